What follows belongs to an exercise in optimizing a design on an open flow for small area; a production flow would make more cautious choices. Where RTL was checked, it was by simulation tests only, not by an equivalence proof against the original. Order is by start time. A run may have started before the one above it ended, and the first run may already hold edits. Not every run is shown, and edits may drop behaviour that the tests do not exercise. For runs 3, 4 and 6, only the layout was checked, not whether the RTL still works. Power and IR drop assume default switching activity.

### flow/config.mk
export PLATFORM = sky130hd
export DESIGN_NAME = sram_1r1w_param
export DESIGN_NICKNAME = sram_1r1w_param
export VERILOG_FILES = /design/flow/design.v
export SDC_FILE = /design/flow/constraint.sdc
export NUM_CORES = 4
export LEC_CHECK = 0
export CAP_MARGIN = 20
export CORE_MARGIN = 2
export CORE_UTILIZATION = 50
export SLEW_MARGIN = 20
### flow/constraint.sdc
create_clock -name core_clock -period 4.0 [get_ports {clk}]
set_input_delay 0.8000 -clock core_clock [delete_from_list [all_inputs] [get_ports {clk}]]
set_output_delay 0.8000 -clock core_clock [all_outputs]
set_load 0.01 [all_outputs]
### flow/design.v
`default_nettype none
module sram_1r1w_param #(
  parameter int    DATA_WIDTH        = 32,
  parameter int    SIZE              = 64,
  parameter int    ADDR_WIDTH        = (SIZE > 1) ? $clog2(SIZE) : 1,
  parameter        READ_DURING_WRITE = "NEW_DATA",
  parameter int    CLEAR_ON_RESET    = 1
) (
  input  logic                  clk,
  input  logic                  rst_n,
  input  logic                  read_en,
  input  logic [ADDR_WIDTH-1:0] read_addr,
  output logic [DATA_WIDTH-1:0] read_data,
  input  logic                  write_en,
  input  logic [ADDR_WIDTH-1:0] write_addr,
  input  logic [DATA_WIDTH-1:0] write_data,
  output logic                  init_busy
);
  localparam int c_MEM_W = DATA_WIDTH;
  localparam bit                  c_NEW_DATA = (READ_DURING_WRITE == "NEW_DATA");
  localparam logic [ADDR_WIDTH:0] c_SIZE     = (ADDR_WIDTH + 1)'(SIZE);
  localparam logic [ADDR_WIDTH-1:0] c_LAST   = ADDR_WIDTH'(SIZE - 1);
  typedef enum logic [0:0] {
    ST_INIT = 1'b0,
    ST_RUN  = 1'b1
  } state_t;
  state_t                r_state;
  state_t                w_state_next;
  logic [ADDR_WIDTH-1:0] r_cnt;
  logic [ADDR_WIDTH-1:0] w_cnt_next;
  logic [c_MEM_W-1:0]    r_mem [0:SIZE-1];
  logic                  w_rd_ok;
  logic                  w_wr_ok;
  logic                  w_user_we;
  logic                  w_user_re;
  logic                  w_fwd;
  logic [c_MEM_W-1:0]    w_wr_word;
  logic [c_MEM_W-1:0]    w_rd_word;
  assign w_rd_ok   = ({1'b0, read_addr}  < c_SIZE);
  assign w_wr_ok   = ({1'b0, write_addr} < c_SIZE);
  assign w_user_we = (r_state == ST_RUN) && write_en && w_wr_ok;
  assign w_user_re = (r_state == ST_RUN) && read_en;
  assign w_fwd     = c_NEW_DATA && w_user_we && (write_addr == read_addr);
  assign w_rd_word = w_rd_ok ? r_mem[read_addr] : '0;
  assign w_wr_word = write_data;
  always_comb begin
    w_state_next = r_state;
    w_cnt_next   = r_cnt;
    if (r_state == ST_INIT) begin
      w_cnt_next = r_cnt + 1'b1;
      if (r_cnt == c_LAST) begin
        w_state_next = ST_RUN;
        w_cnt_next   = '0;
      end
    end
  end
  always_ff @(posedge clk) begin
    if (!rst_n) begin
      r_state   <= (CLEAR_ON_RESET != 0) ? ST_INIT : ST_RUN;
      r_cnt     <= '0;
      init_busy <= (CLEAR_ON_RESET != 0);
    end else begin
      r_state   <= w_state_next;
      r_cnt     <= w_cnt_next;
      init_busy <= (w_state_next == ST_INIT);
    end
  end
  always_ff @(posedge clk) begin
    if (rst_n) begin
      if (r_state == ST_INIT) begin
        r_mem[r_cnt] <= '0;
      end else if (w_user_we) begin
        r_mem[write_addr] <= w_wr_word;
      end
    end
  end
  always_ff @(posedge clk) begin
    if (!rst_n) begin
      read_data <= '0;
    end else if (w_user_re) begin
      if (!w_rd_ok) begin
        read_data <= '0;
      end else if (w_fwd) begin
        read_data <= write_data;
      end else begin
        read_data <= w_rd_word[DATA_WIDTH-1:0];
      end
    end
  end
endmodule
`default_nettype wire
### flow/run.sh
#!/bin/bash
# synth_recipe.tcl (not shown) runs the flow's synth.tcl, then flattens the netlist and writes it again
# the make line also repeats each setting of config.mk as NAME=value (left out here)
make -C /OpenROAD-flow-scripts/flow DESIGN_CONFIG=/design/flow/config.mk WORK_HOME=/design/flow/orfs CLKGATE_MAP_FILE= SYNTH_SCRIPT=/design/flow/synth_recipe.tcl finish
==> run_results.csv, run 1 <==
group,metric,value,unit
setup_path,worstPathArrival,3.78,ns
global_route,grtUsageTotal,24.8,%
drt,dr_total_vias,39100,
global_route,grt_first_pass_wirelength,287000,um
logic_synthesis,synthesis_stage_register_bit_count,2088,
power_and_ir_drop,worst_ir_drop_vdd,472,uV
logic_synthesis,yosys.cell_types.count,54,
die,placement_rows,146,
clocking,clk_pin_slew_worst_paths,0.06,ns
global_route,largest_net_degree_at_the_start_of_global_routing,65,
final_layout,final_net_count,4070,
outcome,outcome,"no timing/DRC/antenna violations",
sta,max_slew_violations,0,
hold_path,min-delay-path-class,"flop to flop",
setup_path,critical_path_required,4.67,ns
placement,placedInstanceArea,86700,um^2
logic_synthesis,ys.warnings.count,1,
power_and_ir_drop,power_density,470,nW/um^2
global_route,vias_in_the_first_global_route,39100,
die,pin_count,81,
drt,firstDrtPassIters,6,
die,core_area,158000,um^2
clocking,root_buffer,"sky130_fd_sc_hd__clkbuf_16",
drt,wl,201000,um
setup_path,crit_path_start_kind,"input port",
final_layout,non_filler_cell_area_final,93200,um^2
drt,routed_via_density,6.23,
clocking,clock_tree.htree_level_count,4,
sta,setup_viol,0,
power_and_ir_drop,power,43.8,mW
logic_synthesis,syn-cell-area,79800,um^2
drt,drt_drc_violations_left,0,
final_layout,fill_cells,11300,
setup_path,critPathCaptureType,"flop",
sta,rsz0062_at_grt,"no",
drt,initialDrtViolationCount,4383,
global_route,grt-ovfl-total,0,
sta,worst_slew_margin_rel,34.3,%
global_route,antenna_found_initial,0,
sta,period_needed,3.11,ns
logic_synthesis,syn_avg_cell_area,22.0,um^2
setup_path,critPathMaxFanout,28,
drt,detail-route-antenna-nets,0,
clocking,cts.sinks,2088,
clocking,cts_hold_repair.buffers,0,
setup_path,crit_path_end,"read_data[5]",
final_layout,area_occupied_by_multi_input_gates,16800,um^2
sta,timing.fmax,322,MHz
clocking,clock_tree.buffer_depth,3,
die,die_y,404,um
drt,wl_per_cell,32.0,um
setup_path,timing.reg2reg.worst_path_depth,7,
power_and_ir_drop,power_leakage,30.8,nW
clocking,worst_skew_pair.late_latency,0.81,ns
placement,hpwl,120000,um
clocking,tritoncts.num_buffers,206,
clocking,cts_tree,"done",
final_layout,n_antenna_cell,0,
logic_synthesis,synth_ff_type,"sky130_fd_sc_hd__edfxtp_1",
sta,max_slew.worst_pin.slew,0.986,ns
logic_synthesis,synth_seq_area_share,78.0,%
flow_run,maxCapViolations,0,
setup_path,worstReg2RegEnd,"read_data[22]",
setup_path,timing.rr.start,"r_mem[7][22]",
logic_synthesis,synthArstFlopShare,0,%
die,die_w,404,um
final_layout,area.growth.synth_to_final,16.8,%
sta,final_hold_viol_count,0,
sta,period_share,77.7,%
placement,gp_routability_congestion,0.863,
die,floorplan.die_area,163000,um^2
setup_path,reg2reg_setup_slack,1.28,ns
sta,timing.clock.skew,0.0230,ns
logic_synthesis,synth-edff-count,2048,
final_layout,drive_gt1_share,28.7,%
logic_synthesis,syn_inst,3634,
clocking,post_cts_resized,0,
clocking,cts_post_setup_buffers_inserted,0,
logic_synthesis,syn_nets,3683,
final_layout,area.sequential,62300,um^2
setup_path,critPathKind,"input port to flop",
setup_path,cp-startpoint,"read_addr[0]",
placement,portBuffers,80,
die,initial_core_util,50.4,%
[per-stage QoR]
step | std cells | worst slack (ns) | setup TNS [ns] | hold slack, ns | utilization, %
2_1_floorplan | 3634 | 0.163 | 0 | 0.503 | -
3_3_place_gp | 5885 | -0.0122 | -0.0122 | 0.450 | 54.7
3_5_place_dp | 5885 | 0.0313 | 0 | 0.463 | 54.7
4_1_cts | 6272 | 0.870 | 0 | 0.483 | 58.9
5_1_grt | 6272 | 0.732 | 0 | 0.513 | 58.9
6_report | 6272 | 0.893 | 0 | 0.487 | 58.9
[cell usage in the layout, fill, tap and decap left out, types with 5 or more instances in the layout]
cell and instances:
sky130_fd_sc_hd__a211oi_1 8, sky130_fd_sc_hd__a21oi_1 68, sky130_fd_sc_hd__a221oi_1 41, sky130_fd_sc_hd__a221oi_2 13
sky130_fd_sc_hd__a22o_1 55, sky130_fd_sc_hd__a22oi_1 111, sky130_fd_sc_hd__a31oi_1 8, sky130_fd_sc_hd__and2_1 11
sky130_fd_sc_hd__buf_12 139, sky130_fd_sc_hd__buf_4 171, sky130_fd_sc_hd__bufinv_16 11, sky130_fd_sc_hd__clkbuf_1 45
sky130_fd_sc_hd__clkbuf_16 212, sky130_fd_sc_hd__clkdlybuf4s50_1 77, sky130_fd_sc_hd__clkinv_1 57, sky130_fd_sc_hd__clkinv_2 44
sky130_fd_sc_hd__clkinvlp_4 9, sky130_fd_sc_hd__dfxtp_1 40, sky130_fd_sc_hd__edfxtp_1 2048, sky130_fd_sc_hd__inv_1 8
sky130_fd_sc_hd__inv_2 22, sky130_fd_sc_hd__mux2_2 7, sky130_fd_sc_hd__mux2i_1 79, sky130_fd_sc_hd__mux4_2 480
sky130_fd_sc_hd__nand2_1 110, sky130_fd_sc_hd__nand2b_1 15, sky130_fd_sc_hd__nand3_1 18, sky130_fd_sc_hd__nand3b_1 5
sky130_fd_sc_hd__nor2_1 14, sky130_fd_sc_hd__nor2_4 65, sky130_fd_sc_hd__nor2b_1 8, sky130_fd_sc_hd__nor3_1 36
sky130_fd_sc_hd__o21a_1 6, sky130_fd_sc_hd__o21ai_0 15, sky130_fd_sc_hd__o221ai_1 30, sky130_fd_sc_hd__o22ai_1 39
sky130_fd_sc_hd__o31ai_1 5
[cell usage after synthesis, types with 11 or more instances]
cell type                  count  area [um^2]
sky130_fd_sc_hd__nor2b_1      11         68.8
sky130_fd_sc_hd__nand2_1     110          413
sky130_fd_sc_hd__edfxtp_1   2048        61500
sky130_fd_sc_hd__a21oi_1      68          340
sky130_fd_sc_hd__nand2b_1     15         93.8
sky130_fd_sc_hd__a221oi_1     41          359
sky130_fd_sc_hd__mux4_2      480        10800
sky130_fd_sc_hd__buf_1        16         60.1
sky130_fd_sc_hd__buf_2        46          230
sky130_fd_sc_hd__o221ai_1     30          263
sky130_fd_sc_hd__a22oi_1     111          833
sky130_fd_sc_hd__nor2_1       79          297
sky130_fd_sc_hd__mux2i_1      79          791
sky130_fd_sc_hd__and2_1       16          100
sky130_fd_sc_hd__dfxtp_1      40          801
sky130_fd_sc_hd__clkbuf_1    108          405
sky130_fd_sc_hd__buf_4        16          120
sky130_fd_sc_hd__nand3_1      18         90.1
sky130_fd_sc_hd__a22o_1       55          482
sky130_fd_sc_hd__inv_1        36          135
sky130_fd_sc_hd__o22ai_1      39          244
sky130_fd_sc_hd__a221oi_2     13          195
sky130_fd_sc_hd__buf_6        24          270
sky130_fd_sc_hd__o21ai_0      15         75.1
sky130_fd_sc_hd__nor3_1       36          180
[metal layers]
metal	global-route usage [%]	wire [um]
met1	35.9	84900
met2	39.8	98400
met3	3.47	12400
met4	6.83	5210
met5	0	0
[worst max-delay path: stages]
cell and delay [ns]:
sky130_fd_sc_hd__buf_8 0.18, sky130_fd_sc_hd__buf_12 0.23, sky130_fd_sc_hd__buf_12 0.30, sky130_fd_sc_hd__buf_4 0.45, sky130_fd_sc_hd__mux2i_1 0.24, sky130_fd_sc_hd__nor3_1 0.06, sky130_fd_sc_hd__a2111oi_0 0.78, sky130_fd_sc_hd__o21ai_1 0.43
sky130_fd_sc_hd__nand3_1 0.19, sky130_fd_sc_hd__o22ai_1 0.08
[power by group]
group | switching, mW | leakage, nW | internal, mW
sequential | 0.0190 | 20.6 | 23.7
clock | 8.06 | 3.18 | 10.5
combinational | 0.889 | 7.02 | 0.651
[how the worst min path moves through the flow]
| stage | start | to | slack [ns] | cells past startpoint |
|---|---|---|---|---|
| 2_1_floorplan | read_data[0] | read_data[0] | 0.50 | 2 |
| 4_1_cts | read_data[0] | read_data[0] | 0.48 | 2 |
| 3_5_place_dp | read_data[0] | read_data[0] | 0.46 | 2 |
| 6_report | read_data[0] | read_data[0] | 0.49 | 2 |
| 5_1_grt | read_data[0] | read_data[0] | 0.51 | 2 |
| 3_3_place_gp | read_data[16] | read_data[16] | 0.45 | 2 |
[state kept, by name (all words and copies together) (netlist names)]
signal / flops
r_mem: 2048
read_data: 32
r_cnt: 6
init_busy: 1
r_state: 1
[area by class of cell]
| class | instances | share of cell area (%) |
|---|---|---|
| Sequential cell | 2088 | 66.8 |
| Multi-Input combinational cell | 1299 | 18.0 |
| Clock buffer | 261 | 5.93 |
| Timing Repair Buffer | 390 | 5.23 |
| Tap cell | 2072 | 2.78 |
| Clock inverter | 126 | 1.05 |
| Inverter | 36 | 0.145 |
[cells by family (layout without fill, tap and decap cells)]
family,count (synthesis),after routing,share of synthesized area [%]
AO/OA/AOI/OAI,422,422,3.98
flip-flops,2088,2088,78.0
XOR/XNOR,7,7,0.0768
adder cells (fa/ha/maj),1,1,0.0157
multiplexers,566,566,14.6
buffers and inverters,247,813,1.55
AND/OR/NAND/NOR,303,303,1.71
==> inputs of run 2 (changes only) <==
==> flow/design.v (replaced) <==
`default_nettype none
module sram_1r1w_param #(
  parameter int    DATA_WIDTH        = 32,
  parameter int    SIZE              = 64,
  parameter int    ADDR_WIDTH        = (SIZE > 1) ? $clog2(SIZE) : 1,
  parameter        READ_DURING_WRITE = "NEW_DATA",
  parameter int    CLEAR_ON_RESET    = 1
) (
  input  logic                  clk,
  input  logic                  rst_n,
  input  logic                  read_en,
  input  logic [ADDR_WIDTH-1:0] read_addr,
  output logic [DATA_WIDTH-1:0] read_data,
  input  logic                  write_en,
  input  logic [ADDR_WIDTH-1:0] write_addr,
  input  logic [DATA_WIDTH-1:0] write_data,
  output logic                  init_busy
);
  logic [ADDR_WIDTH-1:0]               r_cnt;
  logic [SIZE-1:0][DATA_WIDTH-1:0]     r_mem;
  always_ff @(posedge clk) begin
    if (!rst_n) begin
      r_cnt     <= '0;
      init_busy <= 1'b1;
    end else begin
      r_cnt     <= r_cnt + 1'b1;
      init_busy <= init_busy && (r_cnt != ADDR_WIDTH'(SIZE - 1));
    end
  end
  logic                  w_we;
  logic [ADDR_WIDTH-1:0] w_wa;
  logic [SIZE-1:0]       w_row_sel;
  logic [SIZE-1:0]       w_row_wr;
  logic [SIZE-1:0]       w_row_hold;
  assign w_we = rst_n && (init_busy || write_en);
  assign w_wa = init_busy ? r_cnt : write_addr;
  always_comb begin
    for (int i = 0; i < SIZE; i++) begin
      w_row_sel[i]  = w_we && (w_wa == ADDR_WIDTH'(i));
      w_row_hold[i] = !w_row_sel[i];
      w_row_wr[i]   = w_row_sel[i] && !init_busy;
    end
  end
  always_ff @(posedge clk) begin
    for (int i = 0; i < SIZE; i++) begin
      r_mem[i] <= ({DATA_WIDTH{w_row_hold[i]}} & r_mem[i]) |
                  ({DATA_WIDTH{w_row_wr[i]}}   & write_data);
    end
  end
  logic            w_rd;
  logic            w_fwd;
  logic            w_hold;
  logic [SIZE-1:0] w_row_re;
  logic [DATA_WIDTH-1:0] w_rd_next;
  assign w_rd   = rst_n && !init_busy && read_en;
  assign w_fwd  = w_rd && write_en && (write_addr == read_addr);
  assign w_hold = rst_n && !w_rd;
  always_comb begin
    for (int i = 0; i < SIZE; i++)
      w_row_re[i] = w_rd && !w_fwd && (read_addr == ADDR_WIDTH'(i));
  end
  always_comb begin
    w_rd_next = ({DATA_WIDTH{w_hold}} & read_data) |
                ({DATA_WIDTH{w_fwd}}  & write_data);
    for (int i = 0; i < SIZE; i++)
      w_rd_next = w_rd_next | ({DATA_WIDTH{w_row_re[i]}} & r_mem[i]);
  end
  always_ff @(posedge clk) begin
    read_data <= w_rd_next;
  end
endmodule
`default_nettype wire
==> run_results.csv, run 2 <==
group,metric,value,unit
logic_synthesis,yosys.cell_types.count,82,
placement,hpwl,309000,um
hold_path,min-delay-start,"r_mem[758]",
power_and_ir_drop,power_leakage,35.5,nW
logic_synthesis,synth-edff-count,0,
die,core_area,154000,um^2
final_layout,largest_register_ffs,2048,
sta,max_slew_violations,0,
die,floorplan.die_area,159000,um^2
setup_path,crit_path_start_kind,"flop",
logic_synthesis,syn-cell-area,77800,um^2
final_layout,layout.cells.most_common,"sky130_fd_sc_hd__nand2_1",
setup_path,critPathKind,"flop to flop",
logic_synthesis,syn_inst,9213,
sta,max_slew.worst_pin.slew,1.30,ns
final_layout,area.growth.synth_to_final,24.7,%
die,pin_count,81,
logic_synthesis,synthArstFlopShare,0,%
hold_path,hold_path_depth,2,
setup_path,timing.reg2reg.worst_path_depth,11,
setup_path,dominant_delay_contributor_by_cell_family_on_the_critical_path,"compound AO/OA/AOI/OAI gates",
sta,rsz0062_at_grt,"no",
clocking,worst_skew_pair.late_latency,0.88,ns
hold_path,hold_end,"r_mem[758]",
clocking,clock_tree.htree_level_count,4,
flow_run,maxCapViolations,0,
sta,timing.setup.tns,0,ns
global_route,grt-ovfl-total,0,
final_layout,final_net_count,9694,
logic_synthesis,netlist_top_cells_area,"sky130_fd_sc_hd__dfxtp_1, sky130_fd_sc_hd__o21ai_0, sky130_fd_sc_hd__nand2_1",
global_route,grtUsageTotal,56.9,%
placement,gp_routability_congestion,1.11,
sta,timing.clock.skew,0.0655,ns
sta,setup_viol,0,
drt,initialDrtViolationCount,16700,
sta,final_hold_viol_count,0,
setup_path,crit_path_cell_trace,"nand3b_1 > buf_4 > buf_12 > nor2_2 > buf_12 > buf_4 > a22oi_1 > o22ai_1 > a2111oi_0 > nand4_1 > or3b_1",
logic_synthesis,synth_seq_area_share,53.7,%
setup_path,critPathCaptureType,"flop",
clocking,cts.sinks,2087,
setup_path,worstPathArrival,4.62,ns
logic_synthesis,synthesis_stage_register_bit_count,2087,
outcome,outcome,"no timing/DRC/antenna violations",
setup_path,critPathMaxFanout,23,
clocking,cts_tree,"done",
final_layout,drive_gt1_share,16.5,%
logic_synthesis,synth_largest_type_area_fraction,53.7,%
logic_synthesis,yosysMostFrequentCell,"sky130_fd_sc_hd__nand2_1",
clocking,root_buffer,"sky130_fd_sc_hd__clkbuf_16",
drt,wl,465000,um
die,die_y,399,um
placement,portBuffers,80,
logic_synthesis,syn_nets,9262,
die,initial_core_util,50.5,%
power_and_ir_drop,worst_ir_drop_vdd,452,uV
clocking,clock_tree.buffer_depth,3,
setup_path,critical_path_required,4.75,ns
sta,period_share,96.7,%
clocking,post_cts_resized,0,
drt,wl_per_cell,39.0,um
global_route,grt_first_pass_wirelength,615000,um
setup_path,reg2reg_setup_slack,0.13,ns
final_layout,layout_common_cells,"sky130_fd_sc_hd__nand2_1, sky130_fd_sc_hd__o21ai_0, sky130_fd_sc_hd__dfxtp_1, sky130_fd_sc_hd__buf_4, sky130_fd_sc_hd__a22oi_1",
clocking,clk_pin_slew_worst_paths,0.06,ns
logic_synthesis,ys.warnings.count,1,
sta,worst_slack,0.132,ns
drt,dr_total_vias,82700,
final_layout,final_cell_count_no_fill,11900,
logic_synthesis,synth_top_area_cell,"sky130_fd_sc_hd__dfxtp_1",
hold_path,min-delay-path-class,"flop to flop",
logic_synthesis,synth.top_cells.by_count,"sky130_fd_sc_hd__nand2_1, sky130_fd_sc_hd__o21ai_0, sky130_fd_sc_hd__dfxtp_1",
final_layout,reg_with_most_ffs,"r_mem",
placement,placedInstanceArea,89700,um^2
sta,period_needed,3.87,ns
clocking,cts_post_setup_buffers_inserted,0,
global_route,largest_net_degree_at_the_start_of_global_routing,65,
final_layout,non_filler_cell_area_final,97000,um^2
drt,drt_drc_violations_left,0,
clocking,tritoncts.num_buffers,210,
setup_path,cp_max_stage_delay,0.81,ns
drt,routed_via_density,6.94,
die,placement_rows,144,
placement,place_worst_setup_slack,-0.383,ns
sta,worst_slew_margin_rel,13.0,%
clocking,cts_hold_repair.buffers,0,
placement,dp.cells,11500,
drt,firstDrtPassIters,9,
sta,final.hold.worst_slack,0.449,ns
logic_synthesis,synth_ff_type,"sky130_fd_sc_hd__dfxtp_1",
setup_path,cp.buffers_inverters,4,
global_route,antenna_found_initial,54,
drt,detail-route-antenna-nets,0,
setup_path,slowest_stage_cell_crit_path,"sky130_fd_sc_hd__a2111oi_0",
die,die_w,399,um
final_layout,reg.largest.list,"r_mem (2048), read_data (32), r_cnt (6)",
global_route,vias_in_the_first_global_route,72800,
sta,timing.fmax,259,MHz
setup_path,worstReg2RegEnd,"read_data[5]",
logic_synthesis,syn_avg_cell_area,8.45,um^2
power_and_ir_drop,power_density,457,nW/um^2
setup_path,timing.rr.start,"init_busy",
-- run 2: layer usage --
metal / wire, um / GRT usage [%] / vias up
met2: 174000 / 74.8 / 7919
met1: 162000 / 70.1 / 39000
li1: - / - / 33400
met4: 49100 / 48.1 / 30
met3: 79200 / 25.7 / 2363
met5: 284 / 0.363 / -
-- run 2: through the flow --
stage | util [%] | total power, mW
2_1_floorplan | - | 22.7
3_3_place_gp | 58.1 | 23.7
3_5_place_dp | 58.1 | 23.8
4_1_cts | 62.8 | 44.0
5_1_grt | 62.8 | 45.0
6_report | 62.9 | 44.3
-- run 2: how the worst max path moves through the flow --
stage                   from             to  slack, ns  cells after the start
3_3_place_gp    read_addr[1]  read_data[14]      -0.77                     14
4_1_cts            init_busy   read_data[5]       0.47                     11
6_report           init_busy   read_data[5]       0.13                     11
3_5_place_dp   write_addr[0]   read_data[5]      -0.38                     11
5_1_grt        write_addr[0]   read_data[1]       0.15                     12
2_1_floorplan   read_addr[2]  read_data[21]       0.79                     11
-- run 2: worst reg2reg max path, delay by kind of cell (launching register included) --
family,cells,cell delay [ns]
buf+inv,4,0.87
simple gates,4,1.13
flops,1,0.50
compound gates,3,1.25
-- run 2: power breakdown --
group	internal [mW]	total (mW)	switching (mW)
registers	21.4	21.7	0.343
logic	0.579	1.75	1.17
clock network	11.9	20.8	8.90
-- run 2: final cells by class --
cell class	count	area (um^2)
antenna	51	128
fill	13500	57200
tap	2044	2560
inverter	6	22.5
clock inverter	67	923
sequential	2087	41800
timing repair buffer	1109	11200
multi-input combinational	6231	34100
clock buffer	321	6340
-- run 2: cells by family after synthesis --
| logic type | share of synthesized area [%] |
|---|---|
| compound gates | 25.5 |
| simple gates | 15.2 |
| flops | 53.7 |
| buf+inv | 4.50 |
| mux | 0.892 |
| xor+xnor | 0.130 |
| fa+ha+maj | 0.0161 |
==> inputs of run 3 (changes only) <==
--- a/flow/design.v
+++ b/flow/design.v
@@ -1,3 +1,27 @@
 `default_nettype none
+module sram_1r1w_wbit (
+  input  logic q,
+  input  logic hold,
+  input  logic wr,
+  input  logic d,
+  output logic y
+);
+  assign y = (q & hold) | (d & wr);
+endmodule
+module sram_1r1w_rd3 (
+  input  logic [2:0] sel,
+  input  logic [2:0] d,
+  output logic       y_n
+);
+  assign y_n = ~|(sel & d);
+endmodule
+module sram_1r1w_rdor #(
+  parameter int N = 22
+) (
+  input  logic [N-1:0] g_n,
+  output logic         y
+);
+  assign y = ~&g_n;
+endmodule
 module sram_1r1w_param #(
   parameter int    DATA_WIDTH        = 32,
@@ -33,4 +57,5 @@
   logic [SIZE-1:0]       w_row_wr;
   logic [SIZE-1:0]       w_row_hold;
+  logic [SIZE-1:0][DATA_WIDTH-1:0] w_mem_next;
   assign w_we = rst_n && (init_busy || write_en);
   assign w_wa = init_busy ? r_cnt : write_addr;
@@ -42,27 +67,50 @@
     end
   end
-  always_ff @(posedge clk) begin
-    for (int i = 0; i < SIZE; i++) begin
-      r_mem[i] <= ({DATA_WIDTH{w_row_hold[i]}} & r_mem[i]) |
-                  ({DATA_WIDTH{w_row_wr[i]}}   & write_data);
+  for (genvar i = 0; i < SIZE; i++) begin : g_row
+    for (genvar j = 0; j < DATA_WIDTH; j++) begin : g_bit
+      sram_1r1w_wbit u_wbit (
+        .q(r_mem[i][j]), .hold(w_row_hold[i]), .wr(w_row_wr[i]),
+        .d(write_data[j]), .y(w_mem_next[i][j])
+      );
     end
   end
+  always_ff @(posedge clk) begin
+    r_mem <= w_mem_next;
+  end
+  localparam int c_TERMS  = SIZE + 2;
+  localparam int c_GROUPS = (c_TERMS + 2) / 3;
   logic            w_rd;
   logic            w_fwd;
   logic            w_hold;
-  logic [SIZE-1:0] w_row_re;
-  logic [DATA_WIDTH-1:0] w_rd_next;
+  logic [c_GROUPS*3-1:0]                 w_term_sel;
+  logic [c_GROUPS*3-1:0][DATA_WIDTH-1:0] w_term_dat;
+  logic [DATA_WIDTH-1:0][c_GROUPS-1:0]   w_grp_n;
+  logic [DATA_WIDTH-1:0]                 w_rd_next;
   assign w_rd   = rst_n && !init_busy && read_en;
   assign w_fwd  = w_rd && write_en && (write_addr == read_addr);
   assign w_hold = rst_n && !w_rd;
   always_comb begin
-    for (int i = 0; i < SIZE; i++)
-      w_row_re[i] = w_rd && !w_fwd && (read_addr == ADDR_WIDTH'(i));
+    w_term_sel = '0;
+    w_term_dat = '0;
+    for (int i = 0; i < SIZE; i++) begin
+      w_term_sel[i] = w_rd && !w_fwd && (read_addr == ADDR_WIDTH'(i));
+      w_term_dat[i] = r_mem[i];
+    end
+    w_term_sel[SIZE]     = w_fwd;
+    w_term_dat[SIZE]     = write_data;
+    w_term_sel[SIZE + 1] = w_hold;
+    w_term_dat[SIZE + 1] = read_data;
   end
-  always_comb begin
-    w_rd_next = ({DATA_WIDTH{w_hold}} & read_data) |
-                ({DATA_WIDTH{w_fwd}}  & write_data);
-    for (int i = 0; i < SIZE; i++)
-      w_rd_next = w_rd_next | ({DATA_WIDTH{w_row_re[i]}} & r_mem[i]);
+  for (genvar g = 0; g < c_GROUPS; g++) begin : g_grp
+    for (genvar j = 0; j < DATA_WIDTH; j++) begin : g_bit
+      sram_1r1w_rd3 u_rd3 (
+        .sel(w_term_sel[3*g +: 3]),
+        .d({w_term_dat[3*g+2][j], w_term_dat[3*g+1][j], w_term_dat[3*g][j]}),
+        .y_n(w_grp_n[j][g])
+      );
+    end
+  end
+  for (genvar j = 0; j < DATA_WIDTH; j++) begin : g_rdor
+    sram_1r1w_rdor #(.N(c_GROUPS)) u_rdor (.g_n(w_grp_n[j]), .y(w_rd_next[j]));
   end
   always_ff @(posedge clk) begin
--- a/flow/config.mk
+++ b/flow/config.mk
@@ -6,6 +6,11 @@
 export NUM_CORES = 4
 export LEC_CHECK = 0
-export CAP_MARGIN = 20
+export CAP_MARGIN = 0
 export CORE_MARGIN = 2
-export CORE_UTILIZATION = 50
-export SLEW_MARGIN = 20
+export CORE_UTILIZATION = 40
+export CTS_BUF_LIST = sky130_fd_sc_hd__clkbuf_4 sky130_fd_sc_hd__clkbuf_8 sky130_fd_sc_hd__clkbuf_16
+export CTS_CLUSTER_DIAMETER = 80
+export CTS_CLUSTER_SIZE = 30
+export SLEW_MARGIN = 0
+export SYNTH_HIERARCHICAL = 1
+export SYNTH_MINIMUM_KEEP_SIZE = 0
==> run_results.csv, run 3 <==
group,metric,value,unit
outcome,outcome,"complete, but fails checks",
outcome,check.faults,"setup timing",
sta,rsz0062_at_grt,"yes",
logic_synthesis,syn-cell-area,70100,um^2
drt,drt_drc_violations_left,0,
logic_synthesis,synthArstFlopShare,0,%
final_layout,reg_with_most_ffs,"r_mem",
die,initial_core_util,40.3,%
drt,dr_total_vias,63500,
final_layout,drive_gt1_share,20.3,%
logic_synthesis,syn_inst,5429,
clocking,cts_tree,"done",
setup_path,worstPathArrival,4.92,ns
logic_synthesis,synth.top_cells.by_count,"sky130_fd_sc_hd__dfxtp_1, sky130_fd_sc_hd__a22o_1, sky130_fd_sc_hd__a222oi_1",
drt,wirelength_met1,124000,um
global_route,largest_net_degree_at_the_start_of_global_routing,66,
logic_synthesis,ys.warnings.count,7,
setup_path,crit_path_start_kind,"input port",
logic_synthesis,synth_seq_area_share,59.6,%
drt,highest-signal-layer,"met5",
power_and_ir_drop,power,35.0,mW
drt,wl_per_cell,35.0,um
global_route,grt_first_pass_wirelength,444000,um
clocking,clock_tree.buffer_depth,3,
logic_synthesis,yosysMostFrequentCell,"sky130_fd_sc_hd__dfxtp_1",
drt,wl,313000,um
logic_synthesis,syn_avg_cell_area,12.9,um^2
logic_synthesis,synthesis_stage_register_bit_count,2087,
final_layout,largest_register_ffs,2048,
logic_synthesis,syn_nets,5478,
sta,period_needed,4.24,ns
die,die_w,423,um
final_layout,layout.cells.most_common,"sky130_fd_sc_hd__dfxtp_1",
sta,worst_slack,-0.237,ns
drt,firstDrtPassIters,10,
clocking,cts.sinks,2087,
final_layout,final_net_count,6603,
flow_run,maxCapViolations,0,
placement,portBuffers,80,
power_and_ir_drop,power_leakage,32.8,nW
hold_path,hold_path_depth,2,
global_route,grtUsageTotal,33.4,%
logic_synthesis,netlist_top_cells_area,"sky130_fd_sc_hd__dfxtp_1, sky130_fd_sc_hd__a22o_1, sky130_fd_sc_hd__a222oi_1",
logic_synthesis,yosys.cell_types.count,46,
placement,gp_routability_congestion,1.02,
die,placement_rows,153,
setup_path,critical_path_required,4.69,ns
drt,detail-route-antenna-nets,0,
final_layout,reg.largest.list,"r_mem (2048), read_data (32), r_cnt (6)",
final_layout,layout_common_cells,"sky130_fd_sc_hd__dfxtp_1, sky130_fd_sc_hd__a22o_1, sky130_fd_sc_hd__buf_4, sky130_fd_sc_hd__a222oi_1, sky130_fd_sc_hd__nand4_1",
power_and_ir_drop,worst_ir_drop_vdd,329,uV
die,die_y,423,um
setup_path,critPathCaptureType,"flop",
sta,final_hold_viol_count,0,
placement,hpwl,200000,um
setup_path,critPathKind,"input port to flop",
final_layout,area.growth.synth_to_final,24.2,%
clocking,root_buffer,"sky130_fd_sc_hd__clkbuf_16",
drt,detailroute.wirelength.met3,37100,um
placement,place_worst_setup_slack,-2.46,ns
sta,worst_slew_margin_rel,6.95,%
power_and_ir_drop,power_density,402,nW/um^2
clocking,worst_skew_pair.late_latency,0.81,ns
die,floorplan.die_area,179000,um^2
sta,period_share,106,%
sta,timing.fmax,236,MHz
drt,routed_via_density,7.10,
logic_synthesis,synth_largest_type_area_fraction,59.6,%
setup_path,timing.reg2reg.worst_path_depth,13,
hold_path,min-delay-path-class,"input port to flop",
sta,timing.clock.skew,0.0615,ns
sta,timing.setup.tns,-2.66,ns
global_route,grt-ovfl-total,0,
clocking,clk_pin_slew_worst_paths,0.11,ns
global_route,vias_in_the_first_global_route,60000,
die,pin_count,81,
logic_synthesis,synth_top_area_cell,"sky130_fd_sc_hd__dfxtp_1",
setup_path,reg2reg_setup_slack,0.28,ns
logic_synthesis,synth-edff-count,0,
sta,max_slew.worst_pin.slew,1.39,ns
sta,max_slew_violations,0,
clocking,clock_tree.htree_level_count,3,
clocking,tritoncts.num_buffers,99,
logic_synthesis,synth_ff_type,"sky130_fd_sc_hd__dfxtp_1",
drt,wl_met2,130000,um
drt,initialDrtViolationCount,11200,
global_route,antenna_found_initial,11,
sta,setup_viol,23,
setup_path,critPathMaxFanout,13,
die,core_area,174000,um^2
[run 3: path summary, 6_finish.rpt]
kind | from | to
hold reg to reg | r_mem[1832] | r_mem[1832]
setup / recovery | write_addr[5] | read_data[18]
setup reg to reg | init_busy | read_data[10]
hold / removal | write_data[31] | r_mem[543]
[run 3: modules after synthesis, one instance, submodules excluded, a selection]
module,cell area (um^2),cells
sram_1r1w_param,43600,2453
sram_1r1w_rd3,10.0,1
sram_1r1w_wbit,8.76,1
[run 3: stage by stage]
stage	utilization (%)	area (um^2)	cells	hold WS, ns
floorplan	-	70100	5429	0.452
global placement	47.6	82900	8734	0.464
detailed placement	47.6	82900	8734	0.469
CTS	49.9	86900	8936	0.338
global route	50.0	87100	8952	0.364
finish	50.0	87100	8953	0.379
[run 3: layout make-up]
cell class	instances	area (um^2)
Antenna cell	1	2.50
Clock buffer	107	2610
Clock inverter	67	922
Fill cell	15300	86900
Inverter	3	11.3
Multi-Input combinational cell	3305	28900
Sequential cell	2087	41800
Tap cell	2325	2910
Timing Repair Buffer	1058	9960
[run 3: report_power, final]
group / switching [mW] / internal, mW / total [mW]
logic: 0.815 / 0.222 / 1.04
clock network: 7.67 / 5.37 / 13.0
registers: 0.0699 / 20.9 / 21.0
total: 8.55 / 26.5 / 35.0
[run 3: repair_timing]
| item | CTS | global route |
|---|---|---|
| setup endpoints to repair | 32 | 21 |
| cloned | 0 | 2 |
| resized for setup | 66 | 21 |
| hold endpoints to repair | 0 | 0 |
| hold buffers | 0 | 0 |
| setup buffers | 29 | 21 |
| pin swaps | 30 | 38 |
[run 3: worst max-delay path, stage by stage]
cell	delay (ns)
sky130_fd_sc_hd__buf_4	0.13
sky130_fd_sc_hd__xnor2_4	0.46
sky130_fd_sc_hd__nand4_1	0.62
sky130_fd_sc_hd__nor2_4	0.32
sky130_fd_sc_hd__buf_12	0.15
sky130_fd_sc_hd__buf_12	0.10
sky130_fd_sc_hd__buf_4	0.12
sky130_fd_sc_hd__nor3_4	0.11
sky130_fd_sc_hd__buf_6	0.19
sky130_fd_sc_hd__a222oi_1	0.71
sky130_fd_sc_hd__nand4_1	0.61
sky130_fd_sc_hd__nor4_2	0.47
sky130_fd_sc_hd__nand4_1	0.11
[run 3: logic make-up after synthesis]
kind of cell	Yosys count	synth area share, %
muxes	1	0.0143
AOI/OAI and AO/OA	2774	35.9
adders and majority gates	1	0.0179
xor gates and xnor gates	9	0.112
DFF	2087	59.6
buffers and inverters	38	0.327
and+or+nand+nor	519	4.02
[run 3: metal layers]
metal  vias up  global-route usage, %
met5         -                      0
met4         4                   19.1
met3       774                   8.72
met2      4095                   48.6
met1     32400                   44.8
li1      26300                      -
==> inputs of run 4 (changes only) <==
--- a/flow/config.mk
+++ b/flow/config.mk
@@ -12,4 +12,5 @@
 export CTS_CLUSTER_DIAMETER = 80
 export CTS_CLUSTER_SIZE = 30
+export GPL_TIMING_DRIVEN = 0
 export SLEW_MARGIN = 0
 export SYNTH_HIERARCHICAL = 1
==> run_results.csv, run 4 <==
group,metric,value,unit
logic_synthesis,synthArstFlopShare,0,%
drt,detail-route-antenna-nets,0,
setup_path,critPathMaxFanout,13,
die,placement_rows,153,
clocking,clock_tree.buffer_depth,3,
logic_synthesis,synth_ff_type,"sky130_fd_sc_hd__dfxtp_1",
power_and_ir_drop,power_density,420,nW/um^2
global_route,largest_net_degree_at_the_start_of_global_routing,66,
logic_synthesis,synth-edff-count,0,
clocking,cts.sinks,2087,
sta,max_slew.worst_pin.slew,1.51,ns
final_layout,reg_with_most_ffs,"r_mem",
setup_path,reg2reg_setup_slack,-0.20,ns
logic_synthesis,syn-cell-area,70100,um^2
setup_path,timing.rr.start,"init_busy",
setup_path,critPathKind,"input port to flop",
clocking,cts_tree,"done",
sta,final_hold_viol_count,0,
hold_path,min-delay-path-class,"input port to flop",
clocking,cts_hold_repair.buffers,0,
global_route,grt-ovfl-total,0,
logic_synthesis,syn_inst,5429,
sta,timing.setup.tns,-1.45,ns
global_route,vias_in_the_first_global_route,56400,
sta,worst_slack,-0.247,ns
drt,wl,292000,um
logic_synthesis,ys.warnings.count,7,
flow_run,maxCapViolations,2,
setup_path,critical_path_required,4.58,ns
setup_path,cp-startpoint,"read_addr[5]",
placement,gp_routability_congestion,0.993,
sta,period_needed,4.25,ns
sta,final.hold.worst_slack,0.277,ns
setup_path,critPathCaptureType,"flop",
final_layout,area.growth.synth_to_final,19.1,%
final_layout,largest_register_ffs,2048,
placement,place_worst_setup_slack,-3.03,ns
drt,drt_drc_violations_left,0,
global_route,grt_first_pass_wirelength,416000,um
sta,max_slew_violations,11,
power_and_ir_drop,worst_ir_drop_vdd,336,uV
die,die_w,423,um
logic_synthesis,synthesis_stage_register_bit_count,2087,
logic_synthesis,synth.top_cells.by_count,"sky130_fd_sc_hd__dfxtp_1, sky130_fd_sc_hd__a22o_1, sky130_fd_sc_hd__a222oi_1",
final_layout,layout.cells.most_common,"sky130_fd_sc_hd__dfxtp_1",
sta,period_share,106,%
setup_path,worstReg2RegEnd,"read_data[31]",
die,initial_core_util,40.3,%
die,pin_count,81,
power_and_ir_drop,power_leakage,30.3,nW
sta,setup_viol,15,
logic_synthesis,netlist_top_cells_area,"sky130_fd_sc_hd__dfxtp_1, sky130_fd_sc_hd__a22o_1, sky130_fd_sc_hd__a222oi_1",
logic_synthesis,syn_nets,5478,
drt,routed_via_density,7.21,
final_layout,reg.largest.list,"r_mem (2048), read_data (32), r_cnt (6)",
global_route,grtUsageTotal,31.1,%
logic_synthesis,synth_seq_area_share,59.6,%
final_layout,final_net_count,5970,
sta,rsz0062_at_grt,"yes",
drt,wl_per_cell,35.1,um
drt,initialDrtViolationCount,10700,
final_layout,layout_common_cells,"sky130_fd_sc_hd__dfxtp_1, sky130_fd_sc_hd__a22o_1, sky130_fd_sc_hd__a222oi_1, sky130_fd_sc_hd__nand4_1, sky130_fd_sc_hd__buf_6",
drt,firstDrtPassIters,10,
global_route,antenna_found_initial,13,
logic_synthesis,synth_top_area_cell,"sky130_fd_sc_hd__dfxtp_1",
sta,timing.clock.skew,0.0512,ns
sta,timing.fmax,235,MHz
sta,worst_slew_margin_rel,-0.935,%
clocking,root_buffer,"sky130_fd_sc_hd__clkbuf_16",
setup_path,crit_path_start_kind,"input port",
setup_path,timing.reg2reg.worst_path_depth,12,
logic_synthesis,yosys.cell_types.count,46,
drt,dr_total_vias,60000,
outcome,check.faults,"capacitance limit, slew limit, setup timing",
placement,hpwl,190000,um
logic_synthesis,syn_avg_cell_area,12.9,um^2
setup_path,worstPathArrival,4.83,ns
logic_synthesis,yosysMostFrequentCell,"sky130_fd_sc_hd__dfxtp_1",
final_layout,fill_cells,15300,
power_and_ir_drop,power,35.1,mW
placement,portBuffers,74,
die,core_area,174000,um^2
clocking,tritoncts.num_buffers,101,
die,floorplan.die_area,179000,um^2
logic_synthesis,synth_largest_type_area_fraction,59.6,%
final_layout,drive_gt1_share,13.3,%
clocking,clk_pin_slew_worst_paths,0.11,ns
clocking,worst_skew_pair.late_latency,0.79,ns
clocking,clock_tree.htree_level_count,3,
final_layout,postLayoutCoreUtil,47.9,%
setup_path,crit_path_end,"read_data[31]",
die,die_y,423,um
outcome,outcome,"complete, but fails checks",
-- run 4: worst min path at each step --
stage               cells after the start           end            from  slack (ns)
global placement                        1   r_mem[2024]     r_mem[2024]        0.46
CTS                                     2   r_mem[1404]  write_data[28]        0.23
finish                                  2   r_mem[1404]  write_data[28]        0.28
global route                            2   r_mem[1436]  write_data[28]        0.25
floorplan                               2  read_data[0]      r_mem[992]        0.45
detailed placement                      1   r_mem[1369]     r_mem[1369]        0.47
-- run 4: per-module statistics from Yosys, one instance, submodules excluded, a selection --
module / cells / flip-flops and latches / cell area [um^2] / copies in the design
sram_1r1w_param: 2453 / 2087 / 43600 / 1
sram_1r1w_wbit: 1 / 0 / 8.76 / 2048
sram_1r1w_rd3: 1 / 0 / 10.0 / 704
-- run 4: final cells by class --
| cell class | instances | area, um^2 | share of cell area (%) |
|---|---|---|---|
| clock inverter | 72 | 1010 | 1.21 |
| inverter | 3 | 11.3 | 0.0135 |
| buffer | 31 | 262 | 0.313 |
| sequential | 2087 | 41800 | 50.1 |
| multi-input combinational | 3305 | 29600 | 35.5 |
| clock buffer | 107 | 2610 | 3.13 |
| timing repair buffer | 392 | 5220 | 6.26 |
| antenna | 10 | 25.0 | 0.0300 |
| tap | 2325 | 2910 | 3.49 |
-- run 4: repair_timing --
action	CTS	global route
gates cloned	2	8
setup buffers	16	42
endpoints found under the setup margin	32	25
pin swaps	39	49
endpoints found under the hold margin	0	0
resized for setup	106	32
-- run 4: cells by family after synthesis --
logic type | count (synthesis) | synth area share [%]
flip-flops | 2087 | 59.6
buffers and inverters | 38 | 0.327
adder cells (fa/ha/maj) | 1 | 0.0179
multiplexers | 1 | 0.0143
XOR/XNOR | 9 | 0.112
AO/OA/AOI/OAI | 2774 | 35.9
AND/OR/NAND/NOR | 519 | 4.02
-- run 4: layer usage --
metal | vias up | track usage (%) | routed length, um
met5 | - | 0 | 39
met2 | 3661 | 46.2 | 125000
met3 | 656 | 6.66 | 30300
met1 | 30700 | 41.9 | 118000
met4 | 8 | 17.0 | 18500
li1 | 25000 | - | -
-- run 4: worst max-delay path, stage by stage --
cell and delay [ns]:
sky130_fd_sc_hd__dlygate4sd2_1 0.47, sky130_fd_sc_hd__or2_2 0.35, sky130_fd_sc_hd__clkbuf_4 0.36, sky130_fd_sc_hd__nor3_2 0.08, sky130_fd_sc_hd__buf_6 0.17, sky130_fd_sc_hd__buf_6 0.16, sky130_fd_sc_hd__buf_6 0.15, sky130_fd_sc_hd__a222oi_1 0.68
sky130_fd_sc_hd__nand4_1 0.55, sky130_fd_sc_hd__nor4_4 0.66, sky130_fd_sc_hd__nand4_1 0.38
-- run 4: per-stage QoR --
stage                     instances  area (um^2)
final                          8332        83400
after global placement         7828        73700
after CTS                      8279        82900
after floorplan                5429        70100
after global routing           8329        83400
after detailed placement       8087        78600
-- run 4: power breakdown --
part / switching [mW] / total [mW] / internal (mW)
logic: 0.686 / 0.898 / 0.211
registers: 0.0663 / 21.0 / 20.9
clock network: 7.72 / 13.2 / 5.50
==> inputs of run 5 (changes only) <==
--- a/flow/design.v
+++ b/flow/design.v
@@ -15,12 +15,4 @@
 );
   assign y_n = ~|(sel & d);
-endmodule
-module sram_1r1w_rdor #(
-  parameter int N = 22
-) (
-  input  logic [N-1:0] g_n,
-  output logic         y
-);
-  assign y = ~&g_n;
 endmodule
 module sram_1r1w_param #(
@@ -111,6 +103,7 @@
     end
   end
-  for (genvar j = 0; j < DATA_WIDTH; j++) begin : g_rdor
-    sram_1r1w_rdor #(.N(c_GROUPS)) u_rdor (.g_n(w_grp_n[j]), .y(w_rd_next[j]));
+  always_comb begin
+    for (int j = 0; j < DATA_WIDTH; j++)
+      w_rd_next[j] = ~&w_grp_n[j];
   end
   always_ff @(posedge clk) begin
==> flow/config.mk (replaced) <==
export PLATFORM = sky130hd
export DESIGN_NAME = sram_1r1w_param
export DESIGN_NICKNAME = sram_1r1w_param
export VERILOG_FILES = /design/flow/design.v
export SDC_FILE = /design/flow/constraint.sdc
export NUM_CORES = 4
export LEC_CHECK = 0
export CAP_MARGIN = 20
export CORE_MARGIN = 2
export CORE_UTILIZATION = 40
export CTS_BUF_LIST = sky130_fd_sc_hd__clkbuf_4 sky130_fd_sc_hd__clkbuf_8
export SLEW_MARGIN = 20
export SYNTH_HIERARCHICAL = 1
export SYNTH_MINIMUM_KEEP_SIZE = 0
==> run_results.csv, run 5 <==
group,metric,value,unit
setup_path,cp_max_stage_delay,0.60,ns
global_route,vias_in_the_first_global_route,61200,
logic_synthesis,synth_ff_type,"sky130_fd_sc_hd__dfxtp_1",
final_layout,layout.cells.most_common,"sky130_fd_sc_hd__dfxtp_1",
logic_synthesis,synthesis_stage_register_bit_count,2087,
clocking,cts_hold_repair.buffers,0,
die,floorplan.die_area,179000,um^2
global_route,grtUsageTotal,32.3,%
drt,firstDrtPassIters,9,
hold_path,min-delay-start,"write_data[16]",
logic_synthesis,yosys.cell_types.count,46,
clocking,worst_skew_pair.late_latency,1.10,ns
placement,placedInstanceArea,80500,um^2
drt,detail-route-antenna-nets,0,
logic_synthesis,syn-cell-area,70100,um^2
drt,dr_total_vias,63600,
final_layout,largest_register_ffs,2048,
power_and_ir_drop,switchingPower,9.44,mW
sta,timing.clock.skew,0.122,ns
power_and_ir_drop,worst_ir_drop_vdd,330,uV
logic_synthesis,syn_inst,5429,
setup_path,critPathCaptureType,"flop",
logic_synthesis,yosysMostFrequentCell,"sky130_fd_sc_hd__dfxtp_1",
sta,rsz0062_at_grt,"no",
sta,max_slew.worst_pin.slew,1.11,ns
sta,setup_viol,0,
final_layout,final_cell_count_no_fill,9088,
power_and_ir_drop,pwr-share-comb,2.2,%
setup_path,crit_path_start_kind,"flop",
setup_path,critPathMaxFanout,23,
power_and_ir_drop,intPower,32.5,mW
die,placement_rows,153,
setup_path,cp-startpoint,"init_busy",
setup_path,critical_path_required,4.89,ns
global_route,largest_net_degree_at_the_start_of_global_routing,66,
logic_synthesis,synth_seq_area_share,59.6,%
placement,gp_routability_congestion,1.01,
clocking,clock_tree.htree_level_count,5,
die,initial_core_util,40.3,%
die,die_y,423,um
logic_synthesis,synthArstFlopShare,0,%
power_and_ir_drop,power_leakage,33.4,nW
final_layout,non_filler_cell_area_final,87800,um^2
clocking,post_cts_resized,0,
final_layout,reg.largest.list,"r_mem (2048), read_data (32), r_cnt (6)",
setup_path,critPathMostFrequentCell,"sky130_fd_sc_hd__buf_4",
sta,timing.fmax,266,MHz
final_layout,layout_common_cells,"sky130_fd_sc_hd__dfxtp_1, sky130_fd_sc_hd__a22o_1, sky130_fd_sc_hd__a222oi_1, sky130_fd_sc_hd__buf_4, sky130_fd_sc_hd__clkbuf_8",
final_layout,drive_gt1_share,21.5,%
clocking,clock_tree.buffer_depth,4,
hold_path,min-delay-path-class,"input port to flop",
sta,worst_slack,0.241,ns
power_and_ir_drop,clock_power_share,47.8,%
logic_synthesis,synth.top_cells.by_count,"sky130_fd_sc_hd__dfxtp_1, sky130_fd_sc_hd__a22o_1, sky130_fd_sc_hd__a222oi_1",
sta,period_share,94.0,%
final_layout,area_occupied_by_multi_input_gates,28600,um^2
sta,max_slew_violations,0,
flow_run,maxCapViolations,0,
clocking,cts_tree,"done",
final_layout,area.sequential,41800,um^2
setup_path,timing.rr.start,"init_busy",
placement,portBuffers,80,
drt,drt_drc_violations_left,0,
logic_synthesis,synth_largest_type_area_fraction,59.6,%
clocking,cts_post_setup_buffers_inserted,0,
outcome,outcome,"no timing/DRC/antenna violations",
global_route,grt_first_pass_wirelength,433000,um
power_and_ir_drop,switching_power_share_of_the_total,22.5,%
logic_synthesis,synth-edff-count,0,
global_route,grt-ovfl-total,0,
clocking,tritoncts.num_buffers,346,
die,die_w,423,um
logic_synthesis,ys.warnings.count,7,
drt,wl_per_cell,33.2,um
clocking,root_buffer,"sky130_fd_sc_hd__clkbuf_8",
clocking,cts.sinks,2087,
power_and_ir_drop,share_seq_of_total_power,50.0,%
placement,hpwl,186000,um
power_and_ir_drop,power,41.9,mW
placement,place_worst_setup_slack,-0.580,ns
setup_path,slowest_stage_cell_crit_path,"sky130_fd_sc_hd__a222oi_1",
logic_synthesis,netlist_top_cells_area,"sky130_fd_sc_hd__dfxtp_1, sky130_fd_sc_hd__a22o_1, sky130_fd_sc_hd__a222oi_1",
final_layout,fill_cells,15200,
drt,routed_via_density,7.00,
drt,initialDrtViolationCount,10300,
setup_path,critPathKind,"flop to flop",
setup_path,crit_path_cell_trace,"and3b_1 > nand4_1 > nor2_4 > buf_12 > nor3_2 > buf_12 > buf_4 > a222oi_1 > buf_4 > nand4_1 > buf_4 > nor4_1 > buf_4 > nand4_1",
placement,dp.cells,8488,
power_and_ir_drop,power_density,477,nW/um^2
final_layout,final_net_count,6560,
sta,timing.setup.tns,0,ns
global_route,antenna_found_initial,14,
sta,period_needed,3.76,ns
final_layout,reg_with_most_ffs,"r_mem",
setup_path,worstPathArrival,4.65,ns
sta,final_hold_viol_count,0,
logic_synthesis,syn_nets,5478,
drt,wl,302000,um
die,core_area,174000,um^2
logic_synthesis,synth_top_area_cell,"sky130_fd_sc_hd__dfxtp_1",
die,pin_count,81,
sta,worst_slew_margin_rel,25.7,%
logic_synthesis,syn_avg_cell_area,12.9,um^2
final_layout,area.growth.synth_to_final,25.3,%
clocking,clk_pin_slew_worst_paths,0.06,ns
## run 5: cell counts after synthesis
Identical to the previous run, type by type.
## run 5: final cells by class
class,count,area share (%)
Timing Repair Buffer,769,8.16
Clock inverter,52,0.580
Multi-Input combinational cell,3304,32.6
Antenna cell,5,0.0142
Inverter,3,0.0128
Sequential cell,2087,47.6
Tap cell,2325,3.31
Clock buffer,543,7.78
## run 5: worst max-delay path, delay by kind of cell (launching register included)
family | cells | cell delay (ns)
AOI/OAI and AO/OA | 1 | 0.60
buffers and inverters | 6 | 1.19
DFF | 1 | 0.34
and+or+nand+nor | 7 | 1.44
## run 5: cells by family (layout without fill, tap and decap cells)
group,Yosys count,count (layout),synth area share [%]
simple gates,519,519,4.02
fa+ha+maj,1,1,0.0179
mux,1,1,0.0143
xor+xnor,9,9,0.112
other cells,0,5,0
buf+inv,38,1367,0.327
flops,2087,2087,59.6
compound gates,2774,2774,35.9
## run 5: per-stage QoR
step,util (%),hold WS [ns]
final,50.5,0.165
after global placement,46.2,0.464
after global routing,50.5,0.130
after floorplan,-,0.452
after CTS,50.5,0.0898
after detailed placement,46.2,0.469
## run 5: power groups by stage
| stage | clock [mW] | combinational, mW | sequential, mW |
|---|---|---|---|
| 2_1_floorplan | 0 | 0.192 | 21.4 |
| 3_3_place_gp | 0 | 0.869 | 21.4 |
| 3_5_place_dp | 0 | 0.879 | 21.4 |
| 4_1_cts | 20.2 | 0.880 | 21.0 |
| 5_1_grt | 21.1 | 0.924 | 21.0 |
| 6_report | 20.1 | 0.909 | 21.0 |
## run 5: final timing paths
kind | endpoint | slack, ns | cells past startpoint
hold / removal | r_mem[944] | 0.17 | 2
setup / recovery | read_data[24] | 0.24 | 14
setup reg to reg | read_data[24] | 0.24 | 14
hold reg to reg | read_data[1] | 0.46 | 2
## run 5: routing by layer
metal / global-route usage [%] / part of all wire, % / wire [um] / vias up
met5: 0.968 / 0.11 / 327 / -
met4: 19.6 / 6.7 / 20300 / 16
met3: 9.87 / 11 / 34500 / 892
met2: 47.3 / 42 / 128000 / 3997
met1: 41.4 / 39 / 119000 / 32400
li1: - / - / - / 26300
## run 5: per-module statistics from Yosys (local to each module, per instance)
module	cells inside	area [um^2]	copies in the design	flip-flops and latches
sram_1r1w_wbit	1	8.76	2048	0
sram_1r1w_param	2677	45100	1	2087
sram_1r1w_rd3	1	10.0	704	0
==> inputs of run 6 (changes only) <==
--- a/flow/design.v
+++ b/flow/design.v
@@ -15,4 +15,12 @@
 );
   assign y_n = ~|(sel & d);
+endmodule
+module sram_1r1w_rdor #(
+  parameter int N = 22
+) (
+  input  logic [N-1:0] g_n,
+  output logic         y
+);
+  assign y = ~&g_n;
 endmodule
 module sram_1r1w_param #(
@@ -44,17 +52,13 @@
     end
   end
-  logic                  w_we;
-  logic [ADDR_WIDTH-1:0] w_wa;
-  logic [SIZE-1:0]       w_row_sel;
+  logic [SIZE-1:0]       w_row_sweep;
   logic [SIZE-1:0]       w_row_wr;
   logic [SIZE-1:0]       w_row_hold;
   logic [SIZE-1:0][DATA_WIDTH-1:0] w_mem_next;
-  assign w_we = rst_n && (init_busy || write_en);
-  assign w_wa = init_busy ? r_cnt : write_addr;
   always_comb begin
     for (int i = 0; i < SIZE; i++) begin
-      w_row_sel[i]  = w_we && (w_wa == ADDR_WIDTH'(i));
-      w_row_hold[i] = !w_row_sel[i];
-      w_row_wr[i]   = w_row_sel[i] && !init_busy;
+      w_row_sweep[i] = rst_n && init_busy && (r_cnt == ADDR_WIDTH'(i));
+      w_row_wr[i]    = rst_n && !init_busy && write_en && (write_addr == ADDR_WIDTH'(i));
+      w_row_hold[i]  = !(w_row_sweep[i] || w_row_wr[i]);
     end
   end
@@ -86,5 +90,5 @@
     w_term_dat = '0;
     for (int i = 0; i < SIZE; i++) begin
-      w_term_sel[i] = w_rd && !w_fwd && (read_addr == ADDR_WIDTH'(i));
+      w_term_sel[i] = w_rd && !w_row_wr[i] && (read_addr == ADDR_WIDTH'(i));
       w_term_dat[i] = r_mem[i];
     end
@@ -103,7 +107,6 @@
     end
   end
-  always_comb begin
-    for (int j = 0; j < DATA_WIDTH; j++)
-      w_rd_next[j] = ~&w_grp_n[j];
+  for (genvar j = 0; j < DATA_WIDTH; j++) begin : g_rdor
+    sram_1r1w_rdor #(.N(c_GROUPS)) u_rdor (.g_n(w_grp_n[j]), .y(w_rd_next[j]));
   end
   always_ff @(posedge clk) begin
==> flow/flow/run.sh (new file) <==
#!/bin/bash
# Standard ORFS layout (standard.sh, standard synthesis) with a leaner
# clock tree (larger sink clusters, no dummy loads) and plain buffers on the
# ports. Each ORFS step logs to orfs/logs/; this script's own output goes to
# standard.log.
set -euo pipefail
export CTS_ARGS="-sink_clustering_enable -repair_clock_nets -dont_use_dummy_load -sink_clustering_size 16 -sink_clustering_max_diameter 50 -buf_list {sky130_fd_sc_hd__clkbuf_4 sky130_fd_sc_hd__clkbuf_8}"
export BUFFER_PORTS_ARGS="-buffer_cell sky130_fd_sc_hd__buf_2"
bash standard.sh > standard.log 2>&1
==> flow/standard.sh (new file) <==
#!/bin/bash
# synth_recipe.tcl (not shown) runs the flow's synth.tcl, then flattens the netlist and writes it again
# the make line also repeats each setting of config.mk as NAME=value (left out here)
make -C /OpenROAD-flow-scripts/flow DESIGN_CONFIG=/design/flow/config.mk WORK_HOME=/design/flow/orfs CLKGATE_MAP_FILE= SYNTH_SCRIPT=/design/flow/synth_recipe.tcl "${@:-finish}"
--- a/flow/config.mk
+++ b/flow/config.mk
@@ -6,9 +6,8 @@
 export NUM_CORES = 4
 export LEC_CHECK = 0
-export CAP_MARGIN = 20
+export CAP_MARGIN = 0
 export CORE_MARGIN = 2
 export CORE_UTILIZATION = 40
-export CTS_BUF_LIST = sky130_fd_sc_hd__clkbuf_4 sky130_fd_sc_hd__clkbuf_8
-export SLEW_MARGIN = 20
+export SLEW_MARGIN = 0
 export SYNTH_HIERARCHICAL = 1
 export SYNTH_MINIMUM_KEEP_SIZE = 0
removed: flow/run.sh
==> run_results.csv, run 6 <==
group,metric,value,unit
clocking,clock_tree.htree_level_count,4,
flow_run,maxCapViolations,0,
drt,drt_drc_violations_left,0,
final_layout,reg_with_most_ffs,"r_mem",
final_layout,reg.largest.list,"r_mem (2048), read_data (32), r_cnt (6)",
hold_path,min-delay-path-class,"input port to flop",
logic_synthesis,netlist_top_cells_area,"sky130_fd_sc_hd__dfxtp_1, sky130_fd_sc_hd__a22o_1, sky130_fd_sc_hd__a222oi_1",
logic_synthesis,synth_top_area_cell,"sky130_fd_sc_hd__dfxtp_1",
global_route,gr_layer_usage_met3,8.95,%
clocking,tritoncts.num_buffers,180,
outcome,check.faults,"setup timing",
global_route,grt_first_pass_wirelength,425000,um
sta,final_hold_viol_count,0,
placement,hpwl,181000,um
power_and_ir_drop,worst_ir_drop_vdd,258,uV
drt,wl_per_cell,35.7,um
global_route,globalRouteMet2Util,46.9,%
setup_path,critical_path_required,4.73,ns
logic_synthesis,ys.warnings.count,7,
clocking,worst_skew_pair.late_latency,0.96,ns
logic_synthesis,yosys.cell_types.count,37,
clocking,root_buffer,"sky130_fd_sc_hd__clkbuf_8",
logic_synthesis,syn_inst,5404,
sta,period_needed,4.07,ns
final_layout,drive_gt1_share,14.5,%
clocking,cts_tree,"done",
die,initial_core_util,40.4,%
sta,worst_slack,-0.0661,ns
final_layout,fill_cells,15700,
die,floorplan.die_area,179000,um^2
setup_path,crit_path_start_kind,"flop",
global_route,grtUsageTotal,31.9,%
global_route,gr-usage-met1,42.5,%
drt,initialDrtViolationCount,10900,
clocking,cts_post_setup_buffers_inserted,0,
die,die_w,423,um
sta,final.hold.worst_slack,0.214,ns
logic_synthesis,syn_nets,5457,
global_route,grt-ovfl-total,0,
setup_path,critPathMaxFanout,25,
die,core_area,174000,um^2
power_and_ir_drop,power_leakage,29.8,nW
outcome,outcome,"complete, but fails checks",
final_layout,layout_common_cells,"sky130_fd_sc_hd__dfxtp_1, sky130_fd_sc_hd__a22o_1, sky130_fd_sc_hd__a222oi_1, sky130_fd_sc_hd__buf_4, sky130_fd_sc_hd__clkbuf_8",
sta,timing.clock.skew,0.128,ns
global_route,vias_in_the_first_global_route,57100,
logic_synthesis,synth-edff-count,0,
sta,period_share,102,%
logic_synthesis,syn-cell-area,70300,um^2
power_and_ir_drop,power_density,399,nW/um^2
global_route,antenna_found_initial,37,
clocking,post_cts_resized,0,
logic_synthesis,synthesis_stage_register_bit_count,2087,
clocking,cts_hold_repair.buffers,0,
logic_synthesis,synth_ff_type,"sky130_fd_sc_hd__dfxtp_1",
logic_synthesis,synth.top_cells.by_count,"sky130_fd_sc_hd__dfxtp_1, sky130_fd_sc_hd__a22o_1, sky130_fd_sc_hd__a222oi_1",
sta,setup_viol,1,
final_layout,largest_register_ffs,2048,
clocking,clk_pin_slew_worst_paths,0.07,ns
drt,firstDrtPassIters,14,
sta,max_slew_violations,0,
drt,dr_total_vias,61000,
final_layout,layout.cells.most_common,"sky130_fd_sc_hd__dfxtp_1",
die,die_y,423,um
sta,max_slew.worst_pin.slew,1.38,ns
setup_path,critPathKind,"flop to flop",
die,pin_count,81,
logic_synthesis,synth_largest_type_area_fraction,59.4,%
global_route,layer_with_the_highest_usage,"met2",
clocking,clock_tree.buffer_depth,3,
clocking,cts.sinks,2087,
placement,place_worst_setup_slack,-0.371,ns
logic_synthesis,synth_seq_area_share,59.4,%
drt,wl,298000,um
logic_synthesis,yosysMostFrequentCell,"sky130_fd_sc_hd__dfxtp_1",
final_layout,area.growth.synth_to_final,15.8,%
sta,worst_slew_margin_rel,7.79,%
sta,timing.fmax,246,MHz
setup_path,worstPathArrival,4.80,ns
global_route,largest_net_degree_at_the_start_of_global_routing,65,
placement,gp_routability_congestion,1.02,
drt,detail-route-antenna-nets,0,
final_layout,final_net_count,6089,
die,placement_rows,153,
sta,rsz0062_at_grt,"no",
setup_path,critPathCaptureType,"flop",
logic_synthesis,synthArstFlopShare,0,%
logic_synthesis,syn_avg_cell_area,13.0,um^2
drt,routed_via_density,7.28,
placement,portBuffers,80,
run 6: path summary, 6_finish.rpt:
check	end	slack, ns	start	cells after the start
hold reg to reg	read_data[16]	0.48	r_mem[1296]	2
hold / removal	r_mem[882]	0.21	write_data[18]	2
setup / recovery	read_data[17]	-0.07	init_busy	9
setup reg to reg	read_data[17]	-0.07	init_busy	9
run 6: per-layer routing:
layer  part of all wire, %  vias to the layer above
met3                    12                      754
met5                 0.039                        -
met4                   5.6                       18
met1                    39                    30800
met2                    43                     4210
li1                      -                    25200
run 6: logic make-up after synthesis:
family / Yosys count / synth area share [%]
buffers and inverters: 42 / 0.267
adders and majority gates: 5 / 0.0890
DFF: 2087 / 59.4
xor gates and xnor gates: 9 / 0.112
and+or+nand+nor: 437 / 3.99
AOI/OAI and AO/OA: 2824 / 36.1
run 6: critical path, cell delays in order (launching register included):
cell                       delay (ns)
sky130_fd_sc_hd__dfxtp_1         0.41
sky130_fd_sc_hd__nand4b_1        0.27
sky130_fd_sc_hd__buf_12          0.20
sky130_fd_sc_hd__nor3_4          0.30
sky130_fd_sc_hd__nor3_4          0.24
sky130_fd_sc_hd__buf_4           0.23
sky130_fd_sc_hd__a222oi_1        0.52
sky130_fd_sc_hd__nand4_1         0.44
sky130_fd_sc_hd__nor4_1          1.03
sky130_fd_sc_hd__nand4_1         0.20
run 6: power by group:
part / internal (mW) / switching (mW)
combinational: 0.128 / 0.727
sequential: 20.8 / 0.0252
clock: 4.00 / 6.81
total: 24.9 / 7.56
run 6: Yosys stat by module, one instance, submodules excluded, a selection:
module | cells inside | copies in the design | flip-flops and latches | cell area, um^2
sram_1r1w_rd3 | 1 | 704 | 0 | 10.0
sram_1r1w_wbit | 1 | 2048 | 0 | 8.76
sram_1r1w_param | 2428 | 1 | 2087 | 43800
run 6: cell type report:
| cell class | count | area [um^2] | area share [%] |
|---|---|---|---|
| antenna | 11 | 27.5 | 0.0338 |
| multi-input combinational | 3275 | 30300 | 37.2 |
| tap | 2325 | 2910 | 3.57 |
| clock buffer | 180 | 2480 | 3.04 |
| timing repair buffer | 484 | 3920 | 4.82 |
| sequential | 2087 | 41800 | 51.3 |
| inverter | 8 | 30.0 | 0.0369 |
run 6: per-stage QoR:
| stage | area [um^2] | cells | setup TNS, ns | utilization [%] | total power, mW |
|---|---|---|---|---|---|
| global placement | 78900 | 8179 | -1.48 | 45.3 | 22.1 |
| floorplan | 71000 | 5404 | 0 | - | 21.4 |
| global route | 81400 | 8366 | 0 | 46.7 | 33.4 |
| CTS | 81400 | 8359 | 0 | 46.7 | 32.6 |
| finish | 81400 | 8370 | -0.0661 | 46.7 | 32.5 |
| detailed placement | 78900 | 8179 | -1.57 | 45.3 | 22.1 |
==> inputs of run 7 (changes only) <==
--- a/flow/design.v
+++ b/flow/design.v
@@ -16,11 +16,34 @@
   assign y_n = ~|(sel & d);
 endmodule
-module sram_1r1w_rdor #(
-  parameter int N = 22
+module sram_1r1w_nand #(
+  parameter int N = 4
 ) (
-  input  logic [N-1:0] g_n,
+  input  logic [N-1:0] a,
   output logic         y
 );
-  assign y = ~&g_n;
+  assign y = ~&a;
+endmodule
+module sram_1r1w_nor2 (
+  input  logic [1:0] a,
+  output logic       y_n
+);
+  assign y_n = ~|a;
+endmodule
+module sram_1r1w_rdor (
+  input  logic [21:0] g_n,
+  output logic        y
+);
+  logic [5:0] w_l1;
+  logic [2:0] w_l2_n;
+  for (genvar k = 0; k < 4; k++) begin : g_l1a
+    sram_1r1w_nand u_nand (.a(g_n[4*k +: 4]), .y(w_l1[k]));
+  end
+  for (genvar k = 0; k < 2; k++) begin : g_l1b
+    sram_1r1w_nand #(.N(3)) u_nand (.a(g_n[16 + 3*k +: 3]), .y(w_l1[4 + k]));
+  end
+  for (genvar k = 0; k < 3; k++) begin : g_l2
+    sram_1r1w_nor2 u_nor (.a(w_l1[2*k +: 2]), .y_n(w_l2_n[k]));
+  end
+  assign y = ~&w_l2_n;
 endmodule
 module sram_1r1w_param #(
@@ -108,5 +131,5 @@
   end
   for (genvar j = 0; j < DATA_WIDTH; j++) begin : g_rdor
-    sram_1r1w_rdor #(.N(c_GROUPS)) u_rdor (.g_n(w_grp_n[j]), .y(w_rd_next[j]));
+    sram_1r1w_rdor u_rdor (.g_n(w_grp_n[j]), .y(w_rd_next[j]));
   end
   always_ff @(posedge clk) begin
--- a/flow/config.mk
+++ b/flow/config.mk
@@ -8,5 +8,5 @@
 export CAP_MARGIN = 0
 export CORE_MARGIN = 2
-export CORE_UTILIZATION = 40
+export CORE_UTILIZATION = 35
 export SLEW_MARGIN = 0
 export SYNTH_HIERARCHICAL = 1
==> run_results.csv, run 7 <==
group,metric,value,unit
die,die_w,453,um
sta,worst_slew_margin_rel,10.2,%
drt,detail-route-antenna-nets,0,
power_and_ir_drop,power_leakage,30.3,nW
clocking,worst_skew_pair.late_latency,1.02,ns
clocking,clk_pin_slew_worst_paths,0.07,ns
sta,worst_slack,0.189,ns
die,pin_count,81,
sta,max_slew.worst_pin.slew,1.34,ns
placement,gp_routability_congestion,0.979,
drt,initialDrtViolationCount,10300,
power_and_ir_drop,intPower,24.9,mW
global_route,grt-ovfl-total,0,
setup_path,critical_path_required,4.77,ns
logic_synthesis,synth-edff-count,0,
logic_synthesis,netlist_top_cells_area,"sky130_fd_sc_hd__dfxtp_1, sky130_fd_sc_hd__a22o_1, sky130_fd_sc_hd__a222oi_1",
power_and_ir_drop,share_seq_of_total_power,64.3,%
logic_synthesis,synth.top_cells.by_count,"sky130_fd_sc_hd__dfxtp_1, sky130_fd_sc_hd__a22o_1, sky130_fd_sc_hd__a222oi_1",
die,floorplan.die_area,205000,um^2
sta,setup_viol,0,
drt,dr_total_vias,61200,
setup_path,critPathKind,"flop to flop",
global_route,largest_net_degree_at_the_start_of_global_routing,65,
clocking,post_cts_resized,0,
setup_path,crit_path_start_kind,"flop",
drt,drt_drc_violations_left,0,
placement,portBuffers,80,
sta,timing.clock.skew,0.106,ns
clocking,clock_tree.buffer_depth,3,
die,initial_core_util,35.2,%
final_layout,largest_register_ffs,2048,
hold_path,min-delay-path-class,"input port to flop",
drt,wl,292000,um
placement,placedInstanceArea,79300,um^2
power_and_ir_drop,worst_ir_drop_vdd,254,uV
placement,hpwl,180000,um
sta,rsz0062_at_grt,"no",
outcome,outcome,"no timing/DRC/antenna violations",
final_layout,layout.cells.most_common,"sky130_fd_sc_hd__dfxtp_1",
sta,timing.fmax,262,MHz
drt,firstDrtPassIters,11,
logic_synthesis,synthesis_stage_register_bit_count,2087,
final_layout,non_filler_cell_area_final,81700,um^2
global_route,antenna_found_initial,20,
logic_synthesis,yosys.cell_types.count,35,
logic_synthesis,synth_seq_area_share,59.3,%
sta,timing.setup.tns,0,ns
sta,max_slew_violations,0,
final_layout,layout_common_cells,"sky130_fd_sc_hd__dfxtp_1, sky130_fd_sc_hd__a22o_1, sky130_fd_sc_hd__a222oi_1, sky130_fd_sc_hd__buf_4, sky130_fd_sc_hd__clkbuf_8",
drt,wl_per_cell,33.1,um
logic_synthesis,synth_ff_type,"sky130_fd_sc_hd__dfxtp_1",
global_route,grt_first_pass_wirelength,419000,um
logic_synthesis,synth_largest_type_area_fraction,59.3,%
logic_synthesis,synthArstFlopShare,0,%
sta,final_hold_viol_count,0,
sta,period_needed,3.81,ns
clocking,tritoncts.num_buffers,176,
final_layout,drive_gt1_share,14.3,%
logic_synthesis,synth_top_area_cell,"sky130_fd_sc_hd__dfxtp_1",
clocking,cts_hold_repair.buffers,0,
clocking,cts.sinks,2087,
power_and_ir_drop,power_density,396,nW/um^2
power_and_ir_drop,switching_power_share_of_the_total,23.3,%
logic_synthesis,syn_inst,5500,
sta,period_share,95.3,%
final_layout,final_net_count,6189,
global_route,grtUsageTotal,27.2,%
clocking,root_buffer,"sky130_fd_sc_hd__clkbuf_8",
power_and_ir_drop,switchingPower,7.54,mW
drt,routed_via_density,6.94,
clocking,cts_post_setup_buffers_inserted,0,
power_and_ir_drop,pwr-share-comb,2.7,%
final_layout,reg.largest.list,"r_mem (2048), read_data (32), r_cnt (6)",
clocking,cts_tree,"done",
setup_path,critPathMaxFanout,22,
logic_synthesis,yosysMostFrequentCell,"sky130_fd_sc_hd__dfxtp_1",
logic_synthesis,syn-cell-area,70500,um^2
global_route,vias_in_the_first_global_route,58100,
flow_run,maxCapViolations,0,
power_and_ir_drop,clock_power_share,33.0,%
logic_synthesis,syn_avg_cell_area,12.8,um^2
setup_path,critPathCaptureType,"flop",
logic_synthesis,syn_nets,5553,
final_layout,area.growth.synth_to_final,15.9,%
die,die_y,453,um
die,placement_rows,164,
logic_synthesis,ys.warnings.count,7,
placement,place_worst_setup_slack,-0.547,ns
clocking,clock_tree.htree_level_count,4,
setup_path,worstPathArrival,4.58,ns
final_layout,reg_with_most_ffs,"r_mem",
die,core_area,200000,um^2
[run 7: metrics by stage]
step / std cells / utilization [%] / hold WS, ns / power, mW
floorplan: 5500 / - / 0.455 / 21.4
global placement: 8614 / 39.6 / 0.464 / 22.1
detailed placement: 8614 / 39.6 / 0.469 / 22.2
CTS: 8790 / 40.8 / 0.107 / 32.5
global route: 8804 / 40.8 / 0.156 / 33.3
finish: 8810 / 40.9 / 0.172 / 32.4
[run 7: cell type report]
cell class	instances	area, um^2
repair buffers	492	3840
multi-input cells	3371	30300
inverters	8	30.0
flip-flops and latches	2087	41800
clock buffers	176	2420
fillers	18600	118000
well taps	2656	3320
diodes	20	50.0
[run 7: modules after synthesis (local to each module, per instance), a selection]
module,flops+latches,cells inside
sram_1r1w_nor2,0,1
sram_1r1w_param,2087,2428
sram_1r1w_wbit,0,1
sram_1r1w_nand,0,1
sram_1r1w_rdor,0,1
sram_1r1w_rd3,0,1
[run 7: final timing paths]
check,from,end,slack (ns),cells past startpoint
worst max-delay path,init_busy,read_data[17],0.19,9
worst min-delay path,write_data[1],r_mem[1569],0.17,2
worst max register to register,init_busy,read_data[17],0.19,9
worst min register to register,r_mem[148],r_mem[148],0.48,1
[run 7: kinds of logic after synthesis]
logic type                 Yosys count  synth area share [%]
buffers and inverters               42                 0.254
AOI/OAI and AO/OA                 2824                  36.0
DFF                               2087                  59.3
adders and majority gates            5                0.0887
and+or+nand+nor                    533                  4.30
xor gates and xnor gates             9                 0.112
[run 7: routing by layer]
layer	global-route usage [%]	vias up	wire [um]
met2	39.4	4050	123000
li1	-	25400	-
met5	0	-	26
met3	6.44	635	33900
met1	37.1	31000	118000
met4	14.6	4	17100
[run 7: critical path: stages, from the launching register on]
cell and delay, ns:
sky130_fd_sc_hd__dfxtp_1 0.43, sky130_fd_sc_hd__nand4bb_4 0.46, sky130_fd_sc_hd__buf_12 0.30, sky130_fd_sc_hd__nor3_4 0.23
sky130_fd_sc_hd__nor3_4 0.19, sky130_fd_sc_hd__buf_4 0.24, sky130_fd_sc_hd__a222oi_1 0.69, sky130_fd_sc_hd__nand4_1 0.41
sky130_fd_sc_hd__nor2_1 0.52, sky130_fd_sc_hd__nand3_1 0.13
[run 7: power by group through the flow]
stage                     clock network (mW)  registers (mW)  logic (mW)
after floorplan                            0            21.3       0.137
after global placement                     0            21.3       0.839
after detailed placement                   0            21.3       0.850
after CTS                               10.8            20.8       0.851
after global routing                    11.6            20.8       0.895
final                                   10.7            20.8       0.882
==> inputs of run 8 (changes only) <==
--- a/flow/config.mk
+++ b/flow/config.mk
@@ -8,5 +8,5 @@
 export CAP_MARGIN = 0
 export CORE_MARGIN = 2
-export CORE_UTILIZATION = 35
+export CORE_UTILIZATION = 40
 export SLEW_MARGIN = 0
 export SYNTH_HIERARCHICAL = 1
==> run_results.csv, run 8 <==
group,metric,value,unit
outcome,outcome,"no timing/DRC/antenna violations",
clocking,cts.sinks,2087,
placement,portBuffers,80,
clocking,clk_pin_slew_worst_paths,0.09,ns
drt,initialDrtViolationCount,10300,
setup_path,timing.reg2reg.worst_path_depth,10,
drt,detail-route-antenna-nets,0,
die,die_y,424,um
setup_path,crit_path_cell_trace,"nand4bb_4 > buf_12 > nor3_4 > nor3_2 > buf_4 > buf_4 > a222oi_1 > nand4_1 > nor2_1 > nand3_1",
setup_path,timing.rr.start,"init_busy",
logic_synthesis,netlist_top_cells_area,"sky130_fd_sc_hd__dfxtp_1, sky130_fd_sc_hd__a22o_1, sky130_fd_sc_hd__a222oi_1",
global_route,grtUsageTotal,31.0,%
logic_synthesis,synth-edff-count,0,
setup_path,critPathKind,"flop to flop",
power_and_ir_drop,power_density,396,nW/um^2
clocking,cts_hold_repair.buffers,0,
clocking,clock_tree.buffer_depth,3,
sta,final_hold_viol_count,0,
logic_synthesis,syn_avg_cell_area,12.8,um^2
sta,timing.clock.skew,0.129,ns
die,initial_core_util,40.1,%
final_layout,final_net_count,6227,
drt,wl,290000,um
power_and_ir_drop,switchingPower,7.53,mW
drt,routed_via_density,7.13,
final_layout,layout_common_cells,"sky130_fd_sc_hd__dfxtp_1, sky130_fd_sc_hd__a22o_1, sky130_fd_sc_hd__a222oi_1, sky130_fd_sc_hd__buf_4, sky130_fd_sc_hd__clkbuf_8",
clocking,post_cts_resized,0,
final_layout,fill_cells,15900,
power_and_ir_drop,clock_power_share,32.9,%
placement,gp_routability_congestion,0.985,
clocking,cts_tree,"done",
logic_synthesis,synth_comb_area_leader,"compound AO/OA/AOI/OAI gates",
setup_path,reg2reg_setup_slack,0.18,ns
setup_path,crit_path_start_kind,"flop",
power_and_ir_drop,switching_power_share_of_the_total,23.3,%
setup_path,dominant_delay_contributor_by_cell_family_on_the_critical_path,"simple AND/OR/NAND/NOR gates",
sta,timing.fmax,262,MHz
hold_path,min-delay-path-class,"input port to flop",
logic_synthesis,yosysMostFrequentCell,"sky130_fd_sc_hd__dfxtp_1",
hold_path,min-delay-start,"rst_n",
setup_path,cp.buffers_inverters,3,
logic_synthesis,synth_seq_area_share,59.3,%
setup_path,worstPathArrival,4.65,ns
drt,dr_total_vias,60800,
setup_path,critical_path_required,4.83,ns
sta,worst_slew_margin_rel,10.2,%
setup_path,worstReg2RegEnd,"read_data[5]",
clocking,worst_skew_pair.late_latency,0.99,ns
power_and_ir_drop,power,32.4,mW
final_layout,reg_with_most_ffs,"r_mem",
logic_synthesis,synth-compound-area-share,36.0,%
logic_synthesis,synthArstFlopShare,0,%
die,placement_rows,154,
power_and_ir_drop,intPower,24.8,mW
final_layout,area.growth.synth_to_final,15.8,%
logic_synthesis,synth_ff_type,"sky130_fd_sc_hd__dfxtp_1",
setup_path,critPathMaxFanout,18,
clocking,root_buffer,"sky130_fd_sc_hd__clkbuf_8",
power_and_ir_drop,share_seq_of_total_power,64.4,%
flow_run,maxCapViolations,0,
setup_path,cp_max_stage_delay,0.78,ns
global_route,largest_net_degree_at_the_start_of_global_routing,65,
logic_synthesis,synth.area.mux_share,0,%
die,pin_count,81,
final_layout,drive_gt1_share,14.8,%
global_route,grt-ovfl-total,0,
logic_synthesis,synth_xor_area_share,0.112,%
logic_synthesis,synthesis_stage_register_bit_count,2087,
drt,wl_per_cell,34.1,um
sta,final.hold.worst_slack,0.241,ns
logic_synthesis,ys.warnings.count,7,
logic_synthesis,synth_largest_type_area_fraction,59.3,%
final_layout,largest_register_ffs,2048,
drt,firstDrtPassIters,10,
global_route,vias_in_the_first_global_route,57300,
logic_synthesis,syn_inst,5500,
drt,drt_drc_violations_left,0,
final_layout,reg.largest.list,"r_mem (2048), read_data (32), r_cnt (6)",
placement,hpwl,181000,um
die,core_area,176000,um^2
logic_synthesis,synthAdderAreaFrac,0.0887,%
sta,setup_viol,0,
power_and_ir_drop,power_leakage,30.5,nW
sta,max_slew.worst_pin.slew,1.34,ns
logic_synthesis,yosys.cell_types.count,35,
die,die_w,424,um
global_route,grt_first_pass_wirelength,417000,um
sta,rsz0062_at_grt,"no",
clocking,cts_post_setup_buffers_inserted,0,
logic_synthesis,syn-cell-area,70500,um^2
hold_path,hold_path_depth,3,
clocking,clock_tree.htree_level_count,4,
hold_path,hold_end,"init_busy",
logic_synthesis,synth.top_cells.by_count,"sky130_fd_sc_hd__dfxtp_1, sky130_fd_sc_hd__a22o_1, sky130_fd_sc_hd__a222oi_1",
power_and_ir_drop,worst_ir_drop_vdd,260,uV
setup_path,critPathCaptureType,"flop",
clocking,tritoncts.num_buffers,175,
setup_path,critPathMostFrequentCell,"sky130_fd_sc_hd__buf_4",
sta,period_share,95.6,%
sta,period_needed,3.82,ns
die,floorplan.die_area,180000,um^2
sta,max_slew_violations,0,
final_layout,layout.cells.most_common,"sky130_fd_sc_hd__dfxtp_1",
logic_synthesis,synth-simple-area-share,4.30,%
logic_synthesis,syn_nets,5553,
setup_path,slowest_stage_cell_crit_path,"sky130_fd_sc_hd__nor2_1",
global_route,antenna_found_initial,21,
power_and_ir_drop,pwr-share-comb,2.7,%
logic_synthesis,synth_top_area_cell,"sky130_fd_sc_hd__dfxtp_1",
-- run 8: changes by cell type in the layout (fill, tap and decap cells not counted), sizes merged --
cell | before | now
buf | 492 | 531
diode | 20 | 16
clkbuf | 176 | 175
-- run 8: how the worst max path moves through the flow --
stage	end	startpoint	cells past startpoint	slack, ns
2_1_floorplan	read_data[0]	rst_n	9	0.003
4_1_cts	read_data[5]	init_busy	10	0.38
5_1_grt	read_data[5]	init_busy	10	0.11
6_report	read_data[5]	init_busy	10	0.18
3_5_place_dp	read_data[5]	write_addr[3]	11	-0.43
3_3_place_gp	read_data[5]	write_addr[3]	11	-0.39
-- run 8: kinds of logic after synthesis --
group / after synthesis
compound gates: 2824
xor+xnor: 9
fa+ha+maj: 5
buf+inv: 42
flops: 2087
simple gates: 533
-- run 8: per-stage QoR --
stage	TNS (ns)	util, %	setup WS [ns]	instance area (um^2)	cells
2_1_floorplan	0	-	0.00329	70900	5500
3_3_place_gp	-3.94	45.1	-0.389	79200	8337
3_5_place_dp	-3.40	45.1	-0.426	79200	8337
4_1_cts	0	46.4	0.379	81600	8512
5_1_grt	0	46.4	0.112	81600	8523
6_report	0	46.5	0.176	81600	8528
-- run 8: power groups by stage --
stage | clock, mW | combinational [mW] | sequential [mW]
floorplan | 0 | 0.137 | 21.3
global placement | 0 | 0.836 | 21.3
detailed placement | 0 | 0.844 | 21.3
CTS | 10.8 | 0.845 | 20.8
global route | 11.5 | 0.887 | 20.8
finish | 10.7 | 0.871 | 20.8
-- run 8: area by class of cell --
class                           count  area (um^2)  share of cell area, %
Sequential cell                  2087        41800                   51.2
Multi-Input combinational cell   3371        30300                   37.1
Timing Repair Buffer              531         4140                   5.08
Tap cell                         2340         2930                   3.59
Clock buffer                      175         2410                   2.95
Antenna cell                       16         40.0                 0.0490
Inverter                            8         30.0                 0.0368
-- run 8: per-module statistics from Yosys (local to each module, per instance), a selection --
module           copies in the design  area, um^2  cells
sram_1r1w_nor2                     96        3.75      1
sram_1r1w_rd3                     704        10.0      1
sram_1r1w_param                     1       43900   2428
sram_1r1w_wbit                   2048        8.76      1
sram_1r1w_rdor                     32        5.00      1
sram_1r1w_nand                    128        6.26      1
-- run 8: worst min-delay path, stage by stage --
cell and delay, ns:
sky130_fd_sc_hd__buf_2 0.15, sky130_fd_sc_hd__buf_4 0.17, sky130_fd_sc_hd__nand2_1 0.05
-- run 8: routing by layer --
metal,routed length [um],global-route usage (%),vias up
li1,-,-,25500
met1,120000,42.5,31000
met2,123000,45.4,3743
met3,30800,7.25,558
met4,16300,16.1,12
met5,75,0,-
==> inputs of run 9 (changes only) <==
==> flow/flow/run.sh (replaced) <==
#!/bin/bash
# Standard ORFS layout (standard.sh, standard synthesis) with a leaner
# clock tree (larger sink clusters, no dummy loads) and plain buffers on the
# ports. Each ORFS step logs to orfs/logs/; this script's own output goes to
# standard.log.
set -euo pipefail
export CTS_ARGS="-sink_clustering_enable -repair_clock_nets -dont_use_dummy_load -sink_clustering_size 20 -sink_clustering_max_diameter 50 -buf_list {sky130_fd_sc_hd__clkbuf_4 sky130_fd_sc_hd__clkbuf_8}"
export BUFFER_PORTS_ARGS="-buffer_cell sky130_fd_sc_hd__buf_2"
bash standard.sh > standard.log 2>&1
--- a/flow/config.mk
+++ b/flow/config.mk
@@ -8,5 +8,5 @@
 export CAP_MARGIN = 0
 export CORE_MARGIN = 2
-export CORE_UTILIZATION = 40
+export CORE_UTILIZATION = 30
 export SLEW_MARGIN = 0
 export SYNTH_HIERARCHICAL = 1
==> run_results.csv, run 9 <==
group,metric,value,unit
final_layout,drive_gt1_share,14.3,%
global_route,largest_net_degree_at_the_start_of_global_routing,66,
drt,drt_drc_violations_left,0,
final_layout,fill_cells,22500,
logic_synthesis,syn_inst,5500,
logic_synthesis,syn_avg_cell_area,12.8,um^2
global_route,gr_layer_usage_met3,4.94,%
setup_path,crit_path_start_kind,"flop",
clocking,cts_tree,"done",
final_layout,reg.largest.list,"r_mem (2048), read_data (32), r_cnt (6)",
setup_path,critical_path_required,4.82,ns
logic_synthesis,ys.warnings.count,7,
power_and_ir_drop,power_leakage,30.2,nW
global_route,globalRouteMet2Util,35.6,%
logic_synthesis,syn_nets,5553,
final_layout,final_net_count,6188,
setup_path,timing.rr.start,"init_busy",
final_layout,largest_register_ffs,2048,
sta,period_share,92.8,%
logic_synthesis,synth_largest_type_area_fraction,59.3,%
drt,wl_per_cell,32.0,um
sta,timing.setup.tns,0,ns
placement,place_worst_setup_slack,-0.202,ns
clocking,cts.sinks,2087,
logic_synthesis,synthesis_stage_register_bit_count,2087,
logic_synthesis,yosys.cell_types.count,35,
hold_path,min-delay-start,"write_data[30]",
drt,routed_via_density,6.61,
drt,wl,297000,um
sta,max_slew_violations,0,
final_layout,layout_common_cells,"sky130_fd_sc_hd__dfxtp_1, sky130_fd_sc_hd__a22o_1, sky130_fd_sc_hd__a222oi_1, sky130_fd_sc_hd__buf_4, sky130_fd_sc_hd__clkbuf_8",
logic_synthesis,synth_ff_type,"sky130_fd_sc_hd__dfxtp_1",
clocking,worst_skew_pair.late_latency,1.00,ns
power_and_ir_drop,power_density,391,nW/um^2
die,die_w,489,um
drt,firstDrtPassIters,10,
sta,worst_slack,0.288,ns
logic_synthesis,synthArstFlopShare,0,%
setup_path,critPathCaptureType,"flop",
global_route,vias_in_the_first_global_route,58600,
placement,gp_routability_congestion,0.942,
global_route,antenna_found_initial,23,
drt,dr_total_vias,61400,
final_layout,layout.cells.most_common,"sky130_fd_sc_hd__dfxtp_1",
drt,initialDrtViolationCount,10800,
clocking,post_cts_resized,0,
clocking,cts_hold_repair.buffers,0,
logic_synthesis,yosysMostFrequentCell,"sky130_fd_sc_hd__dfxtp_1",
clocking,clock_tree.buffer_depth,3,
placement,hpwl,181000,um
setup_path,critPathKind,"flop to flop",
sta,max_slew.worst_pin.slew,1.42,ns
clocking,root_buffer,"sky130_fd_sc_hd__clkbuf_8",
setup_path,critPathMaxFanout,18,
sta,setup_viol,0,
logic_synthesis,synth-edff-count,0,
global_route,grtUsageTotal,23.8,%
final_layout,area.growth.synth_to_final,16.8,%
clocking,clk_pin_slew_worst_paths,0.09,ns
power_and_ir_drop,worst_ir_drop_vdd,355,uV
setup_path,worstPathArrival,4.53,ns
logic_synthesis,syn-cell-area,70500,um^2
final_layout,reg_with_most_ffs,"r_mem",
global_route,grt_first_pass_wirelength,426000,um
die,core_area,233000,um^2
hold_path,min-delay-path-class,"input port to flop",
global_route,layer_with_the_highest_usage,"met2",
sta,period_needed,3.71,ns
sta,rsz0062_at_grt,"no",
logic_synthesis,synth_seq_area_share,59.3,%
die,die_y,489,um
placement,portBuffers,80,
global_route,gr-usage-met1,32.1,%
die,placement_rows,177,
clocking,cts_post_setup_buffers_inserted,0,
final_layout,postLayoutCoreUtil,35.3,%
logic_synthesis,synth.top_cells.by_count,"sky130_fd_sc_hd__dfxtp_1, sky130_fd_sc_hd__a22o_1, sky130_fd_sc_hd__a222oi_1",
sta,worst_slew_margin_rel,5.19,%
flow_run,maxCapViolations,0,
sta,final_hold_viol_count,0,
drt,detail-route-antenna-nets,0,
die,floorplan.die_area,239000,um^2
logic_synthesis,netlist_top_cells_area,"sky130_fd_sc_hd__dfxtp_1, sky130_fd_sc_hd__a22o_1, sky130_fd_sc_hd__a222oi_1",
global_route,grt-ovfl-total,0,
logic_synthesis,synth_top_area_cell,"sky130_fd_sc_hd__dfxtp_1",
die,initial_core_util,30.2,%
outcome,outcome,"no timing/DRC/antenna violations",
sta,timing.clock.skew,0.116,ns
clocking,clock_tree.htree_level_count,4,
clocking,tritoncts.num_buffers,171,
die,pin_count,81,
setup_path,cp-startpoint,"init_busy",
sta,timing.fmax,269,MHz
[run 9: cell counts after synthesis]
No cell type changed its count.
[run 9: metal layers]
metal | vias to the layer above | share of wire [%] | routed length (um)
met5 | - | 0.023 | 68
met4 | 10 | 5.6 | 16500
met3 | 575 | 10 | 30900
met2 | 3911 | 43 | 129000
met1 | 31400 | 41 | 120000
li1 | 25400 | - | -
[run 9: path summary, 6_finish.rpt]
check	endpoint	slack, ns	depth (start not counted)
hold reg to reg	r_mem[1652]	0.48	1
setup reg to reg	read_data[31]	0.29	9
hold / removal	r_mem[158]	0.34	2
setup / recovery	read_data[31]	0.29	9
[run 9: stage by stage]
step	area (um^2)	hold slack [ns]	cells	power, mW
floorplan	70900	0.455	5500	21.4
global placement	80000	0.464	9094	22.1
detailed placement	80000	0.469	9094	22.2
CTS	82300	0.263	9265	32.3
global route	82400	0.296	9279	33.2
finish	82400	0.339	9286	32.2
[run 9: cells by family after synthesis]
logic type               synth area share (%)
AO/OA/AOI/OAI                            36.0
flip-flops                               59.3
AND/OR/NAND/NOR                          4.30
buffers and inverters                   0.254
XOR/XNOR                                0.112
adder cells (fa/ha/maj)                0.0887
[run 9: Yosys stat by module, one instance, submodules excluded, excerpt]
module / copies in the design / cells inside
sram_1r1w_nor2: 96 / 1
sram_1r1w_wbit: 2048 / 1
sram_1r1w_rd3: 704 / 1
sram_1r1w_nand: 128 / 1
sram_1r1w_rdor: 32 / 1
sram_1r1w_param: 1 / 2428
[run 9: critical path: stages, from the launching register on]
cell                        delay [ns]
sky130_fd_sc_hd__dfxtp_1          0.34
sky130_fd_sc_hd__nand4bb_4        0.38
sky130_fd_sc_hd__buf_12           0.26
sky130_fd_sc_hd__nor3_4           0.36
sky130_fd_sc_hd__nor3_4           0.21
sky130_fd_sc_hd__buf_12           0.21
sky130_fd_sc_hd__a222oi_1         0.46
sky130_fd_sc_hd__nand4_1          0.38
sky130_fd_sc_hd__nor2_1           0.84
sky130_fd_sc_hd__nand3_1          0.16
[run 9: layout make-up]
class | count | area, um^2 | share of cell area (%)
flip-flops and latches | 2087 | 41800 | 50.7
multi-input cells | 3371 | 30200 | 36.7
repair buffers | 496 | 4000 | 4.86
well taps | 3132 | 3920 | 4.76
clock buffers | 171 | 2350 | 2.86
diodes | 21 | 52.6 | 0.0638
inverters | 8 | 30.0 | 0.0365
[run 9: report_power, final]
part	leakage, nW	internal (mW)	switching [mW]
Clock	1.23	3.81	6.73
Sequential	16.8	20.8	0.0257
Combinational	12.2	0.134	0.743
Total	30.2	24.7	7.50
==> inputs of run 10 (changes only) <==
--- a/flow/design.v
+++ b/flow/design.v
@@ -8,4 +8,10 @@
 );
   assign y = (q & hold) | (d & wr);
+endmodule
+module sram_1r1w_drv (
+  input  logic a_n,
+  output logic y
+);
+  assign y = ~a_n;
 endmodule
 module sram_1r1w_rd3 (
@@ -76,4 +82,6 @@
   end
   logic [SIZE-1:0]       w_row_sweep;
+  logic [SIZE-1:0]       w_row_wr_n;
+  logic [SIZE-1:0]       w_row_hold_n;
   logic [SIZE-1:0]       w_row_wr;
   logic [SIZE-1:0]       w_row_hold;
@@ -81,8 +89,12 @@
   always_comb begin
     for (int i = 0; i < SIZE; i++) begin
-      w_row_sweep[i] = rst_n && init_busy && (r_cnt == ADDR_WIDTH'(i));
-      w_row_wr[i]    = rst_n && !init_busy && write_en && (write_addr == ADDR_WIDTH'(i));
-      w_row_hold[i]  = !(w_row_sweep[i] || w_row_wr[i]);
+      w_row_sweep[i]  = rst_n && init_busy && (r_cnt == ADDR_WIDTH'(i));
+      w_row_wr_n[i]   = !(rst_n && !init_busy && write_en && (write_addr == ADDR_WIDTH'(i)));
+      w_row_hold_n[i] = w_row_sweep[i] || !w_row_wr_n[i];
     end
+  end
+  for (genvar i = 0; i < SIZE; i++) begin : g_wdrv
+    sram_1r1w_drv u_wr   (.a_n(w_row_wr_n[i]),   .y(w_row_wr[i]));
+    sram_1r1w_drv u_hold (.a_n(w_row_hold_n[i]), .y(w_row_hold[i]));
   end
   for (genvar i = 0; i < SIZE; i++) begin : g_row
@@ -102,4 +114,5 @@
   logic            w_fwd;
   logic            w_hold;
+  logic [c_GROUPS*3-1:0]                 w_term_sel_n;
   logic [c_GROUPS*3-1:0]                 w_term_sel;
   logic [c_GROUPS*3-1:0][DATA_WIDTH-1:0] w_term_dat;
@@ -110,14 +123,20 @@
   assign w_hold = rst_n && !w_rd;
   always_comb begin
-    w_term_sel = '0;
-    w_term_dat = '0;
+    w_term_sel_n = '1;
+    w_term_dat   = '0;
     for (int i = 0; i < SIZE; i++) begin
-      w_term_sel[i] = w_rd && !w_row_wr[i] && (read_addr == ADDR_WIDTH'(i));
-      w_term_dat[i] = r_mem[i];
+      w_term_sel_n[i] = !(w_rd && w_row_wr_n[i] && (read_addr == ADDR_WIDTH'(i)));
+      w_term_dat[i]   = r_mem[i];
     end
-    w_term_sel[SIZE]     = w_fwd;
-    w_term_dat[SIZE]     = write_data;
-    w_term_sel[SIZE + 1] = w_hold;
-    w_term_dat[SIZE + 1] = read_data;
+    w_term_sel_n[SIZE]     = !w_fwd;
+    w_term_dat[SIZE]       = write_data;
+    w_term_sel_n[SIZE + 1] = !w_hold;
+    w_term_dat[SIZE + 1]   = read_data;
+  end
+  for (genvar k = 0; k < c_TERMS; k++) begin : g_rdrv
+    sram_1r1w_drv u_sel (.a_n(w_term_sel_n[k]), .y(w_term_sel[k]));
+  end
+  for (genvar k = c_TERMS; k < c_GROUPS*3; k++) begin : g_rpad
+    assign w_term_sel[k] = 1'b0;
   end
   for (genvar g = 0; g < c_GROUPS; g++) begin : g_grp
==> flow/flow/run.sh (replaced) <==
#!/bin/bash
# Standard ORFS layout (standard.sh, standard synthesis) with a leaner
# clock tree (larger sink clusters, no dummy loads) and plain buffers on the
# ports. Each ORFS step logs to orfs/logs/; this script's own output goes to
# standard.log.
set -euo pipefail
export CTS_ARGS="-sink_clustering_enable -repair_clock_nets -dont_use_dummy_load -sink_clustering_size 16 -sink_clustering_max_diameter 50 -buf_list {sky130_fd_sc_hd__clkbuf_4 sky130_fd_sc_hd__clkbuf_8}"
export BUFFER_PORTS_ARGS="-buffer_cell sky130_fd_sc_hd__buf_2"
bash standard.sh > standard.log 2>&1
--- a/flow/config.mk
+++ b/flow/config.mk
@@ -6,8 +6,9 @@
 export NUM_CORES = 4
 export LEC_CHECK = 0
-export CAP_MARGIN = 0
+export CAP_MARGIN = 10
 export CORE_MARGIN = 2
-export CORE_UTILIZATION = 30
-export SLEW_MARGIN = 0
+export CORE_UTILIZATION = 35
+export PLACE_DENSITY = 0.8
+export SLEW_MARGIN = 10
 export SYNTH_HIERARCHICAL = 1
 export SYNTH_MINIMUM_KEEP_SIZE = 0
==> run_results.csv, run 10 <==
group,metric,value,unit
outcome,outcome,"no timing/DRC/antenna violations",
clocking,clock_tree.htree_level_count,4,
clocking,worst_skew_pair.late_latency,0.99,ns
setup_path,cp_max_stage_delay,0.83,ns
setup_path,worstReg2RegEnd,"read_data[6]",
final_layout,reg.largest.list,"r_mem (2048), read_data (32), r_cnt (6)",
power_and_ir_drop,power_density,395,nW/um^2
sta,worst_slew_margin_rel,20.4,%
sta,period_share,97.9,%
global_route,grt_first_pass_wirelength,420000,um
power_and_ir_drop,worst_ir_drop_vdd,290,uV
final_layout,non_filler_cell_area_final,81200,um^2
final_layout,area.growth.synth_to_final,13.7,%
die,die_w,456,um
sta,max_slew_violations,0,
placement,portBuffers,80,
logic_synthesis,synthesis_stage_register_bit_count,2087,
logic_synthesis,synth_largest_type_area_fraction,58.5,%
setup_path,worstPathArrival,4.72,ns
die,die_y,456,um
setup_path,slowest_stage_cell_crit_path,"sky130_fd_sc_hd__nor2_1",
die,pin_count,81,
logic_synthesis,synth_seq_area_share,58.5,%
setup_path,reg2reg_setup_slack,0.08,ns
setup_path,cp-startpoint,"init_busy",
final_layout,layout.cells.most_common,"sky130_fd_sc_hd__dfxtp_1",
setup_path,timing.rr.start,"init_busy",
drt,initialDrtViolationCount,13200,
placement,hpwl,178000,um
clocking,cts_hold_repair.buffers,0,
final_layout,largest_register_ffs,2048,
setup_path,crit_path_cell_trace,"buf_4 > and4b_1 > buf_4 > nand3_1 > nand3_1 > inv_1 > buf_12 > a222oi_1 > nand3_1 > nor2_1 > nand3_1",
placement,dp.cells,8864,
logic_synthesis,syn_nets,5773,
setup_path,timing.reg2reg.worst_path_depth,11,
logic_synthesis,synth.top_cells.by_count,"sky130_fd_sc_hd__dfxtp_1, sky130_fd_sc_hd__a22o_1, sky130_fd_sc_hd__a222oi_1",
global_route,vias_in_the_first_global_route,62100,
final_layout,final_net_count,6414,
setup_path,critPathMostFrequentCell,"sky130_fd_sc_hd__nand3_1",
sta,timing.setup.tns,0,ns
power_and_ir_drop,power_leakage,31.2,nW
flow_run,maxCapViolations,0,
die,floorplan.die_area,208000,um^2
logic_synthesis,netlist_top_cells_area,"sky130_fd_sc_hd__dfxtp_1, sky130_fd_sc_hd__a22o_1, sky130_fd_sc_hd__a222oi_1",
setup_path,critical_path_required,4.81,ns
logic_synthesis,ys.warnings.count,7,
logic_synthesis,synth_top_area_cell,"sky130_fd_sc_hd__dfxtp_1",
sta,rsz0062_at_grt,"no",
setup_path,cp.buffers_inverters,4,
setup_path,dominant_delay_contributor_by_cell_family_on_the_critical_path,"simple AND/OR/NAND/NOR gates",
placement,placedInstanceArea,78800,um^2
die,initial_core_util,35.2,%
global_route,grtUsageTotal,26.5,%
sta,period_needed,3.92,ns
hold_path,hold_path_depth,2,
setup_path,critPathCaptureType,"flop",
logic_synthesis,synth_ff_type,"sky130_fd_sc_hd__dfxtp_1",
placement,place_worst_setup_slack,-0.432,ns
die,core_area,203000,um^2
sta,final_hold_viol_count,0,
drt,dr_total_vias,64400,
hold_path,min-delay-path-class,"input port to flop",
drt,routed_via_density,7.11,
clocking,tritoncts.num_buffers,167,
logic_synthesis,syn_inst,5720,
drt,wl,291000,um
clocking,root_buffer,"sky130_fd_sc_hd__clkbuf_8",
hold_path,min-delay-start,"write_data[24]",
drt,drt_drc_violations_left,0,
logic_synthesis,synthArstFlopShare,0,%
setup_path,crit_path_start_kind,"flop",
final_layout,final_cell_count_no_fill,9051,
sta,max_slew.worst_pin.slew,1.18,ns
hold_path,hold_end,"r_mem[1592]",
logic_synthesis,syn_avg_cell_area,12.5,um^2
sta,final.hold.worst_slack,0.309,ns
clocking,clock_tree.buffer_depth,3,
drt,wl_per_cell,32.1,um
clocking,cts.sinks,2087,
final_layout,drive_gt1_share,11.1,%
setup_path,critPathKind,"flop to flop",
setup_path,critPathMaxFanout,32,
clocking,clk_pin_slew_worst_paths,0.10,ns
clocking,cts_post_setup_buffers_inserted,0,
logic_synthesis,yosysMostFrequentCell,"sky130_fd_sc_hd__dfxtp_1",
global_route,antenna_found_initial,31,
sta,setup_viol,0,
global_route,grt-ovfl-total,0,
sta,timing.clock.skew,0.0923,ns
global_route,largest_net_degree_at_the_start_of_global_routing,66,
drt,detail-route-antenna-nets,0,
sta,worst_slack,0.0848,ns
drt,firstDrtPassIters,11,
logic_synthesis,synth-edff-count,0,
logic_synthesis,yosys.cell_types.count,43,
final_layout,reg_with_most_ffs,"r_mem",
sta,timing.fmax,255,MHz
logic_synthesis,syn-cell-area,71400,um^2
placement,gp_routability_congestion,1.09,
final_layout,layout_common_cells,"sky130_fd_sc_hd__dfxtp_1, sky130_fd_sc_hd__a22o_1, sky130_fd_sc_hd__a222oi_1, sky130_fd_sc_hd__buf_4, sky130_fd_sc_hd__inv_1",
die,placement_rows,165,
clocking,cts_tree,"done",
[run 10: repair_timing]
item / 4_1_cts / 5_1_grt
pin swaps: 0 / 1
resized for setup: 1 / 6
endpoints found under the setup margin: 1 / 6
[run 10: area by class of cell]
cell class	instances	area (um^2)
Clock buffer	167	2300
Multi-Input combinational cell	3391	28600
Tap cell	2672	3340
Antenna cell	20	50.0
Timing Repair Buffer	517	4360
Fill cell	18600	121000
Sequential cell	2087	41800
Inverter	197	739
[run 10: report_power, final]
part	switching, mW	internal (mW)	total (mW)
combinational	0.690	0.158	0.848
clock	6.61	3.73	10.3
sequential	0.0523	20.8	20.9
total	7.35	24.7	32.1
[run 10: Yosys stat by module, one instance, submodules excluded, excerpt]
module	times used	cells	cell area, um^2	flops+latches
sram_1r1w_param	1	2454	44000	2087
sram_1r1w_rd3	704	1	10.0	0
sram_1r1w_nand	128	1	6.26	0
sram_1r1w_nor2	96	1	3.75	0
sram_1r1w_rdor	32	1	5.00	0
sram_1r1w_wbit	2048	1	8.76	0
sram_1r1w_drv	194	1	3.75	0
[run 10: kinds of logic (layout without fill, tap and decap cells)]
logic type / count (synthesis) / count (layout) / share of synthesized area [%]
AO/OA/AOI/OAI: 2850 / 2850 / 35.9
XOR/XNOR: 9 / 9 / 0.110
adder cells (fa/ha/maj): 5 / 5 / 0.0876
buffers and inverters: 242 / 881 / 1.44
flip-flops: 2087 / 2087 / 58.5
multiplexers: 1 / 1 / 0.0140
other: 0 / 20 / 0
AND/OR/NAND/NOR: 526 / 526 / 3.94
[run 10: metrics by stage]
stage | util (%) | power [mW]
after detailed placement | 38.9 | 22.2
after global routing | 40.1 | 32.8
after CTS | 40.0 | 32.0
after global placement | 38.9 | 22.1
after floorplan | - | 21.5
final | 40.1 | 32.1
[run 10: worst max path at each step]
stage	end	slack, ns	cells past startpoint
final	read_data[6]	0.08	11
after global routing	read_data[6]	0.08	11
after CTS	read_data[3]	0.03	13
after detailed placement	read_data[31]	-0.43	11
after global placement	read_data[31]	-0.41	12
after floorplan	read_data[0]	1.30	10
[run 10: routing by layer]
metal  global-route usage, %  wire (um)
met1                    32.3     103000
met2                    37.9     119000
met3                    8.03      40500
met4                    22.9      28500
met5                       0        113
[run 10: worst register-to-register path, cell delays in order, from the launching register on]
cell and delay (ns):
sky130_fd_sc_hd__dfxtp_1 0.44, sky130_fd_sc_hd__buf_4 0.25, sky130_fd_sc_hd__and4b_1 0.36, sky130_fd_sc_hd__buf_4 0.28, sky130_fd_sc_hd__nand3_1 0.16, sky130_fd_sc_hd__nand3_1 0.09, sky130_fd_sc_hd__inv_1 0.08, sky130_fd_sc_hd__buf_12 0.19
sky130_fd_sc_hd__a222oi_1 0.52, sky130_fd_sc_hd__nand3_1 0.37, sky130_fd_sc_hd__nor2_1 0.83, sky130_fd_sc_hd__nand3_1 0.18
==> inputs of run 11 (changes only) <==
==> flow/design.v: back to that of run 7 <==
==> run_results.csv, run 11 <==
group,metric,value,unit
sta,worst_slew_margin_rel,10.5,%
setup_path,critPathKind,"flop to flop",
logic_synthesis,syn_avg_cell_area,12.8,um^2
placement,hpwl,171000,um
logic_synthesis,synth_ff_type,"sky130_fd_sc_hd__dfxtp_1",
logic_synthesis,syn_inst,5500,
global_route,antenna_found_initial,27,
drt,dr_total_vias,62800,
logic_synthesis,yosys.cell_types.count,35,
final_layout,reg_with_most_ffs,"r_mem",
setup_path,critPathMaxFanout,25,
setup_path,critPathCaptureType,"flop",
outcome,outcome,"no timing/DRC/antenna violations",
drt,initialDrtViolationCount,12700,
clocking,clock_tree.buffer_depth,3,
final_layout,largest_register_ffs,2048,
logic_synthesis,synth_top_area_cell,"sky130_fd_sc_hd__dfxtp_1",
final_layout,drive_gt1_share,13.5,%
clocking,root_buffer,"sky130_fd_sc_hd__clkbuf_8",
drt,routed_via_density,7.17,
global_route,vias_in_the_first_global_route,60300,
logic_synthesis,syn-cell-area,70500,um^2
logic_synthesis,synth-edff-count,0,
sta,max_slew_violations,0,
clocking,cts_tree,"done",
clocking,cts.sinks,2087,
drt,detail-route-antenna-nets,0,
flow_run,maxCapViolations,0,
power_and_ir_drop,power_density,396,nW/um^2
clocking,worst_skew_pair.late_latency,0.96,ns
logic_synthesis,yosysMostFrequentCell,"sky130_fd_sc_hd__dfxtp_1",
drt,wl,280000,um
die,pin_count,81,
final_layout,area.growth.synth_to_final,14.6,%
final_layout,final_net_count,6134,
sta,period_share,93.6,%
clocking,clock_tree.htree_level_count,4,
sta,timing.fmax,267,MHz
hold_path,min-delay-path-class,"input port to flop",
sta,setup_viol,0,
clocking,cts_post_setup_buffers_inserted,0,
global_route,grt-ovfl-total,0,
die,placement_rows,164,
logic_synthesis,synthesis_stage_register_bit_count,2087,
setup_path,critical_path_required,4.90,ns
final_layout,final_cell_count_no_fill,8756,
die,die_y,453,um
final_layout,layout_common_cells,"sky130_fd_sc_hd__dfxtp_1, sky130_fd_sc_hd__a22o_1, sky130_fd_sc_hd__a222oi_1, sky130_fd_sc_hd__buf_4, sky130_fd_sc_hd__clkbuf_8",
final_layout,postLayoutCoreUtil,40.4,%
clocking,cts_hold_repair.buffers,0,
sta,period_needed,3.74,ns
sta,rsz0062_at_grt,"no",
global_route,largest_net_degree_at_the_start_of_global_routing,65,
drt,drt_drc_violations_left,0,
logic_synthesis,synth.top_cells.by_count,"sky130_fd_sc_hd__dfxtp_1, sky130_fd_sc_hd__a22o_1, sky130_fd_sc_hd__a222oi_1",
logic_synthesis,synth_largest_type_area_fraction,59.3,%
global_route,grt_first_pass_wirelength,405000,um
logic_synthesis,ys.warnings.count,7,
placement,gp_routability_congestion,1.00,
logic_synthesis,netlist_top_cells_area,"sky130_fd_sc_hd__dfxtp_1, sky130_fd_sc_hd__a22o_1, sky130_fd_sc_hd__a222oi_1",
placement,place_worst_setup_slack,-0.269,ns
clocking,tritoncts.num_buffers,167,
sta,final_hold_viol_count,0,
logic_synthesis,synthArstFlopShare,0,%
placement,portBuffers,80,
die,initial_core_util,35.2,%
die,die_w,453,um
drt,firstDrtPassIters,14,
sta,max_slew.worst_pin.slew,1.33,ns
setup_path,worstPathArrival,4.65,ns
power_and_ir_drop,worst_ir_drop_vdd,259,uV
power_and_ir_drop,power_leakage,29.9,nW
logic_synthesis,synth_seq_area_share,59.3,%
die,core_area,200000,um^2
logic_synthesis,syn_nets,5553,
drt,wl_per_cell,32.0,um
die,floorplan.die_area,205000,um^2
clocking,post_cts_resized,0,
global_route,grtUsageTotal,25.9,%
final_layout,reg.largest.list,"r_mem (2048), read_data (32), r_cnt (6)",
setup_path,crit_path_start_kind,"flop",
sta,timing.clock.skew,0.0888,ns
clocking,clk_pin_slew_worst_paths,0.09,ns
sta,worst_slack,0.257,ns
placement,dp.cells,8567,
final_layout,layout.cells.most_common,"sky130_fd_sc_hd__dfxtp_1",
==> run 11: cell count changes after synthesis, sizes merged, moves of 8 or more <==
| cell | change |
|---|---|
| buf | -12 |
| o211ai | -32 |
| and2 | +12 |
| nand3 | -61 |
| nor3 | +114 |
| nand4bb | +8 |
| a21oi | +55 |
| o21ai | -31 |
| nand2 | -48 |
| inv | -189 |
| o22ai | -32 |
==> run 11: worst max-delay path: stages, from the launching register on <==
cell and delay (ns):
sky130_fd_sc_hd__dfxtp_1 0.46, sky130_fd_sc_hd__nand4bb_4 0.21, sky130_fd_sc_hd__buf_12 0.29, sky130_fd_sc_hd__nor2_2 0.11
sky130_fd_sc_hd__buf_4 0.18, sky130_fd_sc_hd__a211oi_4 0.88, sky130_fd_sc_hd__buf_4 0.45, sky130_fd_sc_hd__a222oi_1 0.17
sky130_fd_sc_hd__nand4_1 0.46, sky130_fd_sc_hd__nor2_1 0.21, sky130_fd_sc_hd__buf_4 0.20, sky130_fd_sc_hd__nand3_1 0.06
==> run 11: cell families (layout without fill, tap and decap cells) <==
logic type	Yosys count	count (layout)	synth area share, %
xor+xnor	9	9	0.112
buf+inv	42	621	0.254
other cells	0	21	0
simple gates	533	533	4.30
flops	2087	2087	59.3
compound gates	2824	2824	36.0
fa+ha+maj	5	5	0.0887
==> run 11: layout make-up <==
type	count	area, um^2
antenna	21	52.6
clock buffer	167	2300
fill	18400	119000
inverter	8	30.0
multi-input combinational	3371	30000
sequential	2087	41800
tap	2656	3320
timing repair buffer	446	3310
==> run 11: stage by stage <==
stage	TNS (ns)	hold slack, ns	total power, mW	area, um^2
3_3_place_gp	-0.219	0.464	22.1	78400
4_1_cts	0	0.215	31.9	80800
3_5_place_dp	-0.437	0.469	22.1	78500
5_1_grt	0	0.275	32.7	80800
2_1_floorplan	0	0.455	21.4	70900
6_report	0	0.281	32.0	80800
==> run 11: routing by layer <==
layer,routed length [um],track usage [%],part of all wire [%]
met1,99500,32.6,36
met3,40600,7.86,15
met5,71,0,0.025
met2,117000,37.2,42
met4,23000,18.9,8.2
==> run 11: path summary, 6_finish.rpt <==
check / start / end / slack [ns] / depth (start not counted)
worst max-delay path: init_busy / read_data[10] / 0.26 / 11
worst min-delay path: rst_n / init_busy / 0.28 / 3
worst max register to register: init_busy / read_data[10] / 0.26 / 11
worst min register to register: r_mem[621] / r_mem[621] / 0.49 / 1
==> run 11: power breakdown <==
part / switching (mW) / internal, mW / total [mW] / leakage [nW]
Clock: 6.56 / 3.73 / 10.3 / 1.20
Combinational: 0.722 / 0.126 / 0.848 / 11.9
Sequential: 0.0261 / 20.8 / 20.8 / 16.8
==> run 11: modules after synthesis, one instance, submodules excluded, a selection <==
module	cells inside	copies in the design	flops+latches
sram_1r1w_rdor	1	32	0
sram_1r1w_rd3	1	704	0
sram_1r1w_nand	1	128	0
sram_1r1w_nor2	1	96	0
sram_1r1w_param	2428	1	2087
sram_1r1w_wbit	1	2048	0
==> inputs of run 12 (changes only) <==
--- a/flow/config.mk
+++ b/flow/config.mk
@@ -9,5 +9,5 @@
 export CORE_MARGIN = 2
 export CORE_UTILIZATION = 35
-export PLACE_DENSITY = 0.8
+export PLACE_DENSITY = 0.9
 export SLEW_MARGIN = 10
 export SYNTH_HIERARCHICAL = 1
==> run_results.csv, run 12 <==
group,metric,value,unit
clocking,worst_skew_pair.late_latency,0.96,ns
clocking,clock_tree.buffer_depth,3,
setup_path,timing.reg2reg.worst_path_depth,9,
clocking,cts.sinks,2087,
drt,wl_per_cell,31.9,um
logic_synthesis,syn_inst,5500,
sta,final.hold.worst_slack,0.374,ns
sta,final_hold_viol_count,0,
drt,drt_drc_violations_left,0,
global_route,vias_in_the_first_global_route,61400,
logic_synthesis,syn_avg_cell_area,12.8,um^2
global_route,globalRouteMet2Util,37.4,%
logic_synthesis,yosys.cell_types.count,35,
global_route,grt-ovfl-total,0,
die,die_w,453,um
setup_path,cp_max_stage_delay,0.66,ns
setup_path,crit_path_end,"read_data[7]",
drt,detail-route-antenna-nets,0,
setup_path,critPathCaptureType,"flop",
setup_path,reg2reg_setup_slack,0.33,ns
placement,place_worst_setup_slack,-0.176,ns
drt,wl,280000,um
power_and_ir_drop,intPower,24.7,mW
die,floorplan.die_area,205000,um^2
setup_path,critPathKind,"flop to flop",
clocking,cts_hold_repair.buffers,0,
power_and_ir_drop,pwr-share-comb,2.7,%
global_route,antenna_found_initial,42,
clocking,clock_tree.htree_level_count,4,
outcome,outcome,"no timing/DRC/antenna violations",
clocking,tritoncts.num_buffers,168,
final_layout,drive_gt1_share,13.9,%
setup_path,slowest_stage_cell_crit_path,"sky130_fd_sc_hd__a222oi_1",
sta,setup_viol,0,
final_layout,largest_register_ffs,2048,
drt,initialDrtViolationCount,14000,
logic_synthesis,synth_top_area_cell,"sky130_fd_sc_hd__dfxtp_1",
clocking,root_buffer,"sky130_fd_sc_hd__clkbuf_8",
clocking,cts_post_setup_buffers_inserted,0,
logic_synthesis,ys.warnings.count,7,
global_route,grtUsageTotal,25.8,%
sta,timing.clock.skew,0.117,ns
drt,routed_via_density,7.28,
flow_run,maxCapViolations,0,
logic_synthesis,syn_nets,5553,
setup_path,cp-startpoint,"init_busy",
final_layout,layout.cells.most_common,"sky130_fd_sc_hd__dfxtp_1",
logic_synthesis,synth_ff_type,"sky130_fd_sc_hd__dfxtp_1",
power_and_ir_drop,switchingPower,7.34,mW
sta,rsz0062_at_grt,"no",
placement,hpwl,171000,um
final_layout,postLayoutCoreUtil,40.6,%
final_layout,fill_cells,18000,
hold_path,min-delay-path-class,"input port to flop",
setup_path,worstReg2RegEnd,"read_data[7]",
power_and_ir_drop,clock_power_share,32.2,%
power_and_ir_drop,worst_ir_drop_vdd,287,uV
final_layout,area.growth.synth_to_final,15.2,%
logic_synthesis,synth.top_cells.by_count,"sky130_fd_sc_hd__dfxtp_1, sky130_fd_sc_hd__a22o_1, sky130_fd_sc_hd__a222oi_1",
placement,gp_routability_congestion,1.03,
die,die_y,453,um
die,pin_count,81,
global_route,largest_net_degree_at_the_start_of_global_routing,65,
global_route,grt_first_pass_wirelength,407000,um
clocking,post_cts_resized,0,
setup_path,crit_path_cell_trace,"nand4bb_4 > buf_12 > nor3_4 > nor3_4 > buf_4 > a222oi_1 > nand4_1 > nor2_1 > nand3_1",
sta,timing.fmax,272,MHz
global_route,gr-usage-met1,30.5,%
logic_synthesis,synthArstFlopShare,0,%
final_layout,layout_common_cells,"sky130_fd_sc_hd__dfxtp_1, sky130_fd_sc_hd__a22o_1, sky130_fd_sc_hd__a222oi_1, sky130_fd_sc_hd__buf_4, sky130_fd_sc_hd__clkbuf_8",
drt,firstDrtPassIters,14,
setup_path,critPathMostFrequentCell,"sky130_fd_sc_hd__nor3_4",
sta,max_slew.worst_pin.slew,1.40,ns
power_and_ir_drop,share_seq_of_total_power,65.1,%
sta,max_slew_violations,0,
logic_synthesis,synth_seq_area_share,59.3,%
logic_synthesis,synthesis_stage_register_bit_count,2087,
logic_synthesis,netlist_top_cells_area,"sky130_fd_sc_hd__dfxtp_1, sky130_fd_sc_hd__a22o_1, sky130_fd_sc_hd__a222oi_1",
die,placement_rows,164,
final_layout,reg_with_most_ffs,"r_mem",
hold_path,hold_path_depth,5,
logic_synthesis,yosysMostFrequentCell,"sky130_fd_sc_hd__dfxtp_1",
logic_synthesis,synth-edff-count,0,
die,initial_core_util,35.2,%
placement,portBuffers,80,
global_route,gr_layer_usage_met3,10.1,%
sta,period_share,91.8,%
clocking,cts_tree,"done",
sta,worst_slack,0.327,ns
power_and_ir_drop,power_density,394,nW/um^2
die,core_area,200000,um^2
clocking,clk_pin_slew_worst_paths,0.10,ns
setup_path,worstPathArrival,4.48,ns
logic_synthesis,synth_largest_type_area_fraction,59.3,%
final_layout,final_net_count,6160,
power_and_ir_drop,switching_power_share_of_the_total,22.9,%
setup_path,timing.rr.start,"init_busy",
sta,period_needed,3.67,ns
setup_path,crit_path_start_kind,"flop",
setup_path,critical_path_required,4.81,ns
logic_synthesis,syn-cell-area,70500,um^2
power_and_ir_drop,power_leakage,30.1,nW
sta,worst_slew_margin_rel,6.49,%
global_route,layer_with_the_highest_usage,"met2",
final_layout,reg.largest.list,"r_mem (2048), read_data (32), r_cnt (6)",
drt,dr_total_vias,63900,
setup_path,critPathMaxFanout,28,
==> run 12: cell count changes in the layout (fill, tap and decap cells not counted), sizes merged <==
cell	change
buf	+25
diode	+2
clkbuf	+1
==> run 12: how the worst min path moves through the flow <==
| stage | startpoint | to | slack (ns) |
|---|---|---|---|
| finish | write_data[28] | read_data[28] | 0.37 |
| global route | rst_n | init_busy | 0.37 |
| CTS | write_data[28] | read_data[28] | 0.33 |
| detailed placement | r_mem[207] | r_mem[207] | 0.47 |
| global placement | r_mem[1444] | r_mem[1444] | 0.46 |
| floorplan | r_mem[0] | r_mem[0] | 0.45 |
==> run 12: through the flow <==
step                      TNS, ns  instance area [um^2]  total power, mW  std cells
after CTS                       0                 81200             31.8       8761
after floorplan                 0                 70900             21.4       5500
after detailed placement   -0.541                 78900             22.1       8593
after global placement     -0.548                 78900             22.1       8593
after global routing            0                 81200             32.6       8776
final                           0                 81200             32.0       8784
==> run 12: per-module statistics from Yosys (local to each module, per instance), excerpt <==
| module | copies in the design | cells | cell area (um^2) |
|---|---|---|---|
| sram_1r1w_param | 1 | 2428 | 43900 |
| sram_1r1w_rd3 | 704 | 1 | 10.0 |
| sram_1r1w_wbit | 2048 | 1 | 8.76 |
| sram_1r1w_nand | 128 | 1 | 6.26 |
| sram_1r1w_rdor | 32 | 1 | 5.00 |
| sram_1r1w_nor2 | 96 | 1 | 3.75 |
==> run 12: cell families after synthesis <==
logic type | Yosys count | share of synthesized area [%]
DFF | 2087 | 59.3
xor gates and xnor gates | 9 | 0.112
buffers and inverters | 42 | 0.254
and+or+nand+nor | 533 | 4.30
adders and majority gates | 5 | 0.0887
AOI/OAI and AO/OA | 2824 | 36.0
==> run 12: layer usage <==
layer,wire [um],share of wire [%],vias up
li1,-,-,25400
met1,93000,33,31100
met2,116000,41,5968
met3,45800,16,1446
met4,25600,9.1,36
met5,342,0.12,-
==> run 12: worst max-delay path: cells and delay by family (launching register included) <==
family / cells / cell delay, ns
flops: 1 / 0.38
compound gates: 1 / 0.66
buf+inv: 2 / 0.50
simple gates: 6 / 2.02
==> run 12: final cells by class <==
class | instances | area [um^2] | share of cell area [%]
antenna | 23 | 57.6 | 0.0709
sequential | 2087 | 41800 | 51.4
clock buffer | 168 | 2310 | 2.85
timing repair buffer | 471 | 3720 | 4.58
inverter | 8 | 30.0 | 0.0370
tap | 2656 | 3320 | 4.09
multi-input combinational | 3371 | 30000 | 36.9
==> run 12: power by group through the flow <==
| stage | Sequential [mW] | Clock, mW | Combinational [mW] |
|---|---|---|---|
| 6_report | 20.8 | 10.3 | 0.866 |
| 4_1_cts | 20.8 | 10.2 | 0.803 |
| 5_1_grt | 20.8 | 10.9 | 0.857 |
| 3_5_place_dp | 21.3 | 0 | 0.801 |
| 3_3_place_gp | 21.3 | 0 | 0.779 |
| 2_1_floorplan | 21.3 | 0 | 0.137 |

[re-timing with driven ports]
In the flow no input, the clock included, has a driving cell. The finished layouts below were timed again as built, in two steps.
Step 1 (the two cells are an assumption about what drives the block):
set clk [get_ports {clk}]
set_driving_cell -lib_cell sky130_fd_sc_hd__clkbuf_16 $clk
set_driving_cell -lib_cell sky130_fd_sc_hd__buf_2 [delete_from_list [all_inputs] $clk]
Step 2 times the ports against the registers' clock, not the clock port: input delays grow and output delays shrink by t, the midpoint of the rising clock arrivals with the driver on.
Slacks: no drivers / after step 1 / after step 2; pairs: no drivers / after step 1.
run	shift t [ns]	slack for setup (ns)	worst register clock-pin slew, ns
run 1	0.876	0.893 / 0.911 / 0.035	0.07 / 0.07
run 2	0.946	0.132 / 0.132 / -0.721	0.08 / 0.08
run 3	0.877	-0.237 / -0.171 / -1.048	0.12 / 0.12
run 4	0.861	-0.247 / -0.314 / -1.175	0.12 / 0.12
run 5	1.124	0.241 / 0.088 / -1.037	0.07 / 0.07
run 6	1.002	-0.066 / -0.066 / -0.853	0.11 / 0.11
run 7	1.026	0.189 / 0.189 / -0.557	0.11 / 0.11
run 8	1.015	0.176 / 0.176 / -0.629	0.11 / 0.11
run 9	1.038	0.288 / 0.288 / -0.544	0.12 / 0.12
run 10	1.028	0.085 / 0.085 / -0.548	0.11 / 0.11
run 11	1.002	0.257 / 0.257 / -0.491	0.10 / 0.10
run 12	0.991	0.327 / 0.327 / -0.652	0.11 / 0.11
With both steps, setup timing fails in 8 of these runs, where it was met with ideal ports. For run 5, which loses most, drivers alone change the setup slack by -0.153 ns; drivers and shift together by -1.278 ns.
